This design comes from an exercise in tuning for small area on the open sky130 flow, not from production work. RTL that was checked went through simulation tests only; none was proved equivalent to the original. The runs stand in the order in which they began. Some may have run side by side, so a run need not build on the results above it, and the first need not be the original design. Not every run is shown, and edits may drop behaviour that the tests do not exercise. The RTL of runs 8 and 9 was laid out without a check of its function. Power figures rest on the tool's default switching activity, not on a simulated workload.

--- flow/run.sh ---
#!/bin/bash
# synth_recipe.tcl (not shown) runs the flow's synth.tcl, then flattens the netlist and writes it again
# the make line also repeats each setting of config.mk as NAME=value (left out here)
make -C /OpenROAD-flow-scripts/flow DESIGN_CONFIG=/design/flow/config.mk WORK_HOME=/design/flow/orfs CLKGATE_MAP_FILE= SYNTH_SCRIPT=/design/flow/synth_recipe.tcl finish
--- flow/config.mk ---
export PLATFORM = sky130hd
export DESIGN_NAME = spc_top
export DESIGN_NICKNAME = spc_top
export VERILOG_FILES = /design/flow/design.v
export SDC_FILE = /design/flow/constraint.sdc
export NUM_CORES = 4
export LEC_CHECK = 0
export CAP_MARGIN = 20
export CORE_MARGIN = 2
export CORE_UTILIZATION = 40
export SLEW_MARGIN = 20
--- flow/constraint.sdc ---
create_clock -name core_clock -period 5.0 [get_ports {clk}]
set_input_delay 1.0000 -clock core_clock [delete_from_list [all_inputs] [get_ports {clk}]]
set_output_delay 1.0000 -clock core_clock [all_outputs]
set_load 0.01 [all_outputs]
--- flow/design.v ---
`default_nettype none
package spc_pkg;
    localparam int OPCODE_W = 8;
    localparam int ADDR_W   = 16;
    localparam int DATA_W   = 32;
    localparam int CS_W  = 4;
    localparam int DEV_W = 2;
    localparam logic [ADDR_W-1:0] RD_ADDR_SPI = 'h0001;
    typedef enum logic [OPCODE_W-1:0] {
        OP_SPI_XFER = 8'h02,
        OP_PWM_CFG  = 8'h07,
        OP_READ     = 8'h08
    } opcode_e;
endpackage
`default_nettype wire
`default_nettype none
module spc_cmd_decoder #(
    parameter int NUM_PWM = 8
) (
    input  wire logic                          clk,
    input  wire logic                          rst_n,
    input  wire logic [spc_pkg::OPCODE_W-1:0]  cmd_opcode,
    input  wire logic [spc_pkg::ADDR_W-1:0]    cmd_addr,
    input  wire logic [spc_pkg::DATA_W-1:0]    cmd_data,
    input  wire logic                          cmd_valid,
    input  wire logic                          tx_done,
    input  wire logic [spc_pkg::DATA_W-1:0]    spi_rx_word,
    output logic                               spi_start,
    output logic [spc_pkg::DEV_W-1:0]          spi_dev,
    output logic [spc_pkg::DATA_W-1:0]         spi_wdata,
    output logic                               pwm_wr,
    output logic [((NUM_PWM > 1) ? $clog2(NUM_PWM) : 1)-1:0] pwm_sel,
    output logic [spc_pkg::DATA_W-1:0]         pwm_wdata,
    output logic [spc_pkg::DATA_W-1:0]         tx_data,
    output logic                               tx_en
);
    localparam int SEL_W = (NUM_PWM > 1) ? $clog2(NUM_PWM) : 1;
    spc_pkg::opcode_e                op;
    logic                            pwm_addr_ok;
    logic                            rd_hit;
    logic [spc_pkg::DATA_W-1:0]      rd_word;
    assign op = spc_pkg::opcode_e'(cmd_opcode);
    assign pwm_addr_ok = int'(cmd_addr) < NUM_PWM;
    always_comb begin
        spi_start = 1'b0;
        pwm_wr    = 1'b0;
        rd_hit    = 1'b0;
        if (cmd_valid) begin
            case (op)
                spc_pkg::OP_SPI_XFER: spi_start = 1'b1;
                spc_pkg::OP_PWM_CFG:  pwm_wr    = pwm_addr_ok;
                spc_pkg::OP_READ:     rd_hit    = 1'b1;
                default: ;
            endcase
        end
    end
    assign spi_dev   = cmd_addr[spc_pkg::DEV_W-1:0];
    assign spi_wdata = cmd_data;
    assign pwm_sel   = cmd_addr[SEL_W-1:0];
    assign pwm_wdata = cmd_data;
    assign rd_word = (cmd_addr == spc_pkg::RD_ADDR_SPI) ? spi_rx_word : '0;
    always_ff @(posedge clk or negedge rst_n) begin
        if (!rst_n) begin
            tx_en <= 1'b0;
        end else if (rd_hit) begin
            tx_en <= 1'b1;
        end else if (tx_done && !cmd_valid) begin
            tx_en <= 1'b0;
        end
    end
    always_ff @(posedge clk) begin
        if (rd_hit) begin
            tx_data <= rd_word;
        end
    end
endmodule
`default_nettype wire
`default_nettype none
module spc_spi_master (
    input  wire logic                        clk,
    input  wire logic                        rst_n,
    input  wire logic                        spi_start,
    input  wire logic [spc_pkg::DEV_W-1:0]   spi_dev,
    input  wire logic [spc_pkg::DATA_W-1:0]  spi_wdata,
    input  wire logic                        spi_miso,
    output logic                             spi_sclk,
    output logic                             spi_mosi,
    output logic [spc_pkg::CS_W-1:0]         spi_cs,
    output logic [spc_pkg::DATA_W-1:0]       spi_rx_word
);
    localparam int CNT_W = $clog2(spc_pkg::DATA_W);
    typedef enum logic {
        ST_IDLE,
        ST_SHIFT
    } spi_state_e;
    spi_state_e                  state;
    logic [CNT_W-1:0]            bit_cnt;
    logic [spc_pkg::DATA_W-1:0]  shift_reg;
    logic [spc_pkg::CS_W-1:0]    cs_sel;
    logic [spc_pkg::DATA_W-1:0]  shift_next;
    logic                        last_bit;
    assign cs_sel = {{(spc_pkg::CS_W-1){1'b0}}, 1'b1} << spi_dev;
    assign shift_next = {shift_reg[spc_pkg::DATA_W-2:0], spi_miso};
    assign last_bit = (bit_cnt == '0);
    always_ff @(posedge clk or negedge rst_n) begin
        if (!rst_n) begin
            state     <= ST_IDLE;
            spi_sclk  <= 1'b0;
            spi_mosi  <= 1'b0;
            spi_cs    <= '1;
            bit_cnt   <= '0;
        end else begin
            case (state)
                ST_IDLE: begin
                    spi_sclk <= 1'b0;
                    if (spi_start) begin
                        state   <= ST_SHIFT;
                        spi_cs  <= ~cs_sel;
                        bit_cnt <= CNT_W'(spc_pkg::DATA_W - 1);
                    end
                end
                ST_SHIFT: begin
                    spi_sclk <= ~spi_sclk;
                    if (spi_sclk) begin
                        spi_mosi <= shift_reg[spc_pkg::DATA_W-1];
                        if (last_bit) begin
                            state  <= ST_IDLE;
                            spi_cs <= '1;
                        end else begin
                            bit_cnt <= bit_cnt - 1'b1;
                        end
                    end
                end
                default: begin
                    state    <= ST_IDLE;
                    spi_sclk <= 1'b0;
                    spi_cs   <= '1;
                end
            endcase
        end
    end
    always_ff @(posedge clk) begin
        if (state == ST_IDLE && spi_start) begin
            shift_reg <= spi_wdata;
        end else if (state == ST_SHIFT && spi_sclk) begin
            shift_reg <= shift_next;
        end
    end
    always_ff @(posedge clk or negedge rst_n) begin
        if (!rst_n) begin
            spi_rx_word <= '0;
        end else if (state == ST_SHIFT && spi_sclk && last_bit) begin
            spi_rx_word <= shift_next;
        end
    end
endmodule
`default_nettype wire
`default_nettype none
module spc_pwm_bank #(
    parameter int NUM_PWM   = 8,
    parameter int PWM_CNT_W = 16
) (
    input  wire logic                          clk,
    input  wire logic                          rst_n,
    input  wire logic                          pwm_wr,
    input  wire logic [((NUM_PWM > 1) ? $clog2(NUM_PWM) : 1)-1:0] pwm_sel,
    input  wire logic [spc_pkg::DATA_W-1:0]    pwm_wdata,
    output logic [NUM_PWM-1:0]                 pwm_out
);
    localparam int SEL_W = (NUM_PWM > 1) ? $clog2(NUM_PWM) : 1;
    localparam int PER_LSB = spc_pkg::DATA_W / 2;
    if (PWM_CNT_W > spc_pkg::DATA_W / 2) begin : g_width_check
        $error("PWM_CNT_W does not fit half of the data word");
    end
    for (genvar i = 0; i < NUM_PWM; i++) begin : g_ch
        logic [PWM_CNT_W-1:0] period_q;
        logic [PWM_CNT_W-1:0] duty_q;
        logic [PWM_CNT_W-1:0] cnt_q;
        logic                 wr_hit;
        assign wr_hit = pwm_wr && (pwm_sel == SEL_W'(i));
        always_ff @(posedge clk or negedge rst_n) begin
            if (!rst_n) begin
                period_q <= '0;
                duty_q   <= '0;
                cnt_q    <= '0;
            end else if (wr_hit) begin
                period_q <= pwm_wdata[PER_LSB +: PWM_CNT_W];
                duty_q   <= pwm_wdata[0 +: PWM_CNT_W];
                cnt_q    <= '0;
            end else if (period_q == '0 || cnt_q == period_q - 1'b1) begin
                cnt_q <= '0;
            end else begin
                cnt_q <= cnt_q + 1'b1;
            end
        end
        assign pwm_out[i] = (period_q != '0) && (cnt_q < duty_q);
    end
endmodule
`default_nettype wire
`default_nettype none
module spc_top #(
    parameter int NUM_PWM   = 8,
    parameter int PWM_CNT_W = 16
) (
    input  wire logic                          clk,
    input  wire logic                          rst_n,
    input  wire logic [spc_pkg::OPCODE_W-1:0]  cmd_opcode,
    input  wire logic [spc_pkg::ADDR_W-1:0]    cmd_addr,
    input  wire logic [spc_pkg::DATA_W-1:0]    cmd_data,
    input  wire logic                          cmd_valid,
    output logic                               spi_sclk,
    output logic                               spi_mosi,
    input  wire logic                          spi_miso,
    output logic [spc_pkg::CS_W-1:0]           spi_cs,
    output logic [NUM_PWM-1:0]                 pwm_out,
    output logic [spc_pkg::DATA_W-1:0]         tx_data,
    output logic                               tx_en,
    input  wire logic                          tx_done
);
    localparam int SEL_W = (NUM_PWM > 1) ? $clog2(NUM_PWM) : 1;
    logic                        spi_start;
    logic [spc_pkg::DEV_W-1:0]   spi_dev;
    logic [spc_pkg::DATA_W-1:0]  spi_wdata;
    logic [spc_pkg::DATA_W-1:0]  spi_rx_word;
    logic                        pwm_wr;
    logic [SEL_W-1:0]            pwm_sel;
    logic [spc_pkg::DATA_W-1:0]  pwm_wdata;
    spc_cmd_decoder #(
        .NUM_PWM (NUM_PWM)
    ) i_decoder (
        .clk         (clk),
        .rst_n       (rst_n),
        .cmd_opcode  (cmd_opcode),
        .cmd_addr    (cmd_addr),
        .cmd_data    (cmd_data),
        .cmd_valid   (cmd_valid),
        .tx_done     (tx_done),
        .spi_rx_word (spi_rx_word),
        .spi_start   (spi_start),
        .spi_dev     (spi_dev),
        .spi_wdata   (spi_wdata),
        .pwm_wr      (pwm_wr),
        .pwm_sel     (pwm_sel),
        .pwm_wdata   (pwm_wdata),
        .tx_data     (tx_data),
        .tx_en       (tx_en)
    );
    spc_spi_master i_spi (
        .clk         (clk),
        .rst_n       (rst_n),
        .spi_start   (spi_start),
        .spi_dev     (spi_dev),
        .spi_wdata   (spi_wdata),
        .spi_miso    (spi_miso),
        .spi_sclk    (spi_sclk),
        .spi_mosi    (spi_mosi),
        .spi_cs      (spi_cs),
        .spi_rx_word (spi_rx_word)
    );
    spc_pwm_bank #(
        .NUM_PWM   (NUM_PWM),
        .PWM_CNT_W (PWM_CNT_W)
    ) i_pwm (
        .clk       (clk),
        .rst_n     (rst_n),
        .pwm_wr    (pwm_wr),
        .pwm_sel   (pwm_sel),
        .pwm_wdata (pwm_wdata),
        .pwm_out   (pwm_out)
    );
endmodule
`default_nettype wire
==> impl_metrics.env, run 1 <==
export IMPL_power_density_mw_per_mm2=308
export IMPL_drive_above_1_share_pct=15.3
export IMPL_slowest_delay_ns=0.58
export IMPL_slew_limit_headroom_pct=22.2
export IMPL_start_kind="flip-flop"
export IMPL_setup_viol=0
export IMPL_yosysMostFrequentCell="dfrtp_1"
export IMPL_fmax_mhz=234
export IMPL_die_area_mm2=0.0706
export IMPL_cts_tree="built"
export IMPL_largestRegisters="i_pwm.g_ch.cnt_q x128, i_pwm.g_ch.duty_q x128, i_pwm.g_ch.period_q x128"
export IMPL_synth_net_count=2876
export IMPL_dp_hpwl_um=49400
export IMPL_start_util_pct=40.6
export IMPL_critPathBufInv=1
export IMPL_track_usage_pct=20.8
export IMPL_io_pins=108
export IMPL_hold_class="in2async"
export IMPL_grt_pass1_wl_um=115000
export IMPL_worstPathCellList="or4_1 -> nor3_1 -> nand4b_1 -> o2111ai_1 -> nor2_1 -> clkdlybuf4s50_1"
export IMPL_crit_fanout=7
export IMPL_yosysTopAreaCellShare_pct=38.8
export IMPL_antenna_found_initial=6
export IMPL_fin_crit_sh_pct=85.5
export IMPL_ys_seq_elements=493
export IMPL_die_height_um=266
export IMPL_wl_um=73000
export IMPL_fin_nets=2925
export IMPL_synthCells=2669
export IMPL_crit_family="simple AND/OR/NAND/NOR gates"
export IMPL_insertion_delay_ns=0.61
export IMPL_worst_r2r_endpoint="i_pwm.g_ch[7].cnt_q[8]"
export IMPL_htree_levels=2
export IMPL_drt_iter0_markers=1438
export IMPL_grt_pass1_vias=20133
export IMPL_setup_tns_ns=0
export IMPL_area_growth_pct=13.8
export IMPL_leakagePower_nw=14.4
export IMPL_clkSinkCount=493
export IMPL_met1_usage_pct=27.9
export IMPL_r2r_start="i_pwm.g_ch[7].period_q[4]"
export IMPL_crit_cells=6
export IMPL_min_period_ns=4.28
export IMPL_post_synth_cell_area_avg_um2=10.3
export IMPL_yosys_warnings=3
export IMPL_hold_buffers=0
export IMPL_vias=19750
export IMPL_cp_slowest_cell="nor3_1"
export IMPL_cts_buffers=55
export IMPL_ys_flop_type="dfrtp_1"
export IMPL_yosysUniqueCellTypes=82
export IMPL_ir_worst_vdd_mv=0.249
export IMPL_hold_viol=0
export IMPL_rsz0062_at_grt="no"
export IMPL_viasPerCell=5.43
export IMPL_wire_per_inst_um=20.1
export IMPL_synth_edff_count=64
export IMPL_antenna_left=0
export IMPL_ys_seq_area_share_pct=46.2
export IMPL_clk_pin_slew_ns=0.06
export IMPL_io_buffer_count=107
export IMPL_regToRegSetupSlack_ns=1.63
export IMPL_arrival_ns=3.28
export IMPL_finalMaxSlewViolations=0
export IMPL_postCtsSetupBuffers=0
export IMPL_gp_congestion=0.867
export IMPL_drv_cap=0
export IMPL_grt_max_degree=115
export IMPL_final_cells=3635
export IMPL_ys_top_cells_by_area="dfrtp_1 39%, mux2_2 11%, edfxtp_1 7.0%"
export IMPL_required_ns=4.00
export IMPL_synth_largest_area_cell="dfrtp_1"
export IMPL_async_reset_ff_share_pct=87.0
export IMPL_end_kind="output pin"
export IMPL_tightest_slew_ns=1.16
export IMPL_grt_busiest_layer="met2"
export IMPL_path_class="reg2out"
export IMPL_placedCellCount=3534
export IMPL_drc=0
export IMPL_fin_util_pct=46.2
export IMPL_drt_pass1_iterations=5
export IMPL_r2r_cells=7
export IMPL_cts_root_buf="clkbuf_16"
export IMPL_die_w_um=266
export IMPL_ctsLongestPathBuffers=3
export IMPL_rows=95
export IMPL_synth_cell_area_mm2=0.0274
export IMPL_core_area_mm2=0.0675
export IMPL_overflow=0
export IMPL_ctsResizeCount=0
export IMPL_status="complete, no violations"
export IMPL_synth_common_cells="425 x dfrtp_1, 275 x nand2_1, 259 x mux2_2, 241 x nor2_1, 166 x inv_1"
export IMPL_grt_use_met3_pct=3.26
export IMPL_diodes=0
export IMPL_grt_util_met2_pct=33.9
export IMPL_fin_skew_ns=0.0162
power by group:
part / internal, mW / switching (mW)
Combinational: 0.261 / 0.414
Clock: 2.68 / 1.68
Sequential: 4.41 / 0.174
Total: 7.35 / 2.27
cell usage in the layout, fill, tap and decap left out, drive strengths merged, types with 16 or more instances in the layout:
master / n
a31oi: 16
edfxtp: 64
clkdlybuf4s50: 106
nand3: 67
nor4: 32
mux2: 259
a21o: 30
xnor2: 139
buf: 24
inv: 167
nor2b: 24
and3: 26
nor2: 241
clkbuf: 77
nand2b: 21
o21ai: 66
nand2: 275
a21oi: 61
and2: 38
dfrtp: 425
or4: 24
nand4: 45
ha: 146
xor2: 138
nor3: 57
layer usage:
metal,wire length [um],up-vias
met5,13,-
met4,2920,2
met3,3530,148
met2,34000,474
met1,32600,9855
li1,-,9271
worst max path at each step:
stage,endpoint,start,slack (ns)
after global routing,pwm_out[7],i_pwm.g_ch[7].period_q[4],0.52
after floorplan,i_decoder.tx_data[0],cmd_opcode[7],0.60
after CTS,pwm_out[7],i_pwm.g_ch[7].period_q[4],0.77
final,pwm_out[7],i_pwm.g_ch[7].period_q[4],0.72
after detailed placement,i_spi.shift_reg[6],cmd_opcode[7],0.99
after global placement,i_spi.shift_reg[11],cmd_opcode[7],1.10
cells by family (layout without fill, tap and decap cells):
| kind of cell | after synthesis | in the layout | synth area share [%] |
|---|---|---|---|
| xor+xnor | 278 | 278 | 8.93 |
| mux | 266 | 266 | 10.9 |
| compound gates | 265 | 265 | 6.59 |
| buf+inv | 304 | 397 | 4.41 |
| simple gates | 915 | 915 | 16.3 |
| flops | 493 | 493 | 46.2 |
| fa+ha+maj | 148 | 148 | 6.74 |
final cells by class:
type | instances | area [um2]
fill | 6238 | 36300
multi-input combinational | 1872 | 13600
sequential | 493 | 12700
clock buffer | 77 | 1630
timing repair buffer | 130 | 1290
tap | 873 | 1090
inverter | 166 | 623
clock inverter | 24 | 327
per-stage QoR:
step                power (mW)  hold slack, ns  instance area [um2]  worst slack, ns
finish                    9.62           0.349                31200            0.725
floorplan                 4.93           0.440                27400            0.600
global route              9.98           0.419                31200            0.522
global placement          5.32           0.467                29200             1.10
CTS                       9.74           0.393                31200            0.772
detailed placement        5.35           0.470                29200            0.988
==> run 2: changes to the inputs <==
--- a/flow/design.v
+++ b/flow/design.v
@@ -25,6 +25,7 @@
     input  wire logic                          cmd_valid,
     input  wire logic                          tx_done,
     input  wire logic [spc_pkg::DATA_W-1:0]    spi_rx_word,
+    input  wire logic                          spi_rx_valid,
     output logic                               spi_start,
     output logic [spc_pkg::DEV_W-1:0]          spi_dev,
     output logic [spc_pkg::DATA_W-1:0]         spi_wdata,
@@ -35,30 +36,17 @@
     output logic                               tx_en
 );
     localparam int SEL_W = (NUM_PWM > 1) ? $clog2(NUM_PWM) : 1;
-    spc_pkg::opcode_e                op;
-    logic                            pwm_addr_ok;
-    logic                            rd_hit;
-    logic [spc_pkg::DATA_W-1:0]      rd_word;
-    assign op = spc_pkg::opcode_e'(cmd_opcode);
-    assign pwm_addr_ok = int'(cmd_addr) < NUM_PWM;
-    always_comb begin
-        spi_start = 1'b0;
-        pwm_wr    = 1'b0;
-        rd_hit    = 1'b0;
-        if (cmd_valid) begin
-            case (op)
-                spc_pkg::OP_SPI_XFER: spi_start = 1'b1;
-                spc_pkg::OP_PWM_CFG:  pwm_wr    = pwm_addr_ok;
-                spc_pkg::OP_READ:     rd_hit    = 1'b1;
-                default: ;
-            endcase
-        end
-    end
+    logic rd_hit;
+    logic rd_sel;
+    assign spi_start = cmd_valid && (cmd_opcode == spc_pkg::OP_SPI_XFER);
+    assign pwm_wr    = cmd_valid && (cmd_opcode == spc_pkg::OP_PWM_CFG) &&
+                       (int'(cmd_addr) < NUM_PWM);
+    assign rd_hit    = cmd_valid && (cmd_opcode == spc_pkg::OP_READ);
     assign spi_dev   = cmd_addr[spc_pkg::DEV_W-1:0];
     assign spi_wdata = cmd_data;
     assign pwm_sel   = cmd_addr[SEL_W-1:0];
     assign pwm_wdata = cmd_data;
-    assign rd_word = (cmd_addr == spc_pkg::RD_ADDR_SPI) ? spi_rx_word : '0;
+    assign rd_sel = (cmd_addr == spc_pkg::RD_ADDR_SPI) && spi_rx_valid;
     always_ff @(posedge clk or negedge rst_n) begin
         if (!rst_n) begin
             tx_en <= 1'b0;
@@ -70,7 +58,7 @@
     end
     always_ff @(posedge clk) begin
         if (rd_hit) begin
-            tx_data <= rd_word;
+            tx_data <= spi_rx_word & {spc_pkg::DATA_W{rd_sel}};
         end
     end
 endmodule
@@ -86,70 +74,55 @@
     output logic                             spi_sclk,
     output logic                             spi_mosi,
     output logic [spc_pkg::CS_W-1:0]         spi_cs,
-    output logic [spc_pkg::DATA_W-1:0]       spi_rx_word
-);
-    localparam int CNT_W = $clog2(spc_pkg::DATA_W);
-    typedef enum logic {
-        ST_IDLE,
-        ST_SHIFT
-    } spi_state_e;
-    spi_state_e                  state;
-    logic [CNT_W-1:0]            bit_cnt;
+    output logic [spc_pkg::DATA_W-1:0]       spi_rx_word,
+    output logic                             spi_rx_valid
+);
+    localparam int CNT_W = $clog2(spc_pkg::DATA_W) + 1;
+    logic                        active;
+    logic [CNT_W-1:0]            edge_cnt;
+    logic [spc_pkg::DEV_W-1:0]   dev_q;
     logic [spc_pkg::DATA_W-1:0]  shift_reg;
-    logic [spc_pkg::CS_W-1:0]    cs_sel;
     logic [spc_pkg::DATA_W-1:0]  shift_next;
-    logic                        last_bit;
-    assign cs_sel = {{(spc_pkg::CS_W-1){1'b0}}, 1'b1} << spi_dev;
+    logic                        take;
+    logic                        fall;
+    logic                        last;
+    assign take = spi_start && !active;
+    assign fall = active && edge_cnt[0];
+    assign last = fall && (&edge_cnt);
     assign shift_next = {shift_reg[spc_pkg::DATA_W-2:0], spi_miso};
-    assign last_bit = (bit_cnt == '0);
+    assign spi_sclk = edge_cnt[0];
+    assign spi_cs   = active ? ~(spc_pkg::CS_W'(1) << dev_q) : '1;
     always_ff @(posedge clk or negedge rst_n) begin
         if (!rst_n) begin
-            state     <= ST_IDLE;
-            spi_sclk  <= 1'b0;
-            spi_mosi  <= 1'b0;
-            spi_cs    <= '1;
-            bit_cnt   <= '0;
+            active       <= 1'b0;
+            edge_cnt     <= '0;
+            spi_mosi     <= 1'b0;
+            spi_rx_valid <= 1'b0;
         end else begin
-            case (state)
-                ST_IDLE: begin
-                    spi_sclk <= 1'b0;
-                    if (spi_start) begin
-                        state   <= ST_SHIFT;
-                        spi_cs  <= ~cs_sel;
-                        bit_cnt <= CNT_W'(spc_pkg::DATA_W - 1);
-                    end
-                end
-                ST_SHIFT: begin
-                    spi_sclk <= ~spi_sclk;
-                    if (spi_sclk) begin
-                        spi_mosi <= shift_reg[spc_pkg::DATA_W-1];
-                        if (last_bit) begin
-                            state  <= ST_IDLE;
-                            spi_cs <= '1;
-                        end else begin
-                            bit_cnt <= bit_cnt - 1'b1;
-                        end
-                    end
-                end
-                default: begin
-                    state    <= ST_IDLE;
-                    spi_sclk <= 1'b0;
-                    spi_cs   <= '1;
-                end
-            endcase
+            if (take) begin
+                active <= 1'b1;
+            end else if (last) begin
+                active <= 1'b0;
+            end
+            if (active) begin
+                edge_cnt <= edge_cnt + 1'b1;
+            end
+            if (fall) begin
+                spi_mosi <= shift_reg[spc_pkg::DATA_W-1];
+            end
+            if (last) begin
+                spi_rx_valid <= 1'b1;
+            end
         end
     end
     always_ff @(posedge clk) begin
-        if (state == ST_IDLE && spi_start) begin
+        if (take) begin
             shift_reg <= spi_wdata;
-        end else if (state == ST_SHIFT && spi_sclk) begin
+            dev_q     <= spi_dev;
+        end else if (fall) begin
             shift_reg <= shift_next;
         end
-    end
-    always_ff @(posedge clk or negedge rst_n) begin
-        if (!rst_n) begin
-            spi_rx_word <= '0;
-        end else if (state == ST_SHIFT && spi_sclk && last_bit) begin
+        if (last) begin
             spi_rx_word <= shift_next;
         end
     end
@@ -172,28 +145,47 @@
     if (PWM_CNT_W > spc_pkg::DATA_W / 2) begin : g_width_check
         $error("PWM_CNT_W does not fit half of the data word");
     end
+    logic [PWM_CNT_W-1:0] w_per;
+    logic [PWM_CNT_W-1:0] w_duty;
+    logic [PWM_CNT_W-1:0] w_last;
+    assign w_per  = pwm_wdata[PER_LSB +: PWM_CNT_W];
+    assign w_duty = pwm_wdata[0 +: PWM_CNT_W];
+    assign w_last = w_per - 1'b1;
     for (genvar i = 0; i < NUM_PWM; i++) begin : g_ch
-        logic [PWM_CNT_W-1:0] period_q;
+        logic [PWM_CNT_W-1:0] last_q;
         logic [PWM_CNT_W-1:0] duty_q;
         logic [PWM_CNT_W-1:0] cnt_q;
+        logic                 en_q;
         logic                 wr_hit;
+        logic                 wrap;
         assign wr_hit = pwm_wr && (pwm_sel == SEL_W'(i));
+        assign wrap   = (cnt_q == last_q);
         always_ff @(posedge clk or negedge rst_n) begin
             if (!rst_n) begin
-                period_q <= '0;
-                duty_q   <= '0;
-                cnt_q    <= '0;
+                en_q  <= 1'b0;
             end else if (wr_hit) begin
-                period_q <= pwm_wdata[PER_LSB +: PWM_CNT_W];
-                duty_q   <= pwm_wdata[0 +: PWM_CNT_W];
-                cnt_q    <= '0;
-            end else if (period_q == '0 || cnt_q == period_q - 1'b1) begin
-                cnt_q <= '0;
-            end else begin
-                cnt_q <= cnt_q + 1'b1;
-            end
-        end
-        assign pwm_out[i] = (period_q != '0) && (cnt_q < duty_q);
+                en_q  <= |w_per;
+            end
+        end
+        logic [PWM_CNT_W:0]   carry;
+        logic [PWM_CNT_W:0]   below;
+        logic                 clr;
+        assign carry[0] = 1'b1;
+        assign below[0] = 1'b0;
+        for (genvar b = 0; b < PWM_CNT_W; b++) begin : g_bit
+            assign carry[b+1] = carry[b] & cnt_q[b];
+            assign below[b+1] = (!cnt_q[b] && duty_q[b]) || (!cnt_q[b] && below[b]) ||
+                                (duty_q[b] && below[b]);
+        end
+        assign clr = wr_hit || wrap;
+        always_ff @(posedge clk) begin
+            if (wr_hit) begin
+                last_q <= w_last;
+                duty_q <= w_duty;
+            end
+            cnt_q <= (cnt_q ^ carry[PWM_CNT_W-1:0]) & {PWM_CNT_W{!clr}};
+        end
+        assign pwm_out[i] = en_q && below[PWM_CNT_W];
     end
 endmodule
 `default_nettype wire
@@ -222,6 +214,7 @@
     logic [spc_pkg::DEV_W-1:0]   spi_dev;
     logic [spc_pkg::DATA_W-1:0]  spi_wdata;
     logic [spc_pkg::DATA_W-1:0]  spi_rx_word;
+    logic                        spi_rx_valid;
     logic                        pwm_wr;
     logic [SEL_W-1:0]            pwm_sel;
     logic [spc_pkg::DATA_W-1:0]  pwm_wdata;
@@ -236,6 +229,7 @@
         .cmd_valid   (cmd_valid),
         .tx_done     (tx_done),
         .spi_rx_word (spi_rx_word),
+        .spi_rx_valid(spi_rx_valid),
         .spi_start   (spi_start),
         .spi_dev     (spi_dev),
         .spi_wdata   (spi_wdata),
@@ -255,7 +249,8 @@
         .spi_sclk    (spi_sclk),
         .spi_mosi    (spi_mosi),
         .spi_cs      (spi_cs),
-        .spi_rx_word (spi_rx_word)
+        .spi_rx_word (spi_rx_word),
+        .spi_rx_valid(spi_rx_valid)
     );
     spc_pwm_bank #(
         .NUM_PWM   (NUM_PWM),
==> run 2 against run 1 <==
Clock power decreased by 13%. Clock skew decreased by 0.0036 ns. Non-clock buffer count increased by 17. Core utilization increased by 1.7 points. Still clean. Routed wire length decreased by 32%.
==> impl_metrics.env, run 2 <==
export IMPL_yosysUniqueCellTypes=49
export IMPL_min_period_ns=3.87
export IMPL_hold_class="in2async"
export IMPL_fmax_mhz=259
export IMPL_start_kind="flip-flop"
export IMPL_required_ns=4.00
export IMPL_die_area_mm2=0.0547
export IMPL_rows=84
export IMPL_grt_pass1_wl_um=73600
export IMPL_final_cell_mix="354 x edfxtp_1, 144 x and2_1, 141 x xnor2_1, 128 x dfxtp_1, 114 x ha_1"
export IMPL_cts_tree="built"
export IMPL_gp_congestion=0.826
export IMPL_synth_net_count=1671
export IMPL_antenna_left=0
export IMPL_post_synth_cell_area_avg_um2=14.1
export IMPL_combPwrFrac_pct=2.4
export IMPL_arrival_ns=2.87
export IMPL_ctsLongestPathBuffers=3
export IMPL_seqPwrFrac_pct=52.6
export IMPL_die_w_um=234
export IMPL_drive_above_1_share_pct=11.3
export IMPL_start_util_pct=40.4
export IMPL_clk_pin_slew_ns=0.06
export IMPL_area_growth_pct=18.6
export IMPL_ys_top_cells_by_area="edfxtp_1 50%, dfxtp_1 12%, ha_1 6.8%"
export IMPL_core_area_mm2=0.0523
export IMPL_hold_buffers=0
export IMPL_die_height_um=234
export IMPL_cts_root_buf="clkbuf_16"
export IMPL_yosys_warnings=3
export IMPL_synthCells=1496
export IMPL_yosysTopAreaCellShare_pct=50.3
export IMPL_vias=11964
export IMPL_setup_viol=0
export IMPL_holdWs_ns=0.409
export IMPL_tightest_slew_ns=1.11
export IMPL_drt_iter0_markers=909
export IMPL_final_setup_worst_slack_ns=1.13
export IMPL_io_buffer_count=107
export IMPL_synth_cell_area_mm2=0.0211
export IMPL_ir_worst_vdd_mv=0.223
export IMPL_wl_um=49300
export IMPL_pre_cts_ws_ns=0.978
export IMPL_power_share_clock_pct=45.0
export IMPL_clkSinkCount=500
export IMPL_yosysMostFrequentCell="edfxtp_1"
export IMPL_placedCellCount=2314
export IMPL_ys_seq_area_share_pct=64.6
export IMPL_synth_common_cells="354 x edfxtp_1, 144 x and2_1, 143 x xnor2_1, 128 x dfxtp_1, 114 x ha_1"
export IMPL_synth_largest_area_cell="edfxtp_1"
export IMPL_path_class="reg2out"
export IMPL_setup_tns_ns=0
export IMPL_fin_area_mm2=0.0251
export IMPL_drt_pass1_iterations=5
export IMPL_viasPerCell=4.96
export IMPL_final_cells=2410
export IMPL_drv_cap=0
export IMPL_fin_nets=1853
export IMPL_async_reset_ff_share_pct=3.60
export IMPL_synth_edff_count=354
export IMPL_antenna_found_initial=13
export IMPL_power_density_mw_per_mm2=336
export IMPL_io_pins=108
export IMPL_swShare_pct=20.3
export IMPL_fin_crit_sh_pct=77.3
export IMPL_p_int_mw=6.70
export IMPL_end_kind="output pin"
export IMPL_drc=0
export IMPL_ys_flop_type="edfxtp_1"
export IMPL_fin_skew_ns=0.0126
export IMPL_overflow=0
export IMPL_hold_viol=0
export IMPL_mostFrequentLayoutCell="edfxtp_1"
export IMPL_dpl_cell_area_mm2=0.0234
export IMPL_ctsResizeCount=0
export IMPL_slew_limit_headroom_pct=25.3
export IMPL_cts_buffers=50
export IMPL_finalMaxSlewViolations=0
export IMPL_grt_max_degree=38
export IMPL_leakagePower_nw=9.41
export IMPL_rsz0062_at_grt="no"
export IMPL_grt_pass1_vias=11967
export IMPL_largestRegisters="i_pwm.g_ch.cnt_q x128, i_pwm.g_ch.duty_q x128, i_pwm.g_ch.last_q x128"
export IMPL_htree_levels=2
export IMPL_status="complete, no violations"
export IMPL_p_switching_mw=1.70
export IMPL_ys_seq_elements=500
export IMPL_wire_per_inst_um=20.5
export IMPL_insertion_delay_ns=0.59
export IMPL_track_usage_pct=18.3
export IMPL_dp_hpwl_um=33400
export IMPL_postCtsSetupBuffers=0
export IMPL_n_fill_cell=4565
export IMPL_crit_fanout=4
## run 2: cell count changes after synthesis, sizes merged, moves of 127 or more
cell | before | now
nand2 | 275 | 23
dfrtp | 425 | 18
mux2 | 259 | 40
xor2 | 138 | 11
edfxtp | 64 | 354
nor2 | 241 | 26
dfxtp | 0 | 128
## run 2: worst paths after layout
check	slack [ns]	cells past startpoint	to	from
max in group asynchronous	4.20	1	i_pwm.g_ch[5].en_q	rst_n
worst min register to register	0.44	0	i_spi.spi_rx_word[29]	i_spi.shift_reg[28]
min in group core_clock	0.44	0	i_spi.spi_rx_word[29]	i_spi.shift_reg[28]
worst max register to register	1.49	16	i_pwm.g_ch[7].cnt_q[15]	i_pwm.g_ch[7].cnt_q[0]
worst max-delay path	1.13	6	pwm_out[3]	i_pwm.g_ch[3].cnt_q[0]
worst min-delay path	0.41	1	i_spi.edge_cnt[3]	rst_n
## run 2: cell type report
cell class | count | area (um2) | area share [%]
clock buffer | 72 | 1490 | 5.94
inverter | 110 | 413 | 1.65
tap | 688 | 861 | 3.44
timing repair buffer | 147 | 1370 | 5.48
clock inverter | 22 | 185 | 0.739
multi-input combinational | 869 | 7090 | 28.3
antenna | 2 | 5.00 | 0.0200
sequential | 500 | 13600 | 54.4
## run 2: per-layer routing
layer	vias up	routed length, um	global-route usage, %	part of all wire, %
li1	5764	-	-	-
met2	254	24000	31.0	49
met4	0	1270	6.01	2.6
met5	-	0	0	0
met3	73	2210	2.37	4.5
met1	5873	21900	24.4	44
## run 2: logic make-up after synthesis
| kind of cell | after synthesis | synth area share [%] |
|---|---|---|
| XOR/XNOR | 154 | 6.39 |
| buffers and inverters | 127 | 2.46 |
| AO/OA/AOI/OAI | 124 | 3.99 |
| AND/OR/NAND/NOR | 405 | 11.8 |
| flip-flops | 500 | 64.6 |
| adder cells (fa/ha/maj) | 146 | 8.27 |
| multiplexers | 40 | 2.45 |
## run 2: power by group through the flow
stage / Sequential [mW] / Clock [mW] / Combinational, mW
6_report: 4.42 / 3.79 / 0.199
2_1_floorplan: 4.51 / 0 / 0.0253
3_3_place_gp: 4.51 / 0 / 0.203
3_5_place_dp: 4.51 / 0 / 0.206
4_1_cts: 4.42 / 3.86 / 0.207
5_1_grt: 4.42 / 4.02 / 0.209
## run 2: stage by stage
stage	util, %	power (mW)
finish	47.9	8.41
global placement	44.6	4.71
CTS	47.9	8.49
global route	47.9	8.64
floorplan	-	4.54
detailed placement	44.7	4.72
## run 2: worst max-delay path, stage by stage, from the launching register on
cell             delay [ns]
dfxtp_1                0.43
nor2b_1                0.08
maj3_1                 0.38
a2111oi_0              0.53
nand3b_1               0.18
o211ai_1               0.16
clkdlybuf4s50_1        0.52
==> run 3: changes to the inputs <==
--- a/flow/design.v
+++ b/flow/design.v
@@ -147,45 +147,50 @@
     end
     logic [PWM_CNT_W-1:0] w_per;
     logic [PWM_CNT_W-1:0] w_duty;
-    logic [PWM_CNT_W-1:0] w_last;
-    assign w_per  = pwm_wdata[PER_LSB +: PWM_CNT_W];
-    assign w_duty = pwm_wdata[0 +: PWM_CNT_W];
-    assign w_last = w_per - 1'b1;
+    logic [PWM_CNT_W-1:0] w_start;
+    logic [PWM_CNT_W:0]   w_diff;
+    logic [PWM_CNT_W-1:0] w_under;
+    assign w_per   = pwm_wdata[PER_LSB +: PWM_CNT_W];
+    assign w_duty  = pwm_wdata[0 +: PWM_CNT_W];
+    assign w_start = -w_per;
+    assign w_diff  = {1'b0, w_per} - {1'b0, w_duty};
+    assign w_under = w_diff[PWM_CNT_W] ? '0 : w_diff[PWM_CNT_W-1:0];
     for (genvar i = 0; i < NUM_PWM; i++) begin : g_ch
-        logic [PWM_CNT_W-1:0] last_q;
-        logic [PWM_CNT_W-1:0] duty_q;
-        logic [PWM_CNT_W-1:0] cnt_q;
+        logic [PWM_CNT_W-1:0] start_q;
+        logic [PWM_CNT_W-1:0] start_d;
+        logic [PWM_CNT_W-1:0] under_q;
+        logic [PWM_CNT_W-1:0] x_q;
+        logic [PWM_CNT_W:0]   carry;
+        logic [PWM_CNT_W:0]   over;
         logic                 en_q;
         logic                 wr_hit;
-        logic                 wrap;
+        logic                 load;
         assign wr_hit = pwm_wr && (pwm_sel == SEL_W'(i));
-        assign wrap   = (cnt_q == last_q);
+        assign start_d = start_q ^ ((start_q ^ w_start) & {PWM_CNT_W{wr_hit}});
+        assign carry[0] = 1'b1;
+        assign over[0]  = 1'b0;
+        for (genvar b = 0; b < PWM_CNT_W; b++) begin : g_bit
+            assign carry[b+1] = carry[b] & x_q[b];
+            assign over[b+1]  = (x_q[b] && under_q[b]) || (x_q[b] && over[b]) ||
+                                (under_q[b] && over[b]);
+        end
+        assign load = wr_hit || carry[PWM_CNT_W];
         always_ff @(posedge clk or negedge rst_n) begin
             if (!rst_n) begin
-                en_q  <= 1'b0;
+                en_q <= 1'b0;
             end else if (wr_hit) begin
-                en_q  <= |w_per;
-            end
-        end
-        logic [PWM_CNT_W:0]   carry;
-        logic [PWM_CNT_W:0]   below;
-        logic                 clr;
-        assign carry[0] = 1'b1;
-        assign below[0] = 1'b0;
-        for (genvar b = 0; b < PWM_CNT_W; b++) begin : g_bit
-            assign carry[b+1] = carry[b] & cnt_q[b];
-            assign below[b+1] = (!cnt_q[b] && duty_q[b]) || (!cnt_q[b] && below[b]) ||
-                                (duty_q[b] && below[b]);
-        end
-        assign clr = wr_hit || wrap;
+                en_q <= |w_per;
+            end
+        end
         always_ff @(posedge clk) begin
             if (wr_hit) begin
-                last_q <= w_last;
-                duty_q <= w_duty;
-            end
-            cnt_q <= (cnt_q ^ carry[PWM_CNT_W-1:0]) & {PWM_CNT_W{!clr}};
-        end
-        assign pwm_out[i] = en_q && below[PWM_CNT_W];
+                under_q <= w_under;
+            end
+            start_q <= start_d;
+            x_q     <= ((x_q ^ carry[PWM_CNT_W-1:0]) & {PWM_CNT_W{!wr_hit}}) |
+                       (start_d & {PWM_CNT_W{load}});
+        end
+        assign pwm_out[i] = en_q && !over[PWM_CNT_W];
     end
 endmodule
 `default_nettype wire
==> flow/flow/run.sh (new file) <==
#!/bin/bash
# Standard layout, with single-drive buffers on the ports and a clock tree
# built from small clock buffers without dummy loads.
export BUFFER_PORTS_ARGS="-buffer_cell sky130_fd_sc_hd__buf_1"
export CTS_ARGS="-sink_clustering_enable -repair_clock_nets -dont_use_dummy_load -buf_list sky130_fd_sc_hd__clkbuf_4"
bash standard.sh > standard.log 2>&1
==> flow/standard.sh (new file) <==
#!/bin/bash
# synth_recipe.tcl (not shown) runs the flow's synth.tcl, then flattens the netlist and writes it again
# the make line also repeats each setting of config.mk as NAME=value (left out here)
make -C /OpenROAD-flow-scripts/flow DESIGN_CONFIG=/design/flow/config.mk WORK_HOME=/design/flow/orfs CLKGATE_MAP_FILE= SYNTH_SCRIPT=/design/flow/synth_recipe.tcl "${@:-finish}"
removed: flow/run.sh
==> run 3 against run 2 <==
Synthesized area down 0.38%. Global-route usage up 2.3 points. Combinational power up 110%. Register-to-register slack worse by 0.59 ns. Design area down 6.3%. Critical endpoint is now i_pwm.g_ch[4].x_q[14]. Still clean on timing, DRC and antenna. Non-clock buffer count up 10. Largest cell class unchanged. Routed wire length up 12%.
==> impl_metrics.env, run 3 <==
export IMPL_power_density_mw_per_mm2=312
export IMPL_ys_flop_type="dfxtp_1"
export IMPL_cts_root_buf="clkbuf_4"
export IMPL_drc=0
export IMPL_area_growth_pct=11.6
export IMPL_yosysMostFrequentCell="nand2_1"
export IMPL_fmax_mhz=244
export IMPL_synthCells=1932
export IMPL_path_class="reg2reg"
export IMPL_postCtsSetupBuffers=0
export IMPL_startpoint="i_pwm.g_ch[4].x_q[0]"
export IMPL_ys_seq_area_share_pct=58.8
export IMPL_wire_per_inst_um=19.5
export IMPL_gp_congestion=0.851
export IMPL_cts_buffers=132
export IMPL_antenna_found_initial=7
export IMPL_synth_common_cells="287 x nand2_1, 256 x dfxtp_1, 226 x edfxtp_1, 179 x o21ai_0, 162 x a21oi_1"
export IMPL_insertion_delay_ns=0.86
export IMPL_async_reset_ff_share_pct=3.60
export IMPL_hold_buffers=0
export IMPL_yosysTopAreaCellShare_pct=32.3
export IMPL_setup_viol=0
export IMPL_antenna_left=0
export IMPL_end_kind="flip-flop"
export IMPL_io_pins=108
export IMPL_finalMaxSlewViolations=0
export IMPL_fin_skew_ns=0.0735
export IMPL_leakagePower_nw=8.86
export IMPL_rows=84
export IMPL_die_area_mm2=0.0545
export IMPL_wl_um=55000
export IMPL_post_synth_cell_area_avg_um2=10.9
export IMPL_ys_seq_elements=500
export IMPL_viasPerCell=5.52
export IMPL_start_kind="flip-flop"
export IMPL_synth_cell_area_mm2=0.0210
export IMPL_core_area_mm2=0.0522
export IMPL_status="complete, no violations"
export IMPL_drt_iter0_markers=1085
export IMPL_tightest_slew_ns=1.16
export IMPL_clkSinkCount=500
export IMPL_crit_fanout=16
export IMPL_drive_above_1_share_pct=11.1
export IMPL_track_usage_pct=20.7
export IMPL_holdWs_ns=0.225
export IMPL_required_ns=5.66
export IMPL_drt_pass1_iterations=5
export IMPL_r2r_cells=17
export IMPL_vias=15559
export IMPL_overflow=0
export IMPL_min_period_ns=4.10
export IMPL_synth_net_count=2132
export IMPL_ctsResizeCount=0
export IMPL_ctsLongestPathBuffers=3
export IMPL_drv_cap=0
export IMPL_yosys_warnings=3
export IMPL_synth_largest_area_cell="edfxtp_1"
export IMPL_grt_max_degree=37
export IMPL_n_fill_cell=4891
export IMPL_arrival_ns=4.77
export IMPL_fin_crit_sh_pct=82.1
export IMPL_die_w_um=233
export IMPL_dp_hpwl_um=36900
export IMPL_largestRegisters="i_pwm.g_ch.start_q x128, i_pwm.g_ch.under_q x128, i_pwm.g_ch.x_q x128"
export IMPL_start_util_pct=40.3
export IMPL_die_height_um=233
export IMPL_r2r_start="i_pwm.g_ch[4].x_q[0]"
export IMPL_grt_pass1_vias=15418
export IMPL_final_cell_mix="287 x nand2_1, 256 x dfxtp_1, 226 x edfxtp_1, 179 x o21ai_0, 162 x a21oi_1"
export IMPL_mostFrequentLayoutCell="nand2_1"
export IMPL_io_buffer_count=107
export IMPL_ir_worst_vdd_mv=0.154
export IMPL_hold_class="in2async"
export IMPL_htree_levels=4
export IMPL_grt_pass1_wl_um=85200
export IMPL_ys_top_cells_by_area="edfxtp_1 32%, dfxtp_1 24%, ha_1 8.2%"
export IMPL_cts_tree="built"
export IMPL_synth_edff_count=226
export IMPL_yosysUniqueCellTypes=59
export IMPL_hold_viol=0
export IMPL_fin_nets=2331
export IMPL_rsz0062_at_grt="no"
export IMPL_setup_tns_ns=0
export IMPL_slew_limit_headroom_pct=22.8
export IMPL_clk_pin_slew_ns=0.06
run 3: kinds of logic after synthesis:
family | after synthesis | share of synthesized area [%]
AO/OA/AOI/OAI | 621 | 18.2
XOR/XNOR | 27 | 1.12
flip-flops | 500 | 58.8
AND/OR/NAND/NOR | 525 | 11.2
multiplexers | 2 | 0.107
adder cells (fa/ha/maj) | 139 | 8.30
buffers and inverters | 118 | 2.31
run 3: area by class of cell:
cell class	instances	area (um2)	area share, %
flip-flops and latches	500	12400	52.6
clock buffers	132	991	4.22
repair buffers	157	781	3.32
multi-input cells	1314	8400	35.7
well taps	688	861	3.66
inverters	26	97.6	0.415
diodes	1	2.50	0.0107
run 3: per-layer routing:
metal	wire length, um	vias up	global-route usage (%)
li1	-	7588	-
met1	23100	7353	25.5
met2	25900	483	33.9
met3	4090	131	5.41
met4	1870	4	9.32
met5	34	-	0
run 3: stage by stage:
step                power (mW)  instance area [um2]  utilization, %  instances  worst slack [ns]
detailed placement        4.78                22500            43.1       2685             0.534
CTS                       7.42                23500            45.0       2817             0.899
floorplan                 4.54                21000               -       1932            0.0992
global placement          4.77                22400            42.9       2682             0.317
finish                    7.32                23500            45.0       2818             0.896
global route              7.64                23500            45.0       2818             0.667
run 3: critical path, cell delays in order (launching register included):
cell and delay [ns]:
dfxtp_1 0.33, ha_1 0.20, ha_1 0.19, ha_1 0.19
ha_1 0.20, ha_1 0.20, ha_1 0.20, ha_1 0.20
ha_1 0.20, ha_1 0.20, ha_1 0.20, ha_1 0.20
ha_1 0.20, ha_1 0.19, ha_1 0.19, ha_1 0.41
a211oi_1 0.36, a21oi_2 0.05
run 3: worst paths after layout:
kind / endpoint / slack (ns)
worst max-delay path: i_pwm.g_ch[4].x_q[14] / 0.90
worst max register to register: i_pwm.g_ch[4].x_q[14] / 0.90
min in group core_clock: i_spi.spi_rx_word[0] / 0.42
max in group asynchronous: i_spi.edge_cnt[2] / 4.40
worst min-delay path: i_pwm.g_ch[6].en_q / 0.22
worst min register to register: i_spi.spi_rx_word[21] / 0.43
run 3: where the power goes:
group | switching, mW | internal (mW) | total, mW
registers | 0.000956 | 4.29 | 4.29
logic | 0.307 | 0.106 | 0.413
clock network | 1.42 | 1.20 | 2.62
total | 1.73 | 5.59 | 7.32
==> run 4: changes to the inputs <==
==> flow/flow/run.sh (replaced) <==
#!/bin/bash
# Standard ORFS layout (standard.sh) with these changes:
#  - synthesis maps logic with an area-oriented ABC script (flow/abc_area.script);
#    the rest of the ORFS scripts are used unchanged, through links
#  - single-drive buffers on the ports
#  - clock tree from clkbuf_8 leaf clusters, without dummy loads
#  - power recovery (downsizing of non-critical cells) after global routing
set -euo pipefail
here=$(pwd)
mkdir -p "$here/scripts"
for f in "$FLOW_HOME"/scripts/*; do
  ln -sfn "$f" "$here/scripts/$(basename "$f")"
done
rm -f "$here/scripts/abc_area.script"
cp "$here/flow/abc_area.script" "$here/scripts/abc_area.script"

export BUFFER_PORTS_ARGS="-buffer_cell sky130_fd_sc_hd__buf_1"
export CTS_ARGS="-sink_clustering_enable -repair_clock_nets -dont_use_dummy_load -buf_list sky130_fd_sc_hd__clkbuf_8 -sink_clustering_size 16 -sink_clustering_max_diameter 50"
export RECOVER_POWER=100

bash standard.sh SCRIPTS_DIR="$here/scripts" ABC_AREA=1 finish > "$here/standard.log" 2>&1
==> flow/flow/abc_area.script (new file) <==
&get -n
&st
&syn3
&dch -f
&nf -a -p -R 1000
&st
&syn3
&dch -f
&nf -a -p -R 1000
&st
&dch -f
&nf -a -p -R 1000
&put
==> run 4 against run 3 <==
Now fails the layout checks on max-capacitance violations, max-slew violations. Synthesized area down 8.5%. Critical endpoint is now i_pwm.g_ch[5].x_q[14]. Power down 9.8%. Cell count down 17%. First-iteration DRC count down 6.5%. Sequential power about the same. Worst setup slack worse by 0.49 ns. Sequential share of layout area up 5.2 points. Largest power group unchanged. Register-to-register slack worse by 0.46 ns. Critical path depth down 3. Via count down 19%. Routed wire length down 19%.
==> impl_metrics.env, run 4 <==
export IMPL_fmax_mhz=218
export IMPL_path_class="in2reg"
export IMPL_crit_fanout=10
export IMPL_ys_top_cells_by_area="edfxtp_1 35%, dfxtp_1 27%, ha_1 9.0%"
export IMPL_power_density_mw_per_mm2=309
export IMPL_pre_cts_ws_ns=-0.147
export IMPL_failed_checks="max-capacitance violations, max-slew violations"
export IMPL_worstHoldStart="i_spi.shift_reg[19]"
export IMPL_area_growth_pct=11.1
export IMPL_hold_buffers=0
export IMPL_gp_congestion=0.812
export IMPL_rsz0062_at_grt="no"
export IMPL_final_cell_mix="256 x dfxtp_1, 226 x edfxtp_1, 193 x nand2_1, 178 x o21ai_0, 138 x ha_1"
export IMPL_cts_tree="built"
export IMPL_ys_seq_elements=500
export IMPL_finalMaxSlewViolations=482
export IMPL_slew_limit_headroom_pct=-32.0
export IMPL_drv_cap=12
export IMPL_dp_hpwl_um=32700
export IMPL_synth_largest_area_cell="edfxtp_1"
export IMPL_synth_edff_count=226
export IMPL_vias=12538
export IMPL_die_area_mm2=0.0499
export IMPL_end_kind="flip-flop"
export IMPL_core_area_mm2=0.0476
export IMPL_setup_viol=0
export IMPL_grt_max_degree=48
export IMPL_drc=0
export IMPL_cts_root_buf="clkbuf_8"
export IMPL_drt_pass1_iterations=5
export IMPL_postCtsSetupBuffers=0
export IMPL_startpoint="cmd_data[16]"
export IMPL_fin_skew_ns=0.0587
export IMPL_fin_crit_sh_pct=91.9
export IMPL_antenna_left=0
export IMPL_yosys_warnings=3
export IMPL_drive_above_1_share_pct=4.35
export IMPL_ir_worst_vdd_mv=0.130
export IMPL_leakagePower_nw=7.95
export IMPL_antenna_found_initial=2
export IMPL_fin_nets=1927
export IMPL_post_synth_cell_area_avg_um2=12.7
export IMPL_seqPwrFrac_pct=64.8
export IMPL_combPwrFrac_pct=4.0
export IMPL_track_usage_pct=18.1
export IMPL_drt_iter0_markers=1015
export IMPL_yosysTopAreaCellShare_pct=35.3
export IMPL_ys_flop_type="dfxtp_1"
export IMPL_cts_buffers=45
export IMPL_r2r_start="i_pwm.g_ch[5].x_q[0]"
export IMPL_swShare_pct=21.8
export IMPL_rows=80
export IMPL_hold_class="reg2reg"
export IMPL_status="failed layout checks"
export IMPL_hold_viol=0
export IMPL_ys_seq_area_share_pct=64.2
export IMPL_p_int_mw=5.17
export IMPL_grt_pass1_vias=12297
export IMPL_io_pins=108
export IMPL_ctsResizeCount=0
export IMPL_yosysMostFrequentCell="dfxtp_1"
export IMPL_final_setup_worst_slack_ns=0.407
export IMPL_power_share_clock_pct=31.2
export IMPL_die_w_um=223
export IMPL_async_reset_ff_share_pct=3.60
export IMPL_arrival_ns=5.10
export IMPL_power_mw=6.60
export IMPL_required_ns=5.50
export IMPL_wl_um=44500
export IMPL_start_util_pct=40.4
export IMPL_insertion_delay_ns=0.62
export IMPL_synth_common_cells="256 x dfxtp_1, 226 x edfxtp_1, 193 x nand2_1, 178 x o21ai_0, 138 x ha_1"
export IMPL_overflow=0
export IMPL_synth_net_count=1712
export IMPL_tightest_slew_ns=1.98
export IMPL_start_kind="primary input"
export IMPL_htree_levels=2
export IMPL_diodes=0
export IMPL_clkSinkCount=500
export IMPL_yosysUniqueCellTypes=42
export IMPL_viasPerCell=5.36
export IMPL_p_switching_mw=1.44
export IMPL_min_period_ns=4.59
export IMPL_wire_per_inst_um=19.0
export IMPL_grt_pass1_wl_um=70300
export IMPL_die_height_um=223
export IMPL_synthCells=1512
export IMPL_synth_cell_area_mm2=0.0193
export IMPL_io_buffer_count=107
export IMPL_mostFrequentLayoutCell="dfxtp_1"
export IMPL_largestRegisters="i_pwm.g_ch.start_q x128, i_pwm.g_ch.under_q x128, i_pwm.g_ch.x_q x128"
export IMPL_clk_pin_slew_ns=0.09
export IMPL_ctsLongestPathBuffers=3
-- run 4: cell types whose count changed after synthesis, sizes merged, moves of 38 or more --
cell,change
a211oi,-117
a21oi,-141
a22o,+120
and2,+38
clkbuf,-72
nand2,-94
nor2,-72
-- run 4: layout make-up --
| cell class | instances | area, um2 |
|---|---|---|
| sequential | 500 | 12400 |
| inverter | 24 | 90.1 |
| fill | 4395 | 26300 |
| multi-input combinational | 988 | 6810 |
| timing repair buffer | 168 | 739 |
| tap | 615 | 769 |
| clock buffer | 45 | 619 |
-- run 4: worst max-delay path: stages --
cell and delay, ns:
buf_1 0.09, clkinv_1 0.07, clkbuf_1 0.74, ha_1 0.32, nand2b_1 0.11, or3_1 0.36, nor4_1 0.42, nand2b_1 0.14
or3_1 0.39, nor4_1 0.44, xor2_1 0.23, clkbuf_1 0.29, o21ai_0 0.22, a22o_1 0.29
-- run 4: power by group through the flow --
stage,clock (mW),sequential (mW),combinational (mW)
2_1_floorplan,0,4.37,0.105
3_3_place_gp,0,4.37,0.268
3_5_place_dp,0,4.37,0.270
4_1_cts,2.14,4.28,0.272
5_1_grt,2.28,4.28,0.289
6_report,2.06,4.28,0.262
-- run 4: path summary, 6_finish.rpt --
| check | end | slack, ns | cells after the start |
|---|---|---|---|
| max in group asynchronous | i_spi.spi_mosi | 3.54 | 2 |
| worst min-delay path | i_spi.spi_rx_word[20] | 0.44 | 0 |
| worst min register to register | i_spi.spi_rx_word[20] | 0.44 | 0 |
| worst max-delay path | i_pwm.g_ch[5].x_q[14] | 0.41 | 14 |
| worst max register to register | i_pwm.g_ch[5].x_q[1] | 0.44 | 17 |
| min in group asynchronous | i_pwm.g_ch[7].en_q | 0.70 | 2 |
-- run 4: cell families after synthesis --
family / count (synthesis) / share of synthesized area (%)
XOR/XNOR: 17 / 0.773
AO/OA/AOI/OAI: 460 / 16.0
AND/OR/NAND/NOR: 355 / 8.49
multiplexers: 17 / 0.994
adder cells (fa/ha/maj): 139 / 9.07
buffers and inverters: 24 / 0.468
flip-flops: 500 / 64.2
-- run 4: through the flow --
stage          TNS (ns)  instances  hold WS, ns  util [%]  area (um2)
6_report              0       2340        0.441      44.9       21400
5_1_grt               0       2340        0.447      44.9       21400
4_1_cts               0       2339        0.283      45.2       21500
3_5_place_dp      -1.65       2294        0.431      43.9       20900
3_3_place_gp          0       2294        0.423      43.9       20900
2_1_floorplan         0       1512        0.413         -       19300
-- run 4: per-layer routing --
metal | track usage (%) | vias to the layer above | share of wire (%)
met5 | 0 | - | 0.058
met4 | 4.54 | 4 | 2.0
met3 | 3.82 | 69 | 5.2
met2 | 28.4 | 258 | 44
met1 | 25.6 | 6032 | 49
li1 | - | 6175 | -
==> run 5: changes to the inputs <==
--- a/flow/flow/run.sh
+++ b/flow/flow/run.sh
@@ -4,7 +4,6 @@
 #    the rest of the ORFS scripts are used unchanged, through links
 #  - single-drive buffers on the ports
 #  - clock tree from clkbuf_8 leaf clusters, without dummy loads
-#  - power recovery (downsizing of non-critical cells) after global routing
 set -euo pipefail
 here=$(pwd)
 mkdir -p "$here/scripts"
@@ -16,6 +15,5 @@
 
 export BUFFER_PORTS_ARGS="-buffer_cell sky130_fd_sc_hd__buf_1"
 export CTS_ARGS="-sink_clustering_enable -repair_clock_nets -dont_use_dummy_load -buf_list sky130_fd_sc_hd__clkbuf_8 -sink_clustering_size 16 -sink_clustering_max_diameter 50"
-export RECOVER_POWER=100
 
 bash standard.sh SCRIPTS_DIR="$here/scripts" ABC_AREA=1 finish > "$here/standard.log" 2>&1
==> run 5 against run 4 <==
The run now finishes clean. Core utilization is 0.31 points higher. Worst setup slack improved by 0.084 ns. Non-clock buffer count stayed put. Critical path depth up 12. Routed wire length fell by 0.15%. Power about the same. Hold slack worse by 0.11 ns. Flip-flop and latch count unchanged.
==> impl_metrics.env, run 5 <==
export IMPL_io_pins=108
export IMPL_grt_max_degree=48
export IMPL_antenna_left=0
export IMPL_synthCells=1512
export IMPL_track_usage_pct=18.1
export IMPL_grt_busiest_layer="met2"
export IMPL_diodes=0
export IMPL_start_kind="primary input"
export IMPL_grt_use_met3_pct=3.82
export IMPL_path_class="in2reg"
export IMPL_ctsLongestPathBuffers=3
export IMPL_required_ns=5.28
export IMPL_start_util_pct=40.4
export IMPL_grt_util_met2_pct=28.4
export IMPL_viasPerCell=5.34
export IMPL_finalMaxSlewViolations=0
export IMPL_slew_limit_headroom_pct=32.2
export IMPL_synth_edff_count=226
export IMPL_cts_tree="built"
export IMPL_yosysMostFrequentCell="dfxtp_1"
export IMPL_drc=0
export IMPL_tightest_slew_ns=1.02
export IMPL_fin_crit_sh_pct=90.2
export IMPL_ys_seq_area_share_pct=64.2
export IMPL_io_buffer_count=107
export IMPL_setup_viol=0
export IMPL_largestRegisters="i_pwm.g_ch.start_q x128, i_pwm.g_ch.under_q x128, i_pwm.g_ch.x_q x128"
export IMPL_vias=12491
export IMPL_overflow=0
export IMPL_yosys_warnings=3
export IMPL_synth_cell_area_mm2=0.0193
export IMPL_postCtsSetupBuffers=0
export IMPL_post_synth_cell_area_avg_um2=12.7
export IMPL_grt_pass1_vias=12297
export IMPL_die_height_um=223
export IMPL_fmax_mhz=222
export IMPL_ctsResizeCount=0
export IMPL_rows=80
export IMPL_power_mw=6.61
export IMPL_fin_util_pct=45.2
export IMPL_async_reset_ff_share_pct=3.60
export IMPL_rsz0062_at_grt="no"
export IMPL_yosysUniqueCellTypes=42
export IMPL_synth_net_count=1712
export IMPL_drt_iter0_markers=995
export IMPL_fin_nets=1927
export IMPL_synth_largest_area_cell="edfxtp_1"
export IMPL_yosysTopAreaCellShare_pct=35.3
export IMPL_ys_seq_elements=500
export IMPL_ir_worst_vdd_mv=0.130
export IMPL_met1_usage_pct=25.6
export IMPL_ys_top_cells_by_area="edfxtp_1 35%, dfxtp_1 27%, ha_1 9.0%"
export IMPL_final_cell_mix="256 x dfxtp_1, 226 x edfxtp_1, 193 x nand2_1, 178 x o21ai_0, 138 x ha_1"
export IMPL_clk_pin_slew_ns=0.10
export IMPL_cts_buffers=45
export IMPL_hold_viol=0
export IMPL_die_area_mm2=0.0499
export IMPL_insertion_delay_ns=0.62
export IMPL_wire_per_inst_um=19.0
export IMPL_multi_input_area_mm2=0.00684
export IMPL_dp_hpwl_um=32700
export IMPL_min_period_ns=4.51
export IMPL_clkSinkCount=500
export IMPL_holdWs_ns=0.335
export IMPL_antenna_found_initial=2
export IMPL_fin_skew_ns=0.0570
export IMPL_drive_above_1_share_pct=6.61
export IMPL_drt_pass1_iterations=5
export IMPL_synth_common_cells="256 x dfxtp_1, 226 x edfxtp_1, 193 x nand2_1, 178 x o21ai_0, 138 x ha_1"
export IMPL_dpl_cell_area_mm2=0.0209
export IMPL_power_density_mw_per_mm2=307
export IMPL_hold_class="in2async"
export IMPL_cts_root_buf="clkbuf_8"
export IMPL_end_kind="flip-flop"
export IMPL_placedCellCount=2294
export IMPL_leakagePower_nw=8.07
export IMPL_final_cells=2340
export IMPL_grt_pass1_wl_um=70300
export IMPL_mostFrequentLayoutCell="dfxtp_1"
export IMPL_status="complete, no violations"
export IMPL_drv_cap=0
export IMPL_htree_levels=2
export IMPL_die_w_um=223
export IMPL_hold_buffers=0
export IMPL_arrival_ns=4.79
export IMPL_ys_flop_type="dfxtp_1"
export IMPL_area_growth_pct=11.9
export IMPL_gp_congestion=0.812
export IMPL_wl_um=44400
export IMPL_fin_area_mm2=0.0215
export IMPL_core_area_mm2=0.0476
export IMPL_n_fill_cell=4349
export IMPL_crit_fanout=8
export IMPL_seq_area_mm2=0.0124
[run 5: cell types whose count changed in the layout (fill, tap and decap cells not counted), sizes merged]
cell,before,now
clkbuf,80,45
buf,133,168
[run 5: worst max-delay path: stages]
cell	delay (ns)
buf_1	0.11
clkinv_1	0.10
ha_1	0.19
clkinv_1	0.07
fa_1	0.18
nand2_1	0.07
nand2_1	0.07
a21oi_1	0.08
o21ai_0	0.15
a21oi_1	0.10
nor2b_1	0.20
o21a_1	0.14
nor2_1	0.04
nor2b_1	0.15
o21a_1	0.13
nor2_1	0.04
nor2b_1	0.16
o21a_1	0.14
nor2_1	0.04
nor2b_1	0.14
a21oi_1	0.11
nor2_1	0.15
a211oi_2	0.07
buf_4	0.18
buf_4	0.16
nor3_1	0.80
[run 5: cells by family (layout without fill, tap and decap cells)]
logic type | Yosys count | count (layout) | share of synthesized area (%)
XOR/XNOR | 17 | 17 | 0.773
buffers and inverters | 24 | 237 | 0.468
AO/OA/AOI/OAI | 460 | 460 | 16.0
flip-flops | 500 | 500 | 64.2
adder cells (fa/ha/maj) | 139 | 139 | 9.07
multiplexers | 17 | 17 | 0.994
AND/OR/NAND/NOR | 355 | 355 | 8.49
[run 5: per-stage QoR]
step                      worst slack, ns  TNS, ns
final                               0.490        0
after global routing                0.155        0
after CTS                           0.469        0
after detailed placement           -0.147    -1.65
after global placement             0.0702        0
after floorplan                     0.317        0
[run 5: where the power goes]
| part | switching, mW | internal, mW |
|---|---|---|
| Sequential | 0.000652 | 4.28 |
| Combinational | 0.181 | 0.0874 |
| Clock | 1.26 | 0.804 |
| Total | 1.44 | 5.17 |
[run 5: routing by layer]
metal	vias to the layer above	share of wire [%]
met5	-	0.059
met4	4	2.1
met3	70	5.1
met2	253	44
met1	5993	49
li1	6171	-
[run 5: path summary, 6_finish.rpt]
| path | startpoint | end | slack [ns] | cells after the start |
|---|---|---|---|---|
| hold / removal | rst_n | i_pwm.g_ch[7].en_q | 0.34 | 2 |
| setup / recovery | cmd_data[16] | i_pwm.g_ch[3].under_q[3] | 0.49 | 26 |
| hold reg to reg | i_spi.shift_reg[13] | i_spi.spi_rx_word[14] | 0.44 | 0 |
| setup reg to reg | i_pwm.g_ch[4].x_q[0] | i_pwm.g_ch[4].x_q[2] | 0.59 | 17 |
| min in group core_clock | i_spi.shift_reg[13] | i_spi.spi_rx_word[14] | 0.44 | 0 |
| max in group asynchronous | rst_n | i_spi.spi_mosi | 4.40 | 2 |
[run 5: final cells by class]
type | instances | share of cell area, %
clock buffers | 45 | 2.88
inverters | 24 | 0.418
multi-input cells | 988 | 31.7
flip-flops and latches | 500 | 57.4
well taps | 615 | 3.57
repair buffers | 168 | 3.98
==> run 6: changes to the inputs <==
--- a/flow/config.mk
+++ b/flow/config.mk
@@ -8,4 +8,5 @@
 export CAP_MARGIN = 20
 export CORE_MARGIN = 2
 export CORE_UTILIZATION = 40
+export GPL_TIMING_DRIVEN = 0
 export SLEW_MARGIN = 20
==> run 6 against run 5 <==
Flip-flop and latch count unchanged. Via count increased by 0.31%. Power increased by 0.97%.
==> impl_metrics.env, run 6 <==
export IMPL_rsz0062_at_grt="no"
export IMPL_drv_cap=0
export IMPL_combPwrFrac_pct=5.2
export IMPL_fin_nets=1913
export IMPL_fmax_mhz=219
export IMPL_power_density_mw_per_mm2=306
export IMPL_gp_congestion=0.784
export IMPL_grt_max_degree=48
export IMPL_swShare_pct=22.6
export IMPL_drc=0
export IMPL_track_usage_pct=17.9
export IMPL_arrival_ns=5.03
export IMPL_rows=80
export IMPL_hold_viol=0
export IMPL_grt_pass1_wl_um=68000
export IMPL_grt_pass1_vias=12168
export IMPL_p_switching_mw=1.51
export IMPL_crit_fanout=14
export IMPL_yosys_warnings=3
export IMPL_synth_cell_area_mm2=0.0193
export IMPL_required_ns=5.46
export IMPL_final_setup_worst_slack_ns=0.423
export IMPL_cp_slowest_cell="nor3_2"
export IMPL_drt_pass1_iterations=5
export IMPL_final_cells=2330
export IMPL_insertion_delay_ns=0.64
export IMPL_drt_iter0_markers=752
export IMPL_cts_tree="built"
export IMPL_slew_limit_headroom_pct=29.2
export IMPL_finalMaxSlewViolations=0
export IMPL_synthCells=1512
export IMPL_post_synth_cell_area_avg_um2=12.7
export IMPL_yosys_area_share_adder_pct=9.07
export IMPL_ys_top_cells_by_area="edfxtp_1 35%, dfxtp_1 27%, ha_1 9.0%"
export IMPL_leakagePower_nw=8.11
export IMPL_vias=12530
export IMPL_ys_seq_elements=500
export IMPL_die_w_um=223
export IMPL_critPathBufInv=5
export IMPL_p_int_mw=5.17
export IMPL_pre_cts_ws_ns=-1.13
export IMPL_overflow=0
export IMPL_yosysMostFrequentCell="dfxtp_1"
export IMPL_antenna_found_initial=7
export IMPL_largestRegisters="i_pwm.g_ch.start_q x128, i_pwm.g_ch.under_q x128, i_pwm.g_ch.x_q x128"
export IMPL_ir_worst_vdd_mv=0.181
export IMPL_slowest_delay_ns=0.63
export IMPL_tightest_slew_ns=1.06
export IMPL_htree_levels=2
export IMPL_synth_edff_count=226
export IMPL_crit_family="simple AND/OR/NAND/NOR gates"
export IMPL_yosysTopAreaCellShare_pct=35.3
export IMPL_area_growth_pct=13.4
export IMPL_synthXorXnorAreaFrac_pct=0.773
export IMPL_start_kind="primary input"
export IMPL_dp_hpwl_um=31800
export IMPL_wl_um=44500
export IMPL_core_area_mm2=0.0476
export IMPL_ys_flop_type="dfxtp_1"
export IMPL_io_buffer_count=107
export IMPL_fin_skew_ns=0.0645
export IMPL_synth_area_mux_share_pct=0.994
export IMPL_die_height_um=223
export IMPL_placedCellCount=2275
export IMPL_synth_compound_area_share_pct=16.0
export IMPL_antenna_left=0
export IMPL_async_reset_ff_share_pct=3.60
export IMPL_setup_viol=0
export IMPL_synth_largest_area_cell="edfxtp_1"
export IMPL_n_fill_cell=4303
export IMPL_fin_crit_sh_pct=91.5
export IMPL_yosysUniqueCellTypes=42
export IMPL_ys_seq_area_share_pct=64.2
export IMPL_cts_buffers=44
export IMPL_synth_common_cells="256 x dfxtp_1, 226 x edfxtp_1, 193 x nand2_1, 178 x o21ai_0, 138 x ha_1"
export IMPL_ctsLongestPathBuffers=3
export IMPL_end_kind="flip-flop"
export IMPL_final_cell_mix="256 x dfxtp_1, 226 x edfxtp_1, 186 x nand2_1, 177 x o21ai_0, 138 x ha_1"
export IMPL_yosys_area_share_simple_pct=8.49
export IMPL_io_pins=108
export IMPL_path_class="in2reg"
export IMPL_clkSinkCount=500
export IMPL_start_util_pct=40.4
export IMPL_clk_pin_slew_ns=0.10
export IMPL_die_area_mm2=0.0499
export IMPL_synth_net_count=1712
export IMPL_power_share_clock_pct=30.7
export IMPL_synth_comb_area_leader="compound AO/OA/AOI/OAI gates"
export IMPL_status="complete, no violations"
export IMPL_cts_root_buf="clkbuf_8"
export IMPL_hold_buffers=0
export IMPL_seqPwrFrac_pct=64.1
export IMPL_drive_above_1_share_pct=8.47
export IMPL_wire_per_inst_um=19.1
export IMPL_min_period_ns=4.58
export IMPL_viasPerCell=5.38
export IMPL_mostFrequentLayoutCell="dfxtp_1"
export IMPL_hold_class="in2async"
## run 6: changes by cell type in the layout (fill, tap and decap cells not counted), moves of 7 or more
cell	change
buf_4	-47
buf_6	+25
nor3_1	-10
xor2_1	-10
xor2_2	+10
nor2_1	-9
nor2_2	+9
nor3_2	+9
nand2_1	-7
nand2_2	+7
## run 6: cell type report
class / instances / area (um2) / area share, %
Multi-Input combinational cell: 988 / 7050 / 32.3
Inverter: 24 / 95.1 / 0.436
Clock buffer: 44 / 606 / 2.77
Tap cell: 615 / 769 / 3.52
Sequential cell: 500 / 12400 / 56.6
Timing Repair Buffer: 155 / 937 / 4.29
Antenna cell: 4 / 10.0 / 0.0458
## run 6: path summary, 6_finish.rpt
kind,startpoint,endpoint,slack [ns],depth (start not counted)
hold / removal,rst_n,i_pwm.g_ch[7].en_q,0.35,1
max in group asynchronous,rst_n,i_spi.active,4.21,1
setup reg to reg,i_pwm.g_ch[5].x_q[0],i_pwm.g_ch[5].x_q[4],0.56,17
min in group core_clock,i_spi.shift_reg[17],i_spi.spi_rx_word[18],0.43,0
setup / recovery,cmd_data[16],i_pwm.g_ch[2].under_q[9],0.42,26
hold reg to reg,i_spi.shift_reg[17],i_spi.spi_rx_word[18],0.43,0
## run 6: repair_timing
item / 4_1_cts / 5_1_grt
pin swaps: 1 / 0
gates resized for setup: 3 / 6
endpoints found under the setup margin: 120 / 75
setup buffers: 3 / 4
## run 6: routing by layer
| metal | up-vias | GRT usage [%] | wire, um |
|---|---|---|---|
| met4 | 2 | 6.11 | 1230 |
| met3 | 73 | 3.11 | 2520 |
| met1 | 6021 | 23.7 | 20000 |
| li1 | 6159 | - | - |
| met5 | - | 0 | 14 |
| met2 | 275 | 29.6 | 20700 |
## run 6: kinds of logic after synthesis
group,Yosys count
multiplexers,17
AO/OA/AOI/OAI,460
flip-flops,500
AND/OR/NAND/NOR,355
XOR/XNOR,17
adder cells (fa/ha/maj),139
buffers and inverters,24
## run 6: stage by stage
stage               hold slack, ns  instance area (um2)  utilization [%]  TNS (ns)  power (mW)
detailed placement           0.432                21100             44.3   -115.81        4.71
global route                 0.336                21800             45.8         0        6.91
finish                       0.349                21800             45.8         0        6.67
floorplan                    0.413                19300                -         0        4.48
global placement             0.423                20400             42.9   -248.77        4.65
CTS                          0.303                21800             45.7         0        6.75
## run 6: power groups by stage
stage                     clock [mW]  combinational [mW]  sequential, mW
after floorplan                    0               0.105            4.37
after global placement             0               0.276            4.38
after CTS                       2.13               0.342            4.28
after global routing            2.26               0.365            4.28
after detailed placement           0               0.331            4.37
final                           2.05               0.345            4.28
==> run 7: changes to the inputs <==
==> flow/config.mk (replaced) <==
export PLATFORM = sky130hd
export DESIGN_NAME = spc_top
export DESIGN_NICKNAME = spc_top
export VERILOG_FILES = /design/flow/design.v
export SDC_FILE = /design/flow/constraint.sdc
export NUM_CORES = 4
export LEC_CHECK = 0
export CAP_MARGIN = 0
export CORE_MARGIN = 2
export CORE_UTILIZATION = 40
export SLEW_MARGIN = 0
==> run 7 against run 6 <==
Synthesized area is the same. Global-route usage is 0.23 points higher. Fmax grew 0.77%. Worst setup slack improved by 0.035 ns. Critical path type is now reg2reg. Largest cell class unchanged. Largest power group unchanged.
==> impl_metrics.env, run 7 <==
export IMPL_rows=80
export IMPL_mostFrequentLayoutCell="dfxtp_1"
export IMPL_fin_util_pct=45.2
export IMPL_ys_seq_area_share_pct=64.2
export IMPL_cts_root_buf="clkbuf_8"
export IMPL_antenna_found_initial=2
export IMPL_clk_pin_slew_ns=0.10
export IMPL_yosysTopAreaCellShare_pct=35.3
export IMPL_finalMaxSlewViolations=0
export IMPL_clkSinkCount=500
export IMPL_path_class="reg2reg"
export IMPL_yosys_warnings=3
export IMPL_yosysUniqueCellTypes=42
export IMPL_ir_worst_vdd_mv=0.130
export IMPL_cts_buffers=45
export IMPL_post_synth_cell_area_avg_um2=12.7
export IMPL_core_area_mm2=0.0476
export IMPL_async_reset_ff_share_pct=3.60
export IMPL_wire_per_inst_um=19.0
export IMPL_grt_max_degree=48
export IMPL_arrival_ns=5.02
export IMPL_min_period_ns=4.54
export IMPL_antenna_left=0
export IMPL_r2r_cells=17
export IMPL_ys_seq_elements=500
export IMPL_slew_limit_headroom_pct=20.8
export IMPL_yosysMostFrequentCell="dfxtp_1"
export IMPL_io_buffer_count=107
export IMPL_ys_top_cells_by_area="edfxtp_1 35%, dfxtp_1 27%, ha_1 9.0%"
export IMPL_fin_skew_ns=0.0587
export IMPL_r2r_start="i_pwm.g_ch[5].x_q[0]"
export IMPL_ctsResizeCount=0
export IMPL_postCtsSetupBuffers=0
export IMPL_overflow=0
export IMPL_hold_viol=0
export IMPL_synthCells=1512
export IMPL_largestRegisters="i_pwm.g_ch.start_q x128, i_pwm.g_ch.under_q x128, i_pwm.g_ch.x_q x128"
export IMPL_start_util_pct=40.4
export IMPL_end_kind="flip-flop"
export IMPL_setup_viol=0
export IMPL_htree_levels=2
export IMPL_die_w_um=223
export IMPL_start_kind="flip-flop"
export IMPL_grt_pass1_wl_um=70300
export IMPL_die_height_um=223
export IMPL_fmax_mhz=220
export IMPL_drt_pass1_iterations=5
export IMPL_status="complete, no violations"
export IMPL_insertion_delay_ns=0.62
export IMPL_power_density_mw_per_mm2=307
export IMPL_dp_hpwl_um=32700
export IMPL_regToRegSetupSlack_ns=0.46
export IMPL_tightest_slew_ns=1.18
export IMPL_final_cell_mix="256 x dfxtp_1, 226 x edfxtp_1, 193 x nand2_1, 178 x o21ai_0, 138 x ha_1"
export IMPL_hold_class="in2async"
export IMPL_track_usage_pct=18.1
export IMPL_cts_tree="built"
export IMPL_grt_pass1_vias=12297
export IMPL_synth_edff_count=226
export IMPL_drc=0
export IMPL_startpoint="i_pwm.g_ch[5].x_q[0]"
export IMPL_dpl_cell_area_mm2=0.0209
export IMPL_fin_area_mm2=0.0215
export IMPL_synth_common_cells="256 x dfxtp_1, 226 x edfxtp_1, 193 x nand2_1, 178 x o21ai_0, 138 x ha_1"
export IMPL_fin_crit_sh_pct=90.8
export IMPL_die_area_mm2=0.0499
export IMPL_crit_path_end="i_pwm.g_ch[5].x_q[1]"
export IMPL_viasPerCell=5.38
export IMPL_gp_congestion=0.812
export IMPL_synth_net_count=1712
export IMPL_hold_buffers=0
export IMPL_crit_fanout=16
export IMPL_worst_r2r_endpoint="i_pwm.g_ch[5].x_q[1]"
export IMPL_drv_cap=0
export IMPL_io_pins=108
export IMPL_diodes=0
export IMPL_drt_iter0_markers=993
export IMPL_vias=12591
export IMPL_wl_um=44500
export IMPL_rsz0062_at_grt="no"
export IMPL_required_ns=5.48
export IMPL_fin_nets=1926
export IMPL_area_growth_pct=11.8
export IMPL_ctsLongestPathBuffers=3
export IMPL_synth_cell_area_mm2=0.0193
export IMPL_synth_largest_area_cell="edfxtp_1"
export IMPL_drive_above_1_share_pct=6.50
export IMPL_ys_flop_type="dfxtp_1"
export IMPL_leakagePower_nw=8.06
run 7: cell counts after synthesis:
No cell type changed its count.
run 7: critical path, cell delays in order, from the launching register on:
cell and delay (ns):
dfxtp_1 0.34, ha_1 0.20, ha_1 0.19, ha_1 0.19
ha_1 0.19, ha_1 0.20, ha_1 0.20, ha_1 0.20
ha_1 0.20, ha_1 0.24, ha_1 0.22, ha_1 0.20
ha_1 0.20, ha_1 0.20, ha_1 0.20, ha_1 0.19
or2_0 0.61, a22o_1 0.38
run 7: worst min path at each step:
| stage | startpoint | end | slack (ns) | cells after the start |
|---|---|---|---|---|
| 2_1_floorplan | i_pwm.g_ch[0].start_q[1] | i_pwm.g_ch[0].start_q[1] | 0.41 | 2 |
| 5_1_grt | rst_n | i_pwm.g_ch[2].en_q | 0.30 | 2 |
| 3_3_place_gp | i_pwm.g_ch[5].start_q[1] | i_pwm.g_ch[5].start_q[1] | 0.42 | 2 |
| 6_report | rst_n | i_pwm.g_ch[7].en_q | 0.34 | 2 |
| 3_5_place_dp | i_spi.shift_reg[23] | i_spi.spi_rx_word[24] | 0.43 | 0 |
| 4_1_cts | rst_n | i_pwm.g_ch[2].en_q | 0.28 | 2 |
run 7: metal layers:
layer  wire, um  global-route usage (%)
met4        914                    4.54
met3       2200                    3.82
met5         26                       0
met1      21800                    25.6
met2      19600                    28.4
run 7: cell families after synthesis:
logic type      Yosys count  synth area share [%]
buf+inv                  24                 0.468
flops                   500                  64.2
fa+ha+maj               139                  9.07
compound gates          460                  16.0
xor+xnor                 17                 0.773
mux                      17                 0.994
simple gates            355                  8.49
run 7: metrics by stage:
| stage | total power [mW] | hold WS, ns | setup WS [ns] | cells | TNS (ns) |
|---|---|---|---|---|---|
| after floorplan | 4.48 | 0.413 | 0.317 | 1512 | 0 |
| after global placement | 4.64 | 0.423 | 0.0702 | 2294 | 0 |
| after detailed placement | 4.64 | 0.431 | -0.147 | 2294 | -1.65 |
| after CTS | 6.70 | 0.283 | 0.469 | 2339 | 0 |
| after global routing | 6.86 | 0.301 | 0.121 | 2339 | 0 |
| final | 6.61 | 0.335 | 0.458 | 2339 | 0 |
run 7: report_power, final:
part           total [mW]  leakage (nW)  internal [mW]  switching [mW]
Combinational       0.268          3.58         0.0863           0.182
Sequential           4.28          4.15           4.28        0.000657
Clock                2.06         0.324          0.804            1.26
Total                6.61          8.06           5.17            1.44
run 7: layout make-up:
type	instances	area, um2
fillers	4349	26100
flip-flops and latches	500	12400
multi-input cells	988	6830
repair buffers	167	852
well taps	615	769
clock buffers	45	619
inverters	24	90.1
==> run 8: changes to the inputs <==
--- a/flow/design.v
+++ b/flow/design.v
@@ -148,13 +148,19 @@
     logic [PWM_CNT_W-1:0] w_per;
     logic [PWM_CNT_W-1:0] w_duty;
     logic [PWM_CNT_W-1:0] w_start;
-    logic [PWM_CNT_W:0]   w_diff;
+    logic [PWM_CNT_W-1:0] w_diff;
     logic [PWM_CNT_W-1:0] w_under;
+    logic [PWM_CNT_W:0]   w_borrow;
     assign w_per   = pwm_wdata[PER_LSB +: PWM_CNT_W];
     assign w_duty  = pwm_wdata[0 +: PWM_CNT_W];
     assign w_start = -w_per;
-    assign w_diff  = {1'b0, w_per} - {1'b0, w_duty};
-    assign w_under = w_diff[PWM_CNT_W] ? '0 : w_diff[PWM_CNT_W-1:0];
+    assign w_borrow[0] = 1'b0;
+    for (genvar b = 0; b < PWM_CNT_W; b++) begin : g_sub
+        assign w_diff[b]     = w_per[b] ^ w_duty[b] ^ w_borrow[b];
+        assign w_borrow[b+1] = (!w_per[b] && w_duty[b]) || (!w_per[b] && w_borrow[b]) ||
+                               (w_duty[b] && w_borrow[b]);
+    end
+    assign w_under = w_borrow[PWM_CNT_W] ? '0 : w_diff;
     for (genvar i = 0; i < NUM_PWM; i++) begin : g_ch
         logic [PWM_CNT_W-1:0] start_q;
         logic [PWM_CNT_W-1:0] start_d;
==> flow/config.mk (replaced) <==
export PLATFORM = sky130hd
export DESIGN_NAME = spc_top
export DESIGN_NICKNAME = spc_top
export VERILOG_FILES = /design/flow/design.v
export SDC_FILE = /design/flow/constraint.sdc
export NUM_CORES = 4
export LEC_CHECK = 0
export CAP_MARGIN = 20
export CORE_MARGIN = 2
export CORE_UTILIZATION = 65
export SLEW_MARGIN = 20
==> run 8 against run 7 <==
The layout now fails its checks (negative setup slack). Via count fell by 5.2%. Sequential share of layout area is 1.3 points higher. Clock power fell by 5%. Synthesized area fell by 1.0%. Clock skew fell by 0.020 ns. Largest power group unchanged.
==> impl_metrics.env, run 8 <==
export IMPL_io_buffer_count=107
export IMPL_vias=11935
export IMPL_hold_class="in2async"
export IMPL_die_height_um=175
export IMPL_drt_pass1_iterations=5
export IMPL_crit_family="adder cells"
export IMPL_wl_um=41300
export IMPL_drive_above_1_share_pct=7.94
export IMPL_grt_max_degree=48
export IMPL_worst_r2r_endpoint="i_pwm.g_ch[7].x_q[14]"
export IMPL_rows=62
export IMPL_critPathBufInv=6
export IMPL_setup_viol=128
export IMPL_hold_buffers=0
export IMPL_die_w_um=175
export IMPL_tightest_slew_ns=1.05
export IMPL_die_area_mm2=0.0307
export IMPL_drc=0
export IMPL_holdWs_ns=0.378
export IMPL_drt_iter0_markers=828
export IMPL_mostFrequentLayoutCell="dfxtp_1"
export IMPL_synth_net_count=1657
export IMPL_wire_per_inst_um=20.3
export IMPL_clkSinkCount=500
export IMPL_antenna_found_initial=0
export IMPL_regToRegSetupSlack_ns=0.57
export IMPL_power_mw=6.48
export IMPL_cpMostUsedCell="fa_2"
export IMPL_cts_root_buf="clkbuf_8"
export IMPL_slew_limit_headroom_pct=29.9
export IMPL_overflow=0
export IMPL_fin_area_mm2=0.0210
export IMPL_slowest_delay_ns=0.43
export IMPL_yosysMostFrequentCell="dfxtp_1"
export IMPL_r2r_cells=17
export IMPL_grt_pass1_vias=11813
export IMPL_path_class="in2reg"
export IMPL_ctsLongestPathBuffers=3
export IMPL_fmax_mhz=148
export IMPL_insertion_delay_ns=0.58
export IMPL_pre_cts_ws_ns=-2.43
export IMPL_async_reset_ff_share_pct=3.60
export IMPL_yosys_warnings=3
export IMPL_final_cell_mix="256 x dfxtp_1, 226 x edfxtp_1, 190 x nand2_1, 172 x o21ai_0, 122 x ha_1"
export IMPL_setup_tns_ns=-218.83
export IMPL_required_ns=5.30
export IMPL_placedCellCount=1987
export IMPL_clk_pin_slew_ns=0.10
export IMPL_power_density_mw_per_mm2=308
export IMPL_ys_flop_type="dfxtp_1"
export IMPL_synth_largest_area_cell="edfxtp_1"
export IMPL_htree_levels=2
export IMPL_finalMaxSlewViolations=0
export IMPL_final_cells=2034
export IMPL_synth_cell_area_mm2=0.0191
export IMPL_start_util_pct=66.2
export IMPL_r2r_start="i_pwm.g_ch[7].x_q[0]"
export IMPL_ys_seq_area_share_pct=64.9
export IMPL_cp_slowest_cell="fa_2"
export IMPL_dp_hpwl_um=30600
export IMPL_arrival_ns=7.05
export IMPL_fin_crit_sh_pct=135
export IMPL_failed_checks="negative setup slack"
export IMPL_worstPathCellList="buf_12 -> clkinv_16 -> ha_4 -> inv_4 -> fa_2 -> fa_2 -> fa_2 -> fa_2 -> fa_2 -> fa_2 -> fa_2 -> fa_2 -> fa_2 -> fa_2 -> fa_2 -> fa_2 -> fa_2 -> clkinv_2 -> fa_2 -> clkinv_2 -> fa_2 -> buf_6 -> and2_4"
export IMPL_grt_pass1_wl_um=65100
export IMPL_end_kind="flip-flop"
export IMPL_start_kind="primary input"
export IMPL_ir_worst_vdd_mv=0.268
export IMPL_fin_skew_ns=0.0390
export IMPL_fin_util_pct=73.1
export IMPL_dpl_cell_area_mm2=0.0204
export IMPL_cts_tree="built"
export IMPL_viasPerCell=5.87
export IMPL_track_usage_pct=27.4
export IMPL_core_area_mm2=0.0288
export IMPL_yosysUniqueCellTypes=38
export IMPL_io_pins=108
export IMPL_yosysTopAreaCellShare_pct=35.6
export IMPL_rsz0062_at_grt="yes"
export IMPL_synthCells=1458
export IMPL_cts_buffers=43
export IMPL_area_growth_pct=10.4
export IMPL_min_period_ns=6.75
export IMPL_hold_viol=0
export IMPL_leakagePower_nw=7.87
export IMPL_largestRegisters="i_pwm.g_ch.start_q x128, i_pwm.g_ch.under_q x128, i_pwm.g_ch.x_q x128"
export IMPL_fin_nets=1851
export IMPL_gp_congestion=0.803
export IMPL_status="failed layout checks"
export IMPL_diodes=0
export IMPL_crit_fanout=8
export IMPL_antenna_left=0
export IMPL_ys_seq_elements=500
export IMPL_drv_cap=0
export IMPL_synth_edff_count=226
export IMPL_synth_common_cells="256 x dfxtp_1, 226 x edfxtp_1, 190 x nand2_1, 172 x o21ai_0, 123 x ha_1"
export IMPL_final_setup_worst_slack_ns=-1.75
export IMPL_post_synth_cell_area_avg_um2=13.1
export IMPL_ys_top_cells_by_area="edfxtp_1 36%, dfxtp_1 27%, ha_1 8.1%"
run 8: changes by cell type after synthesis, sizes merged, moves of 5 or more:
| cell | before | now |
|---|---|---|
| nor3 | 15 | 5 |
| o21ai | 178 | 172 |
| nand2b | 16 | 11 |
| ha | 138 | 123 |
| and2 | 39 | 50 |
| a21oi | 33 | 24 |
| nor2 | 40 | 29 |
| fa | 1 | 15 |
| nor2b | 11 | 4 |
run 8: where the power goes:
part,internal (mW),leakage [nW],switching (mW)
logic,0.0895,3.39,0.142
clock network,0.770,0.309,1.19
registers,4.28,4.17,0.000659
run 8: per-layer routing:
| layer | global-route usage (%) | part of all wire (%) | up-vias |
|---|---|---|---|
| li1 | - | - | 5914 |
| met1 | 37.8 | 46 | 5687 |
| met2 | 45.4 | 48 | 260 |
| met3 | 3.52 | 3.9 | 74 |
| met4 | 8.51 | 2.9 | 0 |
| met5 | 0 | 0 | - |
run 8: cell type report:
cell class                      count  area (um2)
Timing Repair Buffer              149         747
Fill cell                        2017        7740
Tap cell                          384         480
Inverter                           22         114
Sequential cell                   500       12400
Clock buffer                       43         592
Multi-Input combinational cell    936        6740
run 8: repair_timing:
item	4_1_cts	5_1_grt
setup endpoints to repair	128	128
endpoints found under the hold margin	0	0
gates resized for setup	8	2
setup buffers	4	0
pin swaps	2	0
cloned	0	0
run 8: how the worst max path moves through the flow:
stage	from	endpoint	slack (ns)	depth (start not counted)
floorplan	cmd_data[16]	i_pwm.g_ch[0].under_q[10]	-1.80	21
global placement	cmd_data[16]	i_pwm.g_ch[2].under_q[11]	-2.41	22
detailed placement	cmd_data[16]	i_pwm.g_ch[5].under_q[11]	-2.43	22
CTS	cmd_data[16]	i_pwm.g_ch[2].under_q[15]	-1.66	23
global route	cmd_data[16]	i_pwm.g_ch[5].under_q[10]	-1.81	23
finish	cmd_data[16]	i_pwm.g_ch[5].under_q[10]	-1.75	23
run 8: kinds of logic (layout without fill, tap and decap cells):
kind of cell    Yosys count  in the layout  synth area share (%)
compound gates          438            438                  15.5
mux                      17             17                  1.00
fa+ha+maj               138            138                  9.65
buf+inv                  22            214                 0.433
xor+xnor                 15             15                 0.689
simple gates            328            328                  7.91
flops                   500            500                  64.9
run 8: worst reg2reg max path, cell delays in order, from the launching register on:
cell and delay [ns]:
dfxtp_1 0.33, ha_1 0.20, ha_1 0.20, ha_1 0.20, ha_1 0.20, ha_1 0.20, ha_1 0.21, ha_1 0.20
ha_1 0.21, ha_1 0.20, ha_1 0.20, ha_1 0.20, ha_1 0.20, ha_1 0.20, ha_1 0.20, ha_1 0.19
or2_0 0.57, a22o_1 0.38
==> run 9: changes to the inputs <==
--- a/flow/config.mk
+++ b/flow/config.mk
@@ -7,5 +7,5 @@
 export LEC_CHECK = 0
 export CAP_MARGIN = 20
 export CORE_MARGIN = 2
-export CORE_UTILIZATION = 65
+export CORE_UTILIZATION = 40
 export SLEW_MARGIN = 20
==> run 9 against run 8 <==
Still fails the layout checks on negative setup slack. Power up 2.5%. Core utilization shrank 27 points. Routed wire length increased by 9.0%. Fmax increased by 1.2%. Sequential share of layout area is 1.1 points lower. Critical path depth is the same. Clock-buffer cell count up 4. Flip-flop and latch count stayed put. Register-to-register slack better by 0.04 ns. Clock skew up 0.012 ns. Synthesized cell count did not move. Design area up 1.9%.
==> impl_metrics.env, run 9 <==
export IMPL_status="failed layout checks"
export IMPL_failed_checks="negative setup slack"
export IMPL_drt_iter0_markers=677
export IMPL_antenna_left=0
export IMPL_mostFrequentLayoutCell="dfxtp_1"
export IMPL_fin_area_mm2=0.0214
export IMPL_wl_um=45000
export IMPL_setup_viol=128
export IMPL_seqPwrFrac_pct=64.5
export IMPL_cp_slowest_cell="fa_2"
export IMPL_grt_use_met3_pct=2.92
export IMPL_die_area_mm2=0.0494
export IMPL_r2r_start="i_pwm.g_ch[2].x_q[0]"
export IMPL_power_share_clock_pct=31.9
export IMPL_track_usage_pct=18.5
export IMPL_p_int_mw=5.21
export IMPL_vias=11961
export IMPL_dp_hpwl_um=32900
export IMPL_arrival_ns=7.02
export IMPL_grt_pass1_wl_um=70600
export IMPL_worst_r2r_endpoint="i_pwm.g_ch[2].x_q[14]"
export IMPL_path_class="in2reg"
export IMPL_rsz0062_at_grt="yes"
export IMPL_power_density_mw_per_mm2=310
export IMPL_cts_tree="built"
export IMPL_ctsLongestPathBuffers=3
export IMPL_drc=0
export IMPL_synthCells=1458
export IMPL_gp_congestion=0.804
export IMPL_fin_crit_sh_pct=133
export IMPL_setup_tns_ns=-210.67
export IMPL_overflow=0
export IMPL_drive_above_1_share_pct=8.49
export IMPL_required_ns=5.36
export IMPL_hold_class="in2async"
export IMPL_synth_common_cells="256 x dfxtp_1, 226 x edfxtp_1, 190 x nand2_1, 172 x o21ai_0, 123 x ha_1"
export IMPL_min_period_ns=6.67
export IMPL_slew_limit_headroom_pct=31.2
export IMPL_synth_net_count=1657
export IMPL_drt_pass1_iterations=5
export IMPL_hold_viol=0
export IMPL_cts_root_buf="clkbuf_8"
export IMPL_grt_util_met2_pct=29.7
export IMPL_rows=79
export IMPL_swShare_pct=21.5
export IMPL_post_synth_cell_area_avg_um2=13.1
export IMPL_fin_util_pct=45.9
export IMPL_leakagePower_nw=7.93
export IMPL_area_growth_pct=12.5
export IMPL_insertion_delay_ns=0.64
export IMPL_ir_worst_vdd_mv=0.222
export IMPL_finalMaxSlewViolations=0
export IMPL_n_fill_cell=4269
export IMPL_synth_cell_area_mm2=0.0191
export IMPL_yosysMostFrequentCell="dfxtp_1"
export IMPL_fmax_mhz=150
export IMPL_die_height_um=222
export IMPL_grt_max_degree=48
export IMPL_largestRegisters="i_pwm.g_ch.start_q x128, i_pwm.g_ch.under_q x128, i_pwm.g_ch.x_q x128"
export IMPL_ys_seq_elements=500
export IMPL_async_reset_ff_share_pct=3.60
export IMPL_yosysTopAreaCellShare_pct=35.6
export IMPL_grt_busiest_layer="met2"
export IMPL_grt_pass1_vias=11977
export IMPL_viasPerCell=5.27
export IMPL_pre_cts_ws_ns=-2.47
export IMPL_io_pins=108
export IMPL_dpl_cell_area_mm2=0.0207
export IMPL_final_setup_worst_slack_ns=-1.67
export IMPL_wire_per_inst_um=19.8
export IMPL_drv_cap=0
export IMPL_crit_fanout=8
export IMPL_fin_skew_ns=0.0509
export IMPL_htree_levels=2
export IMPL_synth_edff_count=226
export IMPL_ys_flop_type="dfxtp_1"
export IMPL_hold_buffers=0
export IMPL_ys_top_cells_by_area="edfxtp_1 36%, dfxtp_1 27%, ha_1 8.1%"
export IMPL_met1_usage_pct=25.5
export IMPL_yosysUniqueCellTypes=38
export IMPL_final_cell_mix="256 x dfxtp_1, 226 x edfxtp_1, 190 x nand2_1, 172 x o21ai_0, 122 x ha_1"
export IMPL_regToRegSetupSlack_ns=0.61
export IMPL_worstPathCellList="buf_12 -> clkinv_16 -> ha_4 -> inv_4 -> fa_2 -> fa_2 -> fa_2 -> fa_2 -> fa_2 -> fa_2 -> fa_2 -> fa_2 -> fa_2 -> fa_2 -> fa_2 -> fa_2 -> fa_2 -> clkinv_2 -> fa_2 -> clkinv_2 -> fa_2 -> buf_6 -> and2_4"
export IMPL_fin_nets=1862
export IMPL_start_util_pct=40.8
export IMPL_yosys_warnings=3
export IMPL_end_kind="flip-flop"
export IMPL_cts_buffers=47
export IMPL_p_switching_mw=1.43
export IMPL_slowest_delay_ns=0.43
export IMPL_antenna_found_initial=1
export IMPL_ys_seq_area_share_pct=64.9
export IMPL_core_area_mm2=0.0468
export IMPL_die_w_um=222
export IMPL_io_buffer_count=107
export IMPL_synth_largest_area_cell="edfxtp_1"
export IMPL_power_mw=6.64
export IMPL_start_kind="primary input"
export IMPL_tightest_slew_ns=1.02
export IMPL_combPwrFrac_pct=3.6
export IMPL_clkSinkCount=500
export IMPL_cpMostUsedCell="fa_2"
export IMPL_r2r_cells=17
export IMPL_clk_pin_slew_ns=0.09
## run 9: cell counts after synthesis
No cell type changed its count.
## run 9: metal layers
metal | wire length [um] | part of all wire [%] | vias to the layer above
met4 | 1240 | 2.7 | 0
met5 | 0 | 0 | -
met2 | 20500 | 45 | 197
met1 | 21500 | 48 | 5764
met3 | 1790 | 4.0 | 67
li1 | - | - | 5933
## run 9: worst max-delay path, delay by kind of cell
| kind | cells | cell delay (ns) |
|---|---|---|
| buffers and inverters | 6 | 0.47 |
| adders and majority gates | 16 | 5.41 |
| and+or+nand+nor | 1 | 0.16 |
## run 9: power groups by stage
stage	Combinational, mW	Clock [mW]	Sequential [mW]
global placement	0.231	0	4.38
detailed placement	0.236	0	4.38
floorplan	0.108	0	4.38
global route	0.262	2.33	4.28
finish	0.239	2.12	4.29
CTS	0.245	2.20	4.28
## run 9: final cells by class
type	instances	area [um2]	area share (%)
Multi-Input combinational cell	936	6740	31.4
Sequential cell	500	12400	57.7
Inverter	22	114	0.531
Antenna cell	1	2.50	0.0117
Clock buffer	47	647	3.02
Timing Repair Buffer	156	815	3.80
Tap cell	607	759	3.54
## run 9: worst max-delay path by stage
| stage | from | to | slack [ns] |
|---|---|---|---|
| after floorplan | cmd_data[16] | i_pwm.g_ch[0].under_q[10] | -1.80 |
| after global placement | cmd_data[16] | i_pwm.g_ch[0].under_q[11] | -2.44 |
| after detailed placement | cmd_data[16] | i_pwm.g_ch[3].under_q[11] | -2.47 |
| after CTS | cmd_data[16] | i_pwm.g_ch[1].under_q[0] | -1.57 |
| after global routing | cmd_data[16] | i_pwm.g_ch[5].under_q[1] | -1.75 |
| final | cmd_data[16] | i_pwm.g_ch[5].under_q[1] | -1.67 |
## run 9: cell families after synthesis
kind of cell | synth area share [%]
mux | 1.00
simple gates | 7.91
compound gates | 15.5
xor+xnor | 0.689
fa+ha+maj | 9.65
buf+inv | 0.433
flops | 64.9
## run 9: through the flow
stage          hold WS (ns)  instances
6_report              0.391       2269
3_5_place_dp          0.431       2218
5_1_grt               0.406       2269
2_1_floorplan         0.413       1458
4_1_cts               0.363       2268
3_3_place_gp          0.420       2218
## run 9: what timing repair did
item	CTS	global route
resized for setup	9	2
pin swaps	2	0
endpoints found under the setup margin	128	128
endpoints found under the hold margin	0	0
setup buffers	3	0
==> run 10: changes to the inputs <==
--- a/flow/design.v
+++ b/flow/design.v
@@ -57,9 +57,8 @@
         end
     end
     always_ff @(posedge clk) begin
-        if (rd_hit) begin
-            tx_data <= spi_rx_word & {spc_pkg::DATA_W{rd_sel}};
-        end
+        tx_data <= (spi_rx_word & {spc_pkg::DATA_W{rd_hit && rd_sel}}) |
+                   (tx_data & {spc_pkg::DATA_W{!rd_hit}});
     end
 endmodule
 `default_nettype wire
@@ -116,11 +115,11 @@
         end
     end
     always_ff @(posedge clk) begin
+        shift_reg <= (spi_wdata  & {spc_pkg::DATA_W{take}}) |
+                     (shift_next & {spc_pkg::DATA_W{fall}}) |
+                     (shift_reg  & {spc_pkg::DATA_W{!take && !fall}});
         if (take) begin
-            shift_reg <= spi_wdata;
-            dev_q     <= spi_dev;
-        end else if (fall) begin
-            shift_reg <= shift_next;
+            dev_q <= spi_dev;
         end
         if (last) begin
             spi_rx_word <= shift_next;
@@ -148,19 +147,11 @@
     logic [PWM_CNT_W-1:0] w_per;
     logic [PWM_CNT_W-1:0] w_duty;
     logic [PWM_CNT_W-1:0] w_start;
-    logic [PWM_CNT_W-1:0] w_diff;
-    logic [PWM_CNT_W-1:0] w_under;
-    logic [PWM_CNT_W:0]   w_borrow;
+    logic [PWM_CNT_W:0]   w_diff;
     assign w_per   = pwm_wdata[PER_LSB +: PWM_CNT_W];
     assign w_duty  = pwm_wdata[0 +: PWM_CNT_W];
     assign w_start = -w_per;
-    assign w_borrow[0] = 1'b0;
-    for (genvar b = 0; b < PWM_CNT_W; b++) begin : g_sub
-        assign w_diff[b]     = w_per[b] ^ w_duty[b] ^ w_borrow[b];
-        assign w_borrow[b+1] = (!w_per[b] && w_duty[b]) || (!w_per[b] && w_borrow[b]) ||
-                               (w_duty[b] && w_borrow[b]);
-    end
-    assign w_under = w_borrow[PWM_CNT_W] ? '0 : w_diff;
+    assign w_diff  = {1'b0, w_per} - {1'b0, w_duty};
     for (genvar i = 0; i < NUM_PWM; i++) begin : g_ch
         logic [PWM_CNT_W-1:0] start_q;
         logic [PWM_CNT_W-1:0] start_d;
@@ -189,9 +180,8 @@
             end
         end
         always_ff @(posedge clk) begin
-            if (wr_hit) begin
-                under_q <= w_under;
-            end
+            under_q <= (w_diff[PWM_CNT_W-1:0] & {PWM_CNT_W{wr_hit && !w_diff[PWM_CNT_W]}}) |
+                       (under_q & {PWM_CNT_W{!wr_hit}});
             start_q <= start_d;
             x_q     <= ((x_q ^ carry[PWM_CNT_W-1:0]) & {PWM_CNT_W{!wr_hit}}) |
                        (start_d & {PWM_CNT_W{load}});
==> run 10 against run 9 <==
The run now finishes clean. Cell count increased by 19%. Power shrank 2.7%. Worst setup slack better by 2.3 ns. Register-to-register slack improved by 0.24 ns. Flip-flop and latch count unchanged. Sequential power down 5.8%. Synthesized cell count increased by 30%. Clock skew grew 0.037 ns.
==> impl_metrics.env, run 10 <==
export IMPL_synth_cell_area_mm2=0.0188
export IMPL_required_ns=5.54
export IMPL_yosys_warnings=3
export IMPL_area_growth_pct=12.1
export IMPL_rows=79
export IMPL_r2r_cells=17
export IMPL_dp_hpwl_um=34900
export IMPL_core_area_mm2=0.0466
export IMPL_start_kind="primary input"
export IMPL_fin_nets=2294
export IMPL_startpoint="cmd_data[16]"
export IMPL_clk_pin_slew_ns=0.10
export IMPL_rsz0062_at_grt="no"
export IMPL_ir_worst_vdd_mv=0.198
export IMPL_fin_crit_sh_pct=88.3
export IMPL_hold_viol=0
export IMPL_io_buffer_count=107
export IMPL_drc=0
export IMPL_ys_flop_type="dfxtp_1"
export IMPL_cts_buffers=47
export IMPL_synthCells=1891
export IMPL_ctsResizeCount=0
export IMPL_grt_pass1_vias=13364
export IMPL_drt_pass1_iterations=5
export IMPL_die_height_um=221
export IMPL_finalMaxSlewViolations=0
export IMPL_grt_max_degree=61
export IMPL_post_synth_cell_area_avg_um2=9.97
export IMPL_fmax_mhz=227
export IMPL_htree_levels=2
export IMPL_cts_root_buf="clkbuf_8"
export IMPL_track_usage_pct=20.2
export IMPL_ys_seq_elements=500
export IMPL_tightest_slew_ns=0.978
export IMPL_ys_top_cells_by_area="dfxtp_1 48%, ha_1 9.2%, nand2_1 6.3%"
export IMPL_cts_tree="built"
export IMPL_n_fill_cell=4477
export IMPL_fin_area_mm2=0.0211
export IMPL_ys_seq_area_share_pct=55.4
export IMPL_end_kind="flip-flop"
export IMPL_synth_largest_area_cell="dfxtp_1"
export IMPL_yosysTopAreaCellShare_pct=47.6
export IMPL_worst_r2r_endpoint="i_pwm.g_ch[1].x_q[14]"
export IMPL_setup_tns_ns=0
export IMPL_antenna_found_initial=3
export IMPL_met1_usage_pct=27.5
export IMPL_mostFrequentLayoutCell="dfxtp_1"
export IMPL_yosysMostFrequentCell="dfxtp_1"
export IMPL_die_area_mm2=0.0489
export IMPL_synth_common_cells="448 x dfxtp_1, 315 x nand2_1, 210 x o21ai_0, 167 x a21oi_1, 161 x nor2_1"
export IMPL_viasPerCell=5.44
export IMPL_drv_cap=0
export IMPL_drive_above_1_share_pct=5.26
export IMPL_arrival_ns=4.96
export IMPL_leakagePower_nw=8.33
export IMPL_grt_busiest_layer="met2"
export IMPL_insertion_delay_ns=0.66
export IMPL_grt_util_met2_pct=32.3
export IMPL_drt_iter0_markers=1075
export IMPL_hold_class="in2async"
export IMPL_fin_skew_ns=0.0881
export IMPL_dpl_cell_area_mm2=0.0205
export IMPL_overflow=0
export IMPL_start_util_pct=40.5
export IMPL_hold_buffers=0
export IMPL_gp_congestion=0.840
export IMPL_yosysUniqueCellTypes=40
export IMPL_pre_cts_ws_ns=-0.0252
export IMPL_die_w_um=221
export IMPL_status="complete, no violations"
export IMPL_antenna_left=0
export IMPL_final_setup_worst_slack_ns=0.587
export IMPL_io_pins=108
export IMPL_wl_um=50300
export IMPL_ctsLongestPathBuffers=3
export IMPL_largestRegisters="i_pwm.g_ch.start_q x128, i_pwm.g_ch.under_q x128, i_pwm.g_ch.x_q x128"
export IMPL_power_density_mw_per_mm2=306
export IMPL_synth_net_count=2091
export IMPL_path_class="in2reg"
export IMPL_synth_edff_count=34
export IMPL_setup_viol=0
export IMPL_postCtsSetupBuffers=0
export IMPL_final_cell_mix="448 x dfxtp_1, 315 x nand2_1, 209 x o21ai_0, 167 x a21oi_1, 154 x nor2_1"
export IMPL_grt_use_met3_pct=3.32
export IMPL_regToRegSetupSlack_ns=0.85
export IMPL_slew_limit_headroom_pct=34.7
export IMPL_clkSinkCount=500
export IMPL_grt_pass1_wl_um=77100
export IMPL_wire_per_inst_um=18.6
export IMPL_min_period_ns=4.41
export IMPL_crit_fanout=9
export IMPL_async_reset_ff_share_pct=3.60
export IMPL_r2r_start="i_pwm.g_ch[1].x_q[1]"
export IMPL_vias=14680
-- run 10: cell types whose count changed in the layout (fill, tap and decap cells not counted), moves of 14 or more --
cell / before / now
and2_4: 14 / 0
nand2_1: 190 / 315
mux2_1: 17 / 2
fa_2: 15 / 0
o21ai_0: 172 / 209
nor2_1: 27 / 154
ha_1: 122 / 138
a21oi_1: 24 / 167
and2_0: 36 / 6
dfxtp_1: 256 / 448
edfxtp_1: 226 / 34
a22oi_1: 38 / 69
-- run 10: cell type report --
cell class / instances / area, um2 / share of cell area (%)
Antenna cell: 2 / 5.00 / 0.0237
Sequential cell: 500 / 10400 / 49.4
Tap cell: 607 / 759 / 3.60
Timing Repair Buffer: 154 / 767 / 3.63
Clock buffer: 47 / 647 / 3.06
Multi-Input combinational cell: 1365 / 8400 / 39.8
Inverter: 26 / 97.6 / 0.462
-- run 10: kinds of logic after synthesis --
logic type | after synthesis | share of synthesized area [%]
xor gates and xnor gates | 16 | 0.743
AOI/OAI and AO/OA | 654 | 21.8
buffers and inverters | 26 | 0.518
muxes | 2 | 0.119
DFF | 500 | 55.4
adders and majority gates | 139 | 9.27
and+or+nand+nor | 554 | 12.1
-- run 10: worst max path at each step --
stage                                            to  slack [ns]  depth (start not counted)
final                     i_pwm.g_ch[1].under_q[11]        0.59                         25
after global routing       i_pwm.g_ch[0].under_q[3]        0.14                         25
after CTS                 i_pwm.g_ch[5].under_q[11]        0.67                         25
after detailed placement  i_pwm.g_ch[0].under_q[11]       -0.03                         25
after global placement    i_pwm.g_ch[4].under_q[11]        0.12                         24
after floorplan                i_decoder.tx_data[0]        0.70                          5
-- run 10: metal layers --
| metal | wire length (um) | vias to the layer above |
|---|---|---|
| met1 | 23200 | 6884 |
| li1 | - | 7314 |
| met2 | 22600 | 384 |
| met4 | 1570 | 6 |
| met5 | 92 | - |
| met3 | 2850 | 92 |
-- run 10: per-stage QoR --
step           std cells  utilization (%)  hold WS [ns]  power [mW]
2_1_floorplan       1891                -         0.412        4.25
5_1_grt             2700             45.4         0.334        6.69
3_3_place_gp        2652             43.9         0.423        4.43
3_5_place_dp        2652             44.0         0.432        4.44
6_report            2701             45.4         0.331        6.46
4_1_cts             2699             45.4         0.296        6.54
-- run 10: where the power goes --
part / switching [mW] / leakage, nW / internal, mW / total (mW)
clock: 1.28 / 0.338 / 0.837 / 2.12
sequential: 0.00881 / 4.15 / 4.03 / 4.04
combinational: 0.225 / 3.85 / 0.0802 / 0.305
total: 1.51 / 8.33 / 4.95 / 6.46
-- run 10: worst max-delay path, cell delays in order --
cell      delay [ns]
buf_1           0.15
clkinv_1        0.11
ha_1            0.22
fa_1            0.41
nor2b_1         0.14
o21ai_0         0.08
nand2b_1        0.10
and2_0          0.15
o21ai_0         0.08
nand2b_1        0.09
and2_0          0.16
o21ai_0         0.08
nand2b_1        0.09
and2_0          0.15
o21ai_0         0.08
nand2b_1        0.09
and2_0          0.15
o21ai_0         0.08
nand2b_1        0.12
nand3_1         0.08
nand2_1         0.11
nand3_1         0.25
nand2_1         0.38
nand2_1         0.37
a21oi_1         0.24
==> run 11: changes to the inputs <==
--- a/flow/config.mk
+++ b/flow/config.mk
@@ -7,5 +7,5 @@
 export LEC_CHECK = 0
 export CAP_MARGIN = 20
 export CORE_MARGIN = 2
-export CORE_UTILIZATION = 40
+export CORE_UTILIZATION = 65
 export SLEW_MARGIN = 20
==> run 11 against run 10 <==
Still clean on timing, DRC and antenna. Sequential share of layout area is 0.93 points higher. Register-to-register slack lost 0.05 ns. Flip-flop and latch count unchanged. Design area is 1.8% lower.
==> impl_metrics.env, run 11 <==
export IMPL_drt_iter0_markers=1330
export IMPL_power_density_mw_per_mm2=302
export IMPL_cts_buffers=41
export IMPL_ctsResizeCount=0
export IMPL_synth_common_cells="448 x dfxtp_1, 315 x nand2_1, 210 x o21ai_0, 167 x a21oi_1, 161 x nor2_1"
export IMPL_htree_levels=2
export IMPL_slew_limit_headroom_pct=43.3
export IMPL_fin_skew_ns=0.0625
export IMPL_hold_class="in2async"
export IMPL_cts_root_buf="clkbuf_8"
export IMPL_antenna_left=0
export IMPL_overflow=0
export IMPL_ys_top_cells_by_area="dfxtp_1 48%, ha_1 9.2%, nand2_1 6.3%"
export IMPL_hold_viol=0
export IMPL_dp_hpwl_um=34100
export IMPL_core_area_mm2=0.0286
export IMPL_ir_worst_vdd_mv=0.234
export IMPL_startpoint="cmd_data[2]"
export IMPL_start_util_pct=65.8
export IMPL_synth_compound_area_share_pct=21.8
export IMPL_met1_usage_pct=43.1
export IMPL_cpMostUsedCell="nand2b_1"
export IMPL_largestRegisters="i_pwm.g_ch.start_q x128, i_pwm.g_ch.under_q x128, i_pwm.g_ch.x_q x128"
export IMPL_placedCellCount=2430
export IMPL_ys_flop_type="dfxtp_1"
export IMPL_seqPwrFrac_pct=64.5
export IMPL_cts_tree="built"
export IMPL_setup_viol=0
export IMPL_drive_above_1_share_pct=4.89
export IMPL_yosys_area_share_adder_pct=9.27
export IMPL_insertion_delay_ns=0.57
export IMPL_critPathBufInv=2
export IMPL_yosys_area_share_simple_pct=12.1
export IMPL_grt_pass1_vias=13902
export IMPL_multi_input_area_mm2=0.00837
export IMPL_io_buffer_count=107
export IMPL_antenna_found_initial=1
export IMPL_fmax_mhz=225
export IMPL_yosysTopAreaCellShare_pct=47.6
export IMPL_synthCells=1891
export IMPL_arrival_ns=4.86
export IMPL_synthXorXnorAreaFrac_pct=0.743
export IMPL_die_height_um=174
export IMPL_p_int_mw=4.85
export IMPL_pre_cts_ws_ns=-0.0570
export IMPL_required_ns=5.42
export IMPL_rsz0062_at_grt="no"
export IMPL_grt_pass1_wl_um=74500
export IMPL_yosys_warnings=3
export IMPL_async_reset_ff_share_pct=3.60
export IMPL_crit_fanout=9
export IMPL_synth_area_mux_share_pct=0.119
export IMPL_diodes=0
export IMPL_dpl_cell_area_mm2=0.0202
export IMPL_io_pins=108
export IMPL_rows=62
export IMPL_synth_net_count=2091
export IMPL_mostFrequentLayoutCell="dfxtp_1"
export IMPL_regToRegSetupSlack_ns=0.80
export IMPL_synth_edff_count=34
export IMPL_combPwrFrac_pct=4.5
export IMPL_synth_largest_area_cell="dfxtp_1"
export IMPL_r2r_cells=17
export IMPL_grt_use_met3_pct=4.35
export IMPL_post_synth_cell_area_avg_um2=9.97
export IMPL_fin_nets=2289
export IMPL_min_period_ns=4.44
export IMPL_swShare_pct=22.6
export IMPL_drt_pass1_iterations=7
export IMPL_grt_busiest_layer="met2"
export IMPL_start_kind="primary input"
export IMPL_final_setup_worst_slack_ns=0.561
export IMPL_wl_um=47000
export IMPL_ys_seq_area_share_pct=55.4
export IMPL_track_usage_pct=31.0
export IMPL_drc=0
export IMPL_die_w_um=174
export IMPL_clk_pin_slew_ns=0.10
export IMPL_hold_buffers=0
export IMPL_power_share_clock_pct=31.0
export IMPL_worstPathCellList="buf_1 -> clkinv_1 -> ha_1 -> nor2b_1 -> o21ai_0 -> nand2b_1 -> and2_0 -> o21ai_0 -> nand2b_1 -> and2_0 -> o21ai_0 -> nand2b_1 -> and2_0 -> o21ai_0 -> nand2b_1 -> and2_0 -> o21ai_0 -> nand2b_1 -> nand3_1 -> nand2_1 -> nand3_1 -> nand2_1 -> nand2b_1 -> a21oi_1"
export IMPL_leakagePower_nw=8.29
export IMPL_ys_seq_elements=500
export IMPL_worst_r2r_endpoint="i_pwm.g_ch[1].x_q[10]"
export IMPL_crit_family="simple AND/OR/NAND/NOR gates"
export IMPL_synth_comb_area_leader="compound AO/OA/AOI/OAI gates"
export IMPL_status="complete, no violations"
export IMPL_r2r_start="i_pwm.g_ch[1].x_q[0]"
export IMPL_wire_per_inst_um=19.0
export IMPL_yosysMostFrequentCell="dfxtp_1"
export IMPL_fin_crit_sh_pct=88.8
export IMPL_tightest_slew_ns=0.851
export IMPL_slowest_delay_ns=0.42
export IMPL_viasPerCell=6.01
export IMPL_final_cells=2471
export IMPL_area_growth_pct=9.98
export IMPL_drv_cap=0
export IMPL_clkSinkCount=500
export IMPL_gp_congestion=0.915
export IMPL_cp_slowest_cell="nand2b_1"
export IMPL_p_switching_mw=1.42
export IMPL_yosysUniqueCellTypes=40
export IMPL_seq_area_mm2=0.0104
export IMPL_grt_util_met2_pct=50.0
export IMPL_path_class="in2reg"
export IMPL_grt_max_degree=48
export IMPL_synth_cell_area_mm2=0.0188
export IMPL_die_area_mm2=0.0304
export IMPL_vias=14846
export IMPL_final_cell_mix="448 x dfxtp_1, 315 x nand2_1, 209 x o21ai_0, 167 x a21oi_1, 154 x nor2_1"
export IMPL_ctsLongestPathBuffers=3
export IMPL_end_kind="flip-flop"
export IMPL_finalMaxSlewViolations=0
export IMPL_fin_area_mm2=0.0207
export IMPL_postCtsSetupBuffers=0
export IMPL_n_fill_cell=2216
-- run 11: how the worst max path moves through the flow --
| stage | endpoint | depth (start not counted) |
|---|---|---|
| floorplan | i_decoder.tx_data[0] | 5 |
| global placement | i_pwm.g_ch[6].under_q[15] | 20 |
| detailed placement | i_pwm.g_ch[6].under_q[15] | 20 |
| CTS | i_pwm.g_ch[7].under_q[15] | 20 |
| global route | i_pwm.g_ch[7].under_q[15] | 21 |
| finish | i_pwm.g_ch[4].under_q[1] | 24 |
-- run 11: metrics by stage --
stage	hold WS, ns	utilization (%)	power, mW	TNS (ns)
2_1_floorplan	0.412	-	4.25	0
3_3_place_gp	0.421	70.4	4.41	0
3_5_place_dp	0.429	70.4	4.41	-0.313
4_1_cts	0.401	72.4	6.30	0
5_1_grt	0.399	72.4	6.46	0
6_report	0.410	72.4	6.27	0
-- run 11: metal layers --
| layer | vias up | routed length [um] |
|---|---|---|
| met5 | - | 0 |
| met4 | 0 | 1630 |
| met3 | 97 | 2850 |
| met2 | 447 | 21300 |
| met1 | 7022 | 21300 |
| li1 | 7280 | - |
-- run 11: power by group through the flow --
stage | clock network (mW) | logic, mW | registers [mW]
after floorplan | 0 | 0.118 | 4.13
after global placement | 0 | 0.271 | 4.14
after detailed placement | 0 | 0.275 | 4.14
after CTS | 1.98 | 0.277 | 4.04
after global routing | 2.12 | 0.301 | 4.05
final | 1.95 | 0.280 | 4.04
-- run 11: kinds of logic (layout without fill, tap and decap cells) --
kind of cell	Yosys count	after routing
AND/OR/NAND/NOR	554	554
AO/OA/AOI/OAI	654	654
flip-flops	500	500
adder cells (fa/ha/maj)	139	139
XOR/XNOR	16	16
multiplexers	2	2
buffers and inverters	26	222
-- run 11: area by class of cell --
cell class,instances,share of cell area [%]
flip-flops and latches,500,50.4
repair buffers,155,3.74
clock buffers,41,2.72
multi-input cells,1365,40.4
inverters,26,0.471
well taps,384,2.32
==> run 12: changes to the inputs <==
==> flow/flow/run.sh (replaced) <==
#!/bin/bash
# Standard ORFS layout (standard.sh) with these changes:
#  - synthesis maps logic with an area-oriented ABC script (flow/abc_area.script);
#    the rest of the ORFS scripts are used unchanged, through links
#  - single-drive buffers on the ports
#  - clock tree from clkbuf_8 leaf clusters under clkbuf_4 upper levels, without dummy loads
set -euo pipefail
here=$(pwd)
mkdir -p "$here/scripts"
for f in "$FLOW_HOME"/scripts/*; do
  ln -sfn "$f" "$here/scripts/$(basename "$f")"
done
rm -f "$here/scripts/abc_area.script"
cp "$here/flow/abc_area.script" "$here/scripts/abc_area.script"

export BUFFER_PORTS_ARGS="-buffer_cell sky130_fd_sc_hd__buf_1"
export CTS_ARGS="-sink_clustering_enable -repair_clock_nets -dont_use_dummy_load -root_buf sky130_fd_sc_hd__clkbuf_4 -tree_buf sky130_fd_sc_hd__clkbuf_4 -sink_clustering_buffer sky130_fd_sc_hd__clkbuf_8 -buf_list sky130_fd_sc_hd__clkbuf_8 -sink_clustering_size 16 -sink_clustering_max_diameter 50"

bash standard.sh SCRIPTS_DIR="$here/scripts" ABC_AREA=1 finish > "$here/standard.log" 2>&1
==> flow/flow/abc_area.script (replaced) <==
&get -n
&st
&syn3
&deepsyn -T 60 -I 4
&dch -f
&nf -a -p -R 1000
&put
==> run 12 against run 11 <==
Still clean. Sequential power up 3%. Flip-flop and latch count unchanged. Non-clock buffer count up 19. Clock skew up 0.032 ns. Worst setup slack worse by 0.069 ns. Critical endpoint is now i_pwm.g_ch[2].under_q[15]. Largest power group unchanged.
==> impl_metrics.env, run 12 <==
export IMPL_final_cell_mix="448 x dfxtp_1, 317 x nand2_1, 283 x o21ai_0, 152 x a22o_1, 138 x ha_1"
export IMPL_synthCells=1833
export IMPL_start_util_pct=65.5
export IMPL_synth_edff_count=34
export IMPL_vias=14083
export IMPL_htree_levels=2
export IMPL_ys_top_cells_by_area="dfxtp_1 48%, ha_1 9.2%, o21ai_0 7.7%"
export IMPL_min_period_ns=4.51
export IMPL_start_kind="primary input"
export IMPL_rows=62
export IMPL_placedCellCount=2391
export IMPL_die_w_um=174
export IMPL_pre_cts_ws_ns=-0.355
export IMPL_area_growth_pct=10.4
export IMPL_hold_class="in2async"
export IMPL_crit_fanout=16
export IMPL_end_kind="flip-flop"
export IMPL_fin_crit_sh_pct=90.2
export IMPL_ys_seq_elements=500
export IMPL_slowest_delay_ns=0.30
export IMPL_worst_r2r_endpoint="i_pwm.g_ch[7].x_q[9]"
export IMPL_fmax_mhz=222
export IMPL_path_class="in2reg"
export IMPL_r2r_start="i_pwm.g_ch[7].x_q[0]"
export IMPL_clk_pin_slew_ns=0.09
export IMPL_synth_net_count=2033
export IMPL_cts_tree="built"
export IMPL_power_density_mw_per_mm2=305
export IMPL_yosysUniqueCellTypes=43
export IMPL_core_area_mm2=0.0285
export IMPL_viasPerCell=5.79
export IMPL_required_ns=5.51
export IMPL_critPathBufInv=4
export IMPL_slew_limit_headroom_pct=27.7
export IMPL_largestRegisters="i_pwm.g_ch.start_q x128, i_pwm.g_ch.under_q x128, i_pwm.g_ch.x_q x128"
export IMPL_grt_max_degree=74
export IMPL_hold_buffers=0
export IMPL_antenna_left=0
export IMPL_cp_slowest_cell="ha_1"
export IMPL_fin_nets=2248
export IMPL_wire_per_inst_um=17.0
export IMPL_synth_cell_area_mm2=0.0187
export IMPL_cts_buffers=39
export IMPL_fin_skew_ns=0.0947
export IMPL_setup_viol=0
export IMPL_antenna_found_initial=1
export IMPL_io_buffer_count=107
export IMPL_ys_seq_area_share_pct=55.8
export IMPL_ys_flop_type="dfxtp_1"
export IMPL_finalMaxSlewViolations=0
export IMPL_n_fill_cell=2256
export IMPL_fin_util_pct=72.4
export IMPL_regToRegSetupSlack_ns=0.79
export IMPL_insertion_delay_ns=0.73
export IMPL_gp_congestion=0.832
export IMPL_grt_pass1_vias=13402
export IMPL_yosys_warnings=3
export IMPL_final_cells=2431
export IMPL_rsz0062_at_grt="no"
export IMPL_dp_hpwl_um=30100
export IMPL_drc=0
export IMPL_tightest_slew_ns=1.08
export IMPL_synth_common_cells="448 x dfxtp_1, 323 x nand2_1, 286 x o21ai_0, 152 x a22o_1, 138 x ha_1"
export IMPL_yosysMostFrequentCell="dfxtp_1"
export IMPL_ctsLongestPathBuffers=3
export IMPL_wl_um=41400
export IMPL_leakagePower_nw=8.32
export IMPL_drive_above_1_share_pct=5.82
export IMPL_yosysTopAreaCellShare_pct=47.9
export IMPL_r2r_cells=17
export IMPL_io_pins=108
export IMPL_track_usage_pct=27.3
export IMPL_mostFrequentLayoutCell="dfxtp_1"
export IMPL_cts_root_buf="clkbuf_4"
export IMPL_hold_viol=0
export IMPL_grt_pass1_wl_um=67200
export IMPL_die_height_um=174
export IMPL_async_reset_ff_share_pct=3.60
export IMPL_drt_iter0_markers=920
export IMPL_drt_pass1_iterations=7
export IMPL_post_synth_cell_area_avg_um2=10.2
export IMPL_arrival_ns=5.02
export IMPL_status="complete, no violations"
export IMPL_crit_family="simple AND/OR/NAND/NOR gates"
export IMPL_die_area_mm2=0.0302
export IMPL_synth_largest_area_cell="dfxtp_1"
export IMPL_final_setup_worst_slack_ns=0.491
export IMPL_overflow=0
export IMPL_drv_cap=0
export IMPL_ir_worst_vdd_mv=0.232
export IMPL_clkSinkCount=500
[run 12: changes by cell type after synthesis, sizes merged, moves of 6 or more]
cell	previous run	this run
o211ai	0	7
or3	3	12
nor2	161	93
a22o	123	152
o21ai	210	286
a21oi	167	70
a22oi	69	58
a21boi	6	0
o221ai	16	7
nand2	315	323
and2	7	13
[run 12: stage by stage]
step	cell area, um2	power (mW)	hold WS [ns]	setup TNS (ns)
5_1_grt	20700	6.53	0.245	0
3_3_place_gp	20100	4.55	0.426	-19.83
2_1_floorplan	18700	4.38	0.412	0
6_report	20700	6.30	0.246	0
4_1_cts	20700	6.35	0.448	0
3_5_place_dp	20100	4.57	0.436	-36.80
[run 12: worst max-delay path by stage]
stage                     slack, ns          from                         to  cells past startpoint
after floorplan                0.12  cmd_data[16]  i_pwm.g_ch[5].under_q[10]                     27
final                          0.49   cmd_data[2]  i_pwm.g_ch[2].under_q[15]                     29
after global routing           0.02   cmd_data[2]   i_pwm.g_ch[3].under_q[6]                     29
after detailed placement      -0.35   cmd_data[2]  i_pwm.g_ch[3].under_q[15]                     29
after global placement        -0.18   cmd_data[2]  i_pwm.g_ch[4].under_q[15]                     29
after CTS                      0.39   cmd_data[2]  i_pwm.g_ch[2].under_q[15]                     29
[run 12: cells by family (layout without fill, tap and decap cells)]
group	count (synthesis)	count (layout)	share of synthesized area (%)
other	0	1	0
multiplexers	2	2	0.120
buffers and inverters	21	234	0.421
XOR/XNOR	12	12	0.562
AO/OA/AOI/OAI	647	647	22.2
AND/OR/NAND/NOR	511	511	11.6
flip-flops	500	500	55.8
adder cells (fa/ha/maj)	140	140	9.39
[run 12: report_power, final]
group / internal [mW] / switching [mW] / total, mW
logic: 0.127 / 0.195 / 0.322
registers: 4.10 / 0.0497 / 4.15
clock network: 0.649 / 1.18 / 1.82
total: 4.87 / 1.42 / 6.30
[run 12: per-layer routing]
layer	up-vias	global-route usage, %	part of all wire (%)	wire (um)
met3	83	3.16	4.1	1700
met1	6516	36.6	46	19000
li1	7163	-	-	-
met4	0	8.16	2.7	1130
met5	-	0	0	0
met2	321	46.7	47	19600
[run 12: layout make-up]
class                           count  area [um2]  area share, %
Multi-Input combinational cell   1312        8230           39.9
Tap cell                          384         480           2.33
Timing Repair Buffer              174         918           4.45
Clock buffer                       39         505           2.45
Antenna cell                        1        2.50         0.0121
Sequential cell                   500       10400           50.5
Inverter                           21        78.8          0.382
[run 12: worst register-to-register path, cell delays in order, from the launching register on]
cell and delay [ns]:
dfxtp_1 0.34, ha_1 0.20, ha_1 0.19, ha_1 0.19, ha_1 0.20, ha_1 0.19
ha_1 0.19, ha_1 0.19, ha_1 0.18, ha_1 0.18, ha_1 0.19, ha_1 0.19
ha_1 0.19, ha_1 0.19, ha_1 0.18, ha_1 0.17, nand2b_1 0.53, a22o_1 0.40
[run 12: timing repair]
item	CTS	global route
gates resized for setup	0	4
setup buffers	0	0
setup endpoints to repair	0	115
==> run 13: changes to the inputs <==
--- a/flow/config.mk
+++ b/flow/config.mk
@@ -7,5 +7,6 @@
 export LEC_CHECK = 0
 export CAP_MARGIN = 20
 export CORE_MARGIN = 2
-export CORE_UTILIZATION = 65
+export CORE_UTILIZATION = 80
+export PLACE_DENSITY = 0.85
 export SLEW_MARGIN = 20
==> run 13 against run 12 <==
Still clean on timing, DRC and antenna. Routed wire length increased by 10%. Sequential power about the same. Core utilization grew 18 points. Largest cell class unchanged.
==> impl_metrics.env, run 13 <==
export IMPL_status="complete, no violations"
export IMPL_drc=0
export IMPL_largestRegisters="i_pwm.g_ch.start_q x128, i_pwm.g_ch.under_q x128, i_pwm.g_ch.x_q x128"
export IMPL_rows=55
export IMPL_clkSinkCount=500
export IMPL_power_density_mw_per_mm2=308
export IMPL_fin_nets=2236
export IMPL_overflow=0
export IMPL_cts_root_buf="clkbuf_4"
export IMPL_drv_cap=0
export IMPL_synth_net_count=2033
export IMPL_ys_seq_elements=500
export IMPL_fmax_mhz=212
export IMPL_fin_skew_ns=0.0767
export IMPL_io_buffer_count=107
export IMPL_core_area_mm2=0.0228
export IMPL_p_switching_mw=1.43
export IMPL_swShare_pct=22.7
export IMPL_ctsLongestPathBuffers=3
export IMPL_yosysTopAreaCellShare_pct=47.9
export IMPL_postCtsSetupBuffers=0
export IMPL_die_area_mm2=0.0246
export IMPL_hold_viol=0
export IMPL_io_pins=108
export IMPL_yosysUniqueCellTypes=43
export IMPL_tightest_slew_ns=1.16
export IMPL_clk_pin_slew_ns=0.10
export IMPL_viasPerCell=6.42
export IMPL_vias=15080
export IMPL_synth_cell_area_mm2=0.0187
export IMPL_gp_congestion=0.866
export IMPL_n_fill_cell=1094
export IMPL_htree_levels=2
export IMPL_grt_max_degree=74
export IMPL_seqPwrFrac_pct=65.9
export IMPL_ys_flop_type="dfxtp_1"
export IMPL_finalMaxSlewViolations=0
export IMPL_ys_seq_area_share_pct=55.8
export IMPL_drt_iter0_markers=1448
export IMPL_start_kind="primary input"
export IMPL_mostFrequentLayoutCell="dfxtp_1"
export IMPL_start_util_pct=82.1
export IMPL_pre_cts_ws_ns=-0.392
export IMPL_arrival_ns=5.21
export IMPL_synth_compound_area_share_pct=22.2
export IMPL_yosys_warnings=3
export IMPL_grt_pass1_wl_um=72600
export IMPL_cts_tree="built"
export IMPL_path_class="in2reg"
export IMPL_p_int_mw=4.87
export IMPL_synth_common_cells="448 x dfxtp_1, 323 x nand2_1, 286 x o21ai_0, 152 x a22o_1, 138 x ha_1"
export IMPL_wire_per_inst_um=19.4
export IMPL_setup_tns_ns=0
export IMPL_dp_hpwl_um=32200
export IMPL_power_share_clock_pct=28.9
export IMPL_insertion_delay_ns=0.72
export IMPL_synth_edff_count=34
export IMPL_leakagePower_nw=8.26
export IMPL_synth_area_mux_share_pct=0.120
export IMPL_final_setup_worst_slack_ns=0.291
export IMPL_post_synth_cell_area_avg_um2=10.2
export IMPL_cp_slowest_cell="ha_1"
export IMPL_async_reset_ff_share_pct=3.60
export IMPL_cts_buffers=39
export IMPL_setup_viol=0
export IMPL_yosys_area_share_simple_pct=11.6
export IMPL_final_cell_mix="448 x dfxtp_1, 317 x nand2_1, 284 x o21ai_0, 152 x a22o_1, 138 x ha_1"
export IMPL_grt_pass1_vias=14867
export IMPL_die_w_um=157
export IMPL_hold_class="in2async"
export IMPL_antenna_found_initial=1
export IMPL_synthCells=1833
export IMPL_slowest_delay_ns=0.33
export IMPL_hold_buffers=0
export IMPL_crit_fanout=11
export IMPL_area_growth_pct=9.44
export IMPL_ir_worst_vdd_mv=0.290
export IMPL_synth_comb_area_leader="compound AO/OA/AOI/OAI gates"
export IMPL_die_height_um=157
export IMPL_wl_um=45700
export IMPL_synth_largest_area_cell="dfxtp_1"
export IMPL_fin_crit_sh_pct=94.2
export IMPL_required_ns=5.51
export IMPL_antenna_left=0
export IMPL_slew_limit_headroom_pct=22.5
export IMPL_yosys_area_share_adder_pct=9.39
export IMPL_drive_above_1_share_pct=5.46
export IMPL_end_kind="flip-flop"
export IMPL_drt_pass1_iterations=5
export IMPL_track_usage_pct=36.9
export IMPL_yosysMostFrequentCell="dfxtp_1"
export IMPL_ys_top_cells_by_area="dfxtp_1 48%, ha_1 9.2%, o21ai_0 7.7%"
export IMPL_min_period_ns=4.71
export IMPL_synthXorXnorAreaFrac_pct=0.562
export IMPL_combPwrFrac_pct=5.2
## run 13: area by class of cell
cell class / count / area, um2 / area share (%)
Tap cell: 313 / 392 / 1.91
Multi-Input combinational cell: 1312 / 8240 / 40.2
Clock buffer: 39 / 505 / 2.47
Antenna cell: 1 / 2.50 / 0.0122
Timing Repair Buffer: 162 / 821 / 4.01
Sequential cell: 500 / 10400 / 51.0
Inverter: 21 / 78.8 / 0.385
## run 13: layer usage
layer | track usage (%) | vias up | share of wire [%]
met4 | 19.4 | 0 | 5.0
met5 | 0 | - | 0
met1 | 45.0 | 7103 | 40
li1 | - | 7128 | -
met2 | 63.8 | 670 | 49
met3 | 5.20 | 179 | 6.3
## run 13: timing repair
action | in CTS | in global routing
gates resized for setup | 0 | 5
endpoints found under the setup margin | 0 | 121
endpoints found under the hold margin | 0 | 0
## run 13: logic make-up (layout without fill, tap and decap cells)
kind of cell | count (synthesis) | count (layout)
compound gates | 647 | 647
simple gates | 511 | 511
flops | 500 | 500
fa+ha+maj | 140 | 140
buf+inv | 21 | 222
xor+xnor | 12 | 12
mux | 2 | 2
other cells | 0 | 1
## run 13: power groups by stage
stage	combinational, mW	sequential [mW]	clock (mW)
3_3_place_gp	0.295	4.24	0
6_report	0.325	4.15	1.82
3_5_place_dp	0.314	4.24	0
5_1_grt	0.357	4.16	1.96
2_1_floorplan	0.154	4.23	0
4_1_cts	0.318	4.15	1.83
## run 13: metrics by stage
step	power (mW)	hold WS, ns	std cells	util, %	cell area (um2)
2_1_floorplan	4.38	0.412	1833	-	18700
3_3_place_gp	4.53	0.423	2308	87.6	20000
3_5_place_dp	4.56	0.444	2308	87.6	20000
4_1_cts	6.30	0.458	2347	89.8	20500
5_1_grt	6.48	0.261	2348	89.9	20500
6_report	6.30	0.256	2348	89.9	20500
## run 13: worst max-delay path, delay by kind of cell
kind                       cells  cell delay, ns
AOI/OAI and AO/OA             10            1.34
buffers and inverters          4            0.60
and+or+nand+nor               14            1.93
adders and majority gates      1            0.33
## run 13: final timing paths
kind                                                   to                 start  slack, ns  depth (start not counted)
worst max-delay path            i_pwm.g_ch[1].under_q[15]           cmd_data[2]       0.29                         29
worst min-delay path                   i_pwm.g_ch[7].en_q                 rst_n       0.26                          1
worst max register to register       i_pwm.g_ch[3].x_q[9]  i_pwm.g_ch[3].x_q[0]       0.71                         17
worst min register to register        i_spi.shift_reg[13]   i_spi.shift_reg[13]       0.46                          2
max in group asynchronous              i_pwm.g_ch[3].en_q                 rst_n       4.33                          1
min in group core_clock               i_spi.shift_reg[13]   i_spi.shift_reg[13]       0.46                          2

static timing again, ports no longer ideal:
The results above use ideal ports. As a check the final layouts listed here were re-extracted and re-timed, cells and wires unchanged. Step 1, drivers: a clkbuf_16 drives clk and a buf_2 each remaining input, both assumed. Step 2 moves the port delays by t, midway between the first and last clock arrival at a register: inputs arrive t later, outputs are due t later. That takes back most of the time a late clock gives input paths. Three values: no drivers, after step 1, after step 2; two values: the first two.
| run | shift t [ns] | slack for setup (ns) | worst register clock-pin slew, ns | worst data-port slew with drivers (ns) | pins driven straight from the clock port |
|---|---|---|---|---|---|
| run 1 | 0.667 | 0.725 / 0.666 / 0.978 | 0.07 / 0.07 | 0.05 | 1 |
| run 2 | 0.636 | 1.135 / 1.079 / 0.989 | 0.07 / 0.07 | 0.08 | 1 |
| run 3 | 0.859 | 0.896 / 0.896 / 0.649 | 0.07 / 0.07 | 0.06 | 1 |
| run 4 | 0.650 | 0.407 / 0.432 / -0.218 | 0.10 / 0.10 | 0.11 | 1 |
| run 5 | 0.649 | 0.490 / 0.479 / -0.136 | 0.10 / 0.10 | 0.11 | 1 |
| run 6 | 0.657 | 0.423 / 0.437 / -0.220 | 0.10 / 0.10 | 0.10 | 1 |
| run 7 | 0.650 | 0.458 / 0.458 / -0.169 | 0.10 / 0.10 | 0.12 | 1 |
| run 8 | 0.599 | -1.747 / -1.749 / -2.348 | 0.10 / 0.10 | 0.08 | 1 |
| run 9 | 0.667 | -1.667 / -1.662 / -2.330 | 0.10 / 0.10 | 0.09 | 1 |
| run 10 | 0.670 | 0.587 / 0.620 / -0.050 | 0.10 / 0.10 | 0.11 | 1 |
| run 11 | 0.595 | 0.561 / 0.588 / -0.007 | 0.10 / 0.10 | 0.05 | 1 |
| run 12 | 0.729 | 0.491 / 0.516 / -0.210 | 0.10 / 0.10 | 0.05 | 1 |
| run 13 | 0.722 | 0.291 / 0.315 / -0.406 | 0.10 / 0.10 | 0.05 | 1 |
The setup slack of run 12, which loses most, moves by +0.025 ns with the drivers and by -0.701 ns with both steps.
